Source: an optimization exercise on an open RTL-to-GDS flow (aim: small area and a short achievable clock period). Production flows keep margins and buffers that such runs may drop. The RTL was checked by simulation tests, not by an equivalence proof against the original design. The runs stand in the order in which they began. Some may have run side by side, so a run need not build on the results above it, and the first need not be the original design. Not every run is shown, and edits may drop behaviour that the tests do not exercise. Power is estimated from default activity; no workload was simulated.

==> design/flow/design.v <==
`default_nettype none
package pkt_capture_pkg;
    localparam int DATA_W          = 32;               
    localparam int MAX_PKT_BYTES   = 64;
    localparam int MAX_PKT_WORDS   = MAX_PKT_BYTES / 4;
    localparam int HDR_WORDS       = 4;                
    localparam int BURST_MAX       = 4;                
    localparam int BURST_W         = $clog2(BURST_MAX + 1);
    localparam int DATA_FIFO_DEPTH = 64;
    localparam int DESC_FIFO_DEPTH = 8;
    localparam int NS_PER_CYCLE    = 20;               
    localparam int NS_PER_SEC      = 1_000_000_000;
    typedef logic [15:0] len_t;                        
    localparam int DESC_W          = 16 + 32 + 32;      
    typedef struct packed {
        len_t        length;
        logic [31:0] sec;
        logic [31:0] nsec;
    } pkt_desc_t;
endpackage
`default_nettype wire
`timescale 1ns/1ps
`default_nettype none
module timestamp_counter (
    input  wire         clk,
    input  wire         reset,
    input  wire         i_set,
    input  wire  [31:0] i_sec,
    input  wire  [31:0] i_nsec,
    output logic [31:0] o_sec,
    output logic [31:0] o_nsec
);
    localparam int NS_PER_CYCLE = pkt_capture_pkg::NS_PER_CYCLE;
    localparam int NS_PER_SEC = pkt_capture_pkg::NS_PER_SEC;
    logic [31:0] nsec_inc;
    logic        sec_wrap;
    assign nsec_inc = o_nsec + 32'(NS_PER_CYCLE);
    assign sec_wrap = (nsec_inc >= 32'(NS_PER_SEC));
    always_ff @(posedge clk) begin
        if (!reset) begin
            o_sec  <= '0;
            o_nsec <= '0;
        end else if (i_set) begin
            o_sec  <= i_sec;     
            o_nsec <= i_nsec;
        end else if (sec_wrap) begin
            o_sec  <= o_sec + 1'b1;
            o_nsec <= nsec_inc - 32'(NS_PER_SEC);    
        end else begin
            o_nsec <= nsec_inc;
        end
    end
endmodule
`default_nettype wire
`timescale 1ns/1ps
`default_nettype none
module word_fifo #(
    parameter int WIDTH = 32,
    parameter int DEPTH = 64,
    parameter int CNT_W = $clog2(DEPTH + 1)
) (
    input  wire              clk,
    input  wire              reset,
    input  wire              push,        
    input  wire  [WIDTH-1:0] push_data,
    input  wire              pop,         
    output logic [WIDTH-1:0] head,        
    output logic             empty,
    output logic             full,
    output logic [CNT_W-1:0] used
);
    localparam int PTR_W = $clog2(DEPTH);
    logic [WIDTH-1:0] mem [DEPTH];
    logic [PTR_W-1:0] wr_ptr;
    logic [PTR_W-1:0] rd_ptr;
    logic [CNT_W-1:0] count;
    logic             do_push;
    logic             do_pop;
    assign do_push = push && !full;
    assign do_pop  = pop && !empty;
    always_ff @(posedge clk) begin
        if (!reset) begin
            wr_ptr <= '0;
            rd_ptr <= '0;
            count  <= '0;
        end else begin
            if (do_push) begin
                wr_ptr <= (wr_ptr == PTR_W'(DEPTH - 1)) ? '0 : wr_ptr + 1'b1;
            end
            if (do_pop) begin
                rd_ptr <= (rd_ptr == PTR_W'(DEPTH - 1)) ? '0 : rd_ptr + 1'b1;
            end
            case ({do_push, do_pop})
                2'b10:   count <= count + 1'b1;
                2'b01:   count <= count - 1'b1;
                default: count <= count;     
            endcase
        end
    end
    always_ff @(posedge clk) begin
        if (do_push) begin
            mem[wr_ptr] <= push_data;
        end
    end
    assign head  = mem[rd_ptr];
    assign empty = (count == '0);
    assign full  = (count == CNT_W'(DEPTH));
    assign used  = count;
endmodule
`default_nettype wire
`timescale 1ns/1ps
`default_nettype none
module rx_packet_framer (
    input  wire                               clk,
    input  wire                               reset,
    input  wire                               i_rx_valid,
    input  wire                               i_rx_first,
    input  wire                               i_rx_last,
    input  wire  [2:0]                        i_rx_last_bytes,
    input  wire  [pkt_capture_pkg::DATA_W-1:0] i_rx_data,
    input  wire  [31:0]                       i_sec,
    input  wire  [31:0]                       i_nsec,
    output logic                              o_data_push,
    output logic [pkt_capture_pkg::DATA_W-1:0] o_data_push_data,
    input  wire  [$clog2(pkt_capture_pkg::DATA_FIFO_DEPTH + 1)-1:0] i_data_used,
    output logic                              o_desc_push,
    output pkt_capture_pkg::pkt_desc_t        o_desc_push_data,
    input  wire  [$clog2(pkt_capture_pkg::DESC_FIFO_DEPTH + 1)-1:0] i_desc_used,
    output logic [15:0]                       o_drop_count
);
    localparam int MAX_PKT_WORDS = pkt_capture_pkg::MAX_PKT_WORDS;
    localparam int DATA_FIFO_DEPTH = pkt_capture_pkg::DATA_FIFO_DEPTH;
    localparam int DESC_FIFO_DEPTH = pkt_capture_pkg::DESC_FIFO_DEPTH;
    typedef pkt_capture_pkg::len_t len_t;
    typedef pkt_capture_pkg::pkt_desc_t pkt_desc_t;
    logic        keep_pkt;       
    len_t        word_cnt;
    logic [31:0] ts_sec;
    logic [31:0] ts_nsec;
    int          data_fill;
    int          desc_fill;
    logic        room_ok;
    logic        keep_word;
    len_t        cur_words;
    len_t        byte_len;
    pkt_desc_t   desc_next;
    always_comb begin
        data_fill = int'(i_data_used) + int'(o_data_push);
        desc_fill = int'(i_desc_used) + int'(o_desc_push);
        room_ok   = (data_fill + MAX_PKT_WORDS <= DATA_FIFO_DEPTH) &&
                    (desc_fill < DESC_FIFO_DEPTH);
        keep_word = i_rx_first ? room_ok : keep_pkt;
        cur_words = i_rx_first ? 16'(1) : word_cnt + 1'b1;
        byte_len  = (cur_words << 2) - 16'(3'd4 - i_rx_last_bytes);
        desc_next.length = byte_len;
        desc_next.sec    = i_rx_first ? i_sec : ts_sec;    
        desc_next.nsec   = i_rx_first ? i_nsec : ts_nsec;
    end
    always_ff @(posedge clk) begin
        if (!reset) begin
            keep_pkt     <= 1'b0;
            word_cnt     <= '0;
            o_drop_count <= '0;
            o_data_push  <= 1'b0;
            o_desc_push  <= 1'b0;
        end else begin
            o_data_push <= i_rx_valid && keep_word;
            o_desc_push <= i_rx_valid && i_rx_last && keep_word;
            if (i_rx_valid) begin
                word_cnt <= cur_words;
                if (i_rx_first) begin
                    keep_pkt <= room_ok;
                    if (!room_ok) begin
                        o_drop_count <= o_drop_count + 1'b1;   
                    end
                end
            end
        end
    end
    always_ff @(posedge clk) begin
        o_data_push_data <= i_rx_data;
        o_desc_push_data <= desc_next;
        if (i_rx_valid && i_rx_first) begin
            ts_sec  <= i_sec;    
            ts_nsec <= i_nsec;
        end
    end
endmodule
`default_nettype wire
`timescale 1ns/1ps
`default_nettype none
module burst_writer (
    input  wire                                 clk,
    input  wire                                 reset,
    input  wire  [pkt_capture_pkg::DATA_W-1:0]  i_base_addr,
    output logic                                o_data_pop,
    input  wire  [pkt_capture_pkg::DATA_W-1:0]  i_data_head,
    output logic                                o_desc_pop,
    input  pkt_capture_pkg::pkt_desc_t          i_desc_head,
    input  wire                                 i_desc_empty,
    output logic [pkt_capture_pkg::DATA_W-1:0]  o_av_address,
    output logic [pkt_capture_pkg::DATA_W-1:0]  o_av_writedata,
    output logic                                o_av_write,
    output logic [pkt_capture_pkg::BURST_W-1:0] o_av_burstcount,
    input  wire                                 i_av_waitrequest,
    output logic                                o_record_done
);
    localparam int DATA_W = pkt_capture_pkg::DATA_W;
    localparam int HDR_WORDS = pkt_capture_pkg::HDR_WORDS;
    localparam int BURST_MAX = pkt_capture_pkg::BURST_MAX;
    localparam int BURST_W = pkt_capture_pkg::BURST_W;
    typedef pkt_capture_pkg::len_t len_t;
    typedef pkt_capture_pkg::pkt_desc_t pkt_desc_t;
    localparam int HDR_IDX_W = $clog2(HDR_WORDS);
    typedef enum logic [1:0] {
        IDLE,
        HEADER,
        DATA
    } state_t;
    state_t               state;
    pkt_desc_t            desc_head;
    pkt_desc_t            desc_q;        
    len_t                 rec_words;
    len_t                 rec_left;      
    logic [BURST_W-1:0]   burst_left;
    logic [HDR_IDX_W-1:0] hdr_idx;
    logic [DATA_W-1:0]    rec_addr;      
    logic [DATA_W-1:0]    burst_end_addr;
    logic                 desc_pop;
    logic                 word_acc;
    function automatic logic [BURST_W-1:0] burst_size(input len_t words);
        if (words > 16'(BURST_MAX)) begin
            burst_size = BURST_W'(BURST_MAX);
        end else begin
            burst_size = BURST_W'(words);
        end
    endfunction
    assign desc_head = i_desc_head;
    assign rec_words = 16'(HDR_WORDS) + ((desc_head.length + 16'(3)) >> 2);
    assign word_acc       = o_av_write && !i_av_waitrequest;
    assign burst_end_addr = o_av_address + DATA_W'({o_av_burstcount, 2'b00});
    assign desc_pop       = (state == IDLE) && !i_desc_empty;
    assign o_desc_pop     = desc_pop;
    assign o_data_pop     = (state == DATA) && word_acc;    
    always_comb begin
        if (state == DATA) begin
            o_av_writedata = i_data_head;
        end else begin
            case (hdr_idx)
                2'd0:    o_av_writedata = desc_q.sec;
                2'd1:    o_av_writedata = desc_q.nsec;
                default: o_av_writedata = DATA_W'(desc_q.length);   
            endcase
        end
    end
    always_ff @(posedge clk) begin
        if (desc_pop) begin
            desc_q <= desc_head;
        end
    end
    always_ff @(posedge clk) begin
        if (!reset) begin
            state         <= IDLE;
            o_av_write    <= 1'b0;
            o_record_done <= 1'b0;
            rec_addr      <= i_base_addr;
            rec_left      <= '0;
            burst_left    <= '0;
            hdr_idx       <= '0;
        end else begin
            o_record_done <= 1'b0;
            case (state)
                IDLE: begin
                    if (desc_pop) begin
                        state           <= HEADER;
                        o_av_write      <= 1'b1;
                        o_av_address    <= rec_addr;
                        o_av_burstcount <= burst_size(rec_words);
                        burst_left      <= burst_size(rec_words);
                        rec_left        <= rec_words;
                        hdr_idx         <= '0;
                    end
                end
                default: begin
                    if (word_acc) begin
                        rec_left   <= rec_left - 1'b1;
                        burst_left <= burst_left - 1'b1;
                        if (state == HEADER) begin
                            hdr_idx <= hdr_idx + 1'b1;
                            if (hdr_idx == HDR_IDX_W'(HDR_WORDS - 1)) begin
                                state <= DATA;
                            end
                        end
                        if (burst_left == BURST_W'(1)) begin
                            if (rec_left == 16'(1)) begin
                                state         <= IDLE;
                                o_av_write    <= 1'b0;
                                o_record_done <= 1'b1;
                                rec_addr      <= burst_end_addr;    
                            end else begin
                                o_av_address    <= burst_end_addr;
                                o_av_burstcount <= burst_size(rec_left - 1'b1);
                                burst_left      <= burst_size(rec_left - 1'b1);
                            end
                        end
                    end
                end
            endcase
        end
    end
endmodule
`default_nettype wire
`timescale 1ns/1ps
`default_nettype none
module pkt_capture_top (
    input  wire                                 clk,
    input  wire                                 reset,
    input  wire  [pkt_capture_pkg::DATA_W-1:0]  i_base_addr,
    input  wire                                 i_rx_valid,
    input  wire                                 i_rx_first,
    input  wire                                 i_rx_last,
    input  wire  [2:0]                          i_rx_last_bytes,
    input  wire  [pkt_capture_pkg::DATA_W-1:0]  i_rx_data,
    input  wire                                 i_ts_set,
    input  wire  [31:0]                         i_ts_sec,
    input  wire  [31:0]                         i_ts_nsec,
    output logic [pkt_capture_pkg::DATA_W-1:0]  o_av_address,
    output logic [pkt_capture_pkg::DATA_W-1:0]  o_av_writedata,
    output logic                                o_av_write,
    output logic [pkt_capture_pkg::BURST_W-1:0] o_av_burstcount,
    input  wire                                 i_av_waitrequest,
    output logic [15:0]                         o_drop_count,
    output logic                                o_record_done
);
    localparam int DATA_W = pkt_capture_pkg::DATA_W;
    localparam int DESC_W = pkt_capture_pkg::DESC_W;
    localparam int DATA_FIFO_DEPTH = pkt_capture_pkg::DATA_FIFO_DEPTH;
    localparam int DESC_FIFO_DEPTH = pkt_capture_pkg::DESC_FIFO_DEPTH;
    typedef pkt_capture_pkg::pkt_desc_t pkt_desc_t;
    logic [31:0] ts_sec;
    logic [31:0] ts_nsec;
    localparam int DCNT_W = $clog2(DATA_FIFO_DEPTH + 1);
    localparam int QCNT_W = $clog2(DESC_FIFO_DEPTH + 1);
    logic              data_push;
    logic [DATA_W-1:0] data_push_data;
    logic              data_pop;
    logic [DATA_W-1:0] data_head;
    logic              data_empty;
    logic              data_full;
    logic [DCNT_W-1:0] data_used;
    logic              desc_push;
    pkt_desc_t         desc_push_data;
    logic              desc_pop;
    pkt_desc_t         desc_head;
    logic              desc_empty;
    logic              desc_full;
    logic [QCNT_W-1:0] desc_used;
    timestamp_counter u_ts (
        .clk    (clk),
        .reset  (reset),
        .i_set  (i_ts_set),
        .i_sec  (i_ts_sec),
        .i_nsec (i_ts_nsec),
        .o_sec  (ts_sec),
        .o_nsec (ts_nsec)
    );
    rx_packet_framer u_framer (
        .clk             (clk),
        .reset           (reset),
        .i_rx_valid      (i_rx_valid),
        .i_rx_first      (i_rx_first),
        .i_rx_last       (i_rx_last),
        .i_rx_last_bytes (i_rx_last_bytes),
        .i_rx_data       (i_rx_data),
        .i_sec           (ts_sec),
        .i_nsec          (ts_nsec),
        .o_data_push      (data_push),
        .o_data_push_data (data_push_data),
        .i_data_used      (data_used),
        .o_desc_push      (desc_push),
        .o_desc_push_data (desc_push_data),
        .i_desc_used      (desc_used),
        .o_drop_count    (o_drop_count)
    );
    word_fifo #(.WIDTH(DATA_W), .DEPTH(DATA_FIFO_DEPTH)) u_data_fifo (
        .clk       (clk),
        .reset     (reset),
        .push      (data_push),
        .push_data (data_push_data),
        .pop       (data_pop),
        .head      (data_head),
        .empty     (data_empty),
        .full      (data_full),
        .used      (data_used)
    );
    word_fifo #(.WIDTH(DESC_W), .DEPTH(DESC_FIFO_DEPTH)) u_desc_fifo (
        .clk       (clk),
        .reset     (reset),
        .push      (desc_push),
        .push_data (desc_push_data),
        .pop       (desc_pop),
        .head      (desc_head),
        .empty     (desc_empty),
        .full      (desc_full),
        .used      (desc_used)
    );
    burst_writer u_writer (
        .clk              (clk),
        .reset            (reset),
        .i_base_addr      (i_base_addr),
        .o_data_pop       (data_pop),
        .i_data_head      (data_head),
        .o_desc_pop       (desc_pop),
        .i_desc_head      (desc_head),
        .i_desc_empty     (desc_empty),
        .o_av_address     (o_av_address),
        .o_av_writedata   (o_av_writedata),
        .o_av_write       (o_av_write),
        .o_av_burstcount  (o_av_burstcount),
        .i_av_waitrequest (i_av_waitrequest),
        .o_record_done    (o_record_done)
    );
endmodule
`default_nettype wire
==> design/flow/run.sh <==
#!/bin/bash
# synth_recipe.tcl (not shown) runs the flow's synth.tcl, then flattens the netlist and writes it again
# the make line also repeats each setting of config.mk as NAME=value (left out here)
make -C /OpenROAD-flow-scripts/flow DESIGN_CONFIG=/design/flow/config.mk WORK_HOME=/design/flow/orfs CLKGATE_MAP_FILE= SYNTH_SCRIPT=/design/flow/synth_recipe.tcl finish
==> design/flow/config.mk <==
export PLATFORM = sky130hd
export DESIGN_NAME = pkt_capture_top
export DESIGN_NICKNAME = pkt_capture_top
export VERILOG_FILES = /design/flow/design.v
export SDC_FILE = /design/flow/constraint.sdc
export NUM_CORES = 4
export LEC_CHECK = 0
export CAP_MARGIN = 20
export CORE_MARGIN = 2
export CORE_UTILIZATION = 40
export SLEW_MARGIN = 20
==> design/flow/constraint.sdc <==
create_clock -name core_clock -period 7.0 [get_ports {clk}]
set_input_delay 1.4000 -clock core_clock [delete_from_list [all_inputs] [get_ports {clk}]]
set_output_delay 1.4000 -clock core_clock [all_outputs]
set_load 0.01 [all_outputs]
==> qor.yml, run 1 <==
grt-ovfl-total: 0
drc: 0
cp_num_buf_inv: 2
dp.cells: 10200
multiInputGateArea_sq_um: 30000
relSlewSlack_pct: 24.4
cpMostUsedCell: "mux4_2"
timing.final.hold_violations: 0
drive_gt1_share_pct: 26.0
synth_cells: 6006
synth_edf_count: 2899
antenna_found_initial: 21
min_path_cells: 2
seq_area_sq_um: 92600
first_iter_violations: 7162
cpLargestDelayFamily: "multiplexers"
min_period_ns: 6.63
vias_per_cell: 5.74
cp_data_arrival_time_ns: 5.23
max_cap_viol_count: 0
num_rows: 203
drt_wl_total_um: 323000
clock_latency_ns: 0.90
ant_nets: 0
cp_max_fo: 22
outcome: "no timing/DRC/antenna violations"
slowest_delay_ns: 0.75
cts_resized: 0
design.core.area_sq_um: 306000
post-route-period-util_pct: 94.7
grt_util_all_layers_pct: 20.3
worstPathRequired_ns: 5.60
grt_pass1_vias: 62000
numCtsBuffers: 326
layout.nets: 6610
netlist.area_leader.share_pct: 70.5
startpoint_type: "register"
synth_top_cell_by_area: "edfxtp_1"
power_mw: 43.3
hold_path.class: "register to register"
setup_viol: 0
rsz0062_at_grt: "false"
rr_worst_depth: 14
ios: 223
grt_first_pass_wirelength_um: 460000
avgSynthCellArea_sq_um: 20.6
syn-cell-area_sq_um: 123000
gp_congestion: 0.806
start_util_pct: 40.3
cp_slowest_cell: "dfxtp_4"
synth-seq-area-share_pct: 74.9
port_buffers: 222
clk_pin_slew_ns: 0.06
wl_per_cell_um: 29.9
tightest_slew_ns: 1.13
synthToLayoutAreaGrowth_pct: 15.3
skew_ns: 0.0852
detailedPlacementHpwl_um: 185000
fillCellCount: 25400
p_leak_nw: 43.5
htree_num_levels: 5
die_h_um: 559
die_w_um: 559
ys_seq_elements: 3171
cts_hold_buf: 0
final_cells: 10800
cts_tree: "done"
reg2reg_slack_ns: 1.54
crit_path_end_kind: "output port"
critPathKind: "register to output port"
postCtsSetupBuffers: 0
path_cells: "buf_4 > mux4_2 > mux4_2 > mux4_2 > nor2_1 > nor2_1 > clkdlybuf4s50_1"
ir_drop_mv: 0.240
drv_slew: 0
synthArstFlopShare_pct: 0
grt_max_degree: 119
clk_path_buf_depth: 4
clkSinkCount: 3171
via_count: 62000
dieArea_sq_um: 313000
ys_warn_count: 5
ys.flop_type: "edfxtp_1"
critical_path_depth: 7
max_freq_ghz: 0.151
firstDrtPassIters: 5
cts_root_buf: "clkbuf_16"
final_common_cell: "edfxtp_1"
yosys-top-cells-area: "edfxtp_1 (71%), mux4_2 (15%), dfxtp_1 (4.4%)"
power.density_nw_per_um2: 304
netlist-cell-type-count: 95
final_cell_mix: "edfxtp_1 (2899), mux4_2 (816), clkbuf_16 (333)"
-- path summary, 6_finish.rpt --
kind / start / to
setup / recovery: register / o_av_writedata[28]
hold / removal: u_framer.keep_pkt / u_framer.keep_pkt
setup reg to reg: register / u_writer.o_av_burstcount[1]
hold reg to reg: u_framer.keep_pkt / u_framer.keep_pkt
-- power by group --
part           internal, mW  total (mW)  switching (mW)
logic                  1.79        4.16            2.37
clock network          9.83        17.0            7.19
registers              21.5        22.1           0.647
total                  33.1        43.3            10.2
-- stage by stage --
step                      TNS (ns)  utilization [%]  setup WS, ns  hold slack, ns  area [sq um]
after floorplan            -631.05                -         -2.73           0.403        123000
after global placement           0             43.0          1.05           0.439        132000
after detailed placement         0             43.1          1.05           0.454        132000
after CTS                        0             46.4         0.140           0.462        142000
after global routing             0             46.5         0.140           0.489        142000
final                            0             46.5         0.369           0.461        142000
-- cell type report --
| type | instances | share of cell area, % |
|---|---|---|
| flip-flops and latches | 3171 | 65.1 |
| repair buffers | 389 | 2.77 |
| multi-input cells | 2468 | 21.1 |
| inverters | 62 | 0.168 |
| well taps | 4100 | 3.60 |
| diodes | 7 | 0.0123 |
| clock inverters | 162 | 1.08 |
| clock buffers | 428 | 6.22 |
-- per-layer routing --
metal	routed length (um)	share of wire, %	GRT usage (%)
met1	140000	43	29.7
met4	6690	2.1	4.54
met5	45	0.014	0
met2	153000	47	32.1
met3	23200	7.2	3.05
-- flip-flops by register name, summed over array words and instances (netlist names), 4 cells and up, named ones only --
| register | cells |
|---|---|
| u_writer.rec_left | 16 |
| u_framer.ts_nsec | 32 |
| u_writer.desc_q | 80 |
| u_ts.o_nsec | 32 |
| u_desc_fifo.mem | 640 |
| u_data_fifo.mem | 2048 |
| u_writer.rec_addr | 32 |
| u_framer.ts_sec | 32 |
| u_data_fifo.rd_ptr | 6 |
| u_framer.o_desc_push_data | 80 |
| u_ts.o_sec | 32 |
| u_framer.word_cnt | 14 |
| u_writer.o_av_address | 32 |
| u_data_fifo.wr_ptr | 6 |
| u_desc_fifo.count | 4 |
| u_framer.o_drop_count | 16 |
| u_data_fifo.count | 7 |
| u_framer.o_data_push_data | 32 |
-- Yosys cell counts, types with 30 or more instances --
cell type,count
nor2_1,369
inv_1,60
nand3_1,72
buf_1,91
ha_1,51
o21ai_0,77
nand2_1,162
mux2_2,140
nand4_1,30
edfxtp_1,2899
mux4_2,816
xor2_1,76
dfxtp_1,272
a21oi_1,143
mux2i_1,40
nor3_1,38
clkbuf_1,192
xnor2_1,84
-- worst min-delay path: stages, from the launching register on --
cell and delay (ns):
dfxtp_1 0.31, nand2_1 0.05, a21oi_1 0.05
-- kinds of logic after synthesis --
logic type / share of synthesized area [%]
and+or+nand+nor: 3.19
muxes: 16.8
AOI/OAI and AO/OA: 2.12
adders and majority gates: 0.575
xor gates and xnor gates: 1.14
DFF: 74.9
buffers and inverters: 1.20
==> run 2: changes to the inputs <==
==> design/flow/design.v (replaced) <==
`timescale 1ns/1ps
`default_nettype none
module pkt_capture_top (
    input  wire         clk,
    input  wire         reset,
    input  wire  [31:0] i_base_addr,
    input  wire         i_rx_valid,
    input  wire         i_rx_first,
    input  wire         i_rx_last,
    input  wire  [2:0]  i_rx_last_bytes,
    input  wire  [31:0] i_rx_data,
    input  wire         i_ts_set,
    input  wire  [31:0] i_ts_sec,
    input  wire  [31:0] i_ts_nsec,
    output logic [31:0] o_av_address,
    output logic [31:0] o_av_writedata,
    output logic        o_av_write,
    output logic [2:0]  o_av_burstcount,
    input  wire         i_av_waitrequest,
    output logic [15:0] o_drop_count,
    output logic        o_record_done
);
    logic [31:0] ts_sec;
    logic [29:0] ts_nsec;
    logic        ts_wrap;
    assign ts_wrap = (ts_nsec >= 30'd999_999_980);
    always_ff @(posedge clk) begin
        if (!reset) begin
            ts_sec  <= '0;
            ts_nsec <= '0;
        end else if (i_ts_set) begin
            ts_sec  <= i_ts_sec;
            ts_nsec <= i_ts_nsec[29:0];
        end else if (ts_wrap) begin
            ts_sec  <= ts_sec + 1'b1;
            ts_nsec <= ts_nsec - 30'd999_999_980;
        end else begin
            ts_nsec <= ts_nsec + 30'd20;
        end
    end
    logic [6:0]  wr;         
    logic [6:0]  rd;         
    logic [5:0]  rdf;        
    logic [3:0]  dwr;        
    logic [3:0]  dwr_vis;    
    logic [3:0]  drd;        
    logic [6:0]  fill;
    logic [3:0]  dfill;
    logic        full;
    logic        dfull;
    logic        room_ok;
    assign fill    = wr - rd;
    assign dfill   = dwr - drd;
    assign full    = fill[6];
    assign dfull   = dfill[3];
    assign room_ok = (fill <= 7'd48) && !dfull;
    logic        keep_pkt;
    logic        in_pkt;     
    logic [3:0]  wc;         
    logic        keep_word;
    assign keep_word = i_rx_first ? room_ok : keep_pkt;
    always_ff @(posedge clk) begin
        if (!reset) begin
            keep_pkt     <= 1'b0;
            in_pkt       <= 1'b0;
            wc           <= '0;
            o_drop_count <= '0;
            wr           <= '0;
            dwr          <= '0;
        end else if (i_rx_valid) begin
            wc     <= i_rx_first ? 4'd1 : wc + 1'b1;
            in_pkt <= keep_word && !i_rx_last;
            if (i_rx_first) begin
                keep_pkt <= room_ok;
                if (!room_ok) begin
                    o_drop_count <= o_drop_count + 1'b1;
                end
            end
            if (keep_word) begin
                wr <= wr + 1'b1;
                if (i_rx_last) begin
                    dwr <= dwr + 1'b1;
                end
            end
        end
    end
    logic [31:0] mem   [64];
    logic [31:0] d_sec [8];
    logic [29:0] d_nsec[8];
    logic [3:0]  d_wc  [8];      
    logic [1:0]  d_lb  [8];      
    always_ff @(posedge clk) begin
        for (int i = 0; i < 64; i++) begin
            if (!full && wr[5:0] == 6'(i)) begin
                mem[i] <= i_rx_data;
            end
        end
    end
    always_ff @(posedge clk) begin
        for (int i = 0; i < 8; i++) begin
            if (!dfull && dwr[2:0] == 3'(i)) begin
                if (!in_pkt) begin
                    d_sec[i]  <= ts_sec;
                    d_nsec[i] <= ts_nsec;
                end
                d_wc[i] <= i_rx_first ? 4'd0 : wc;
                d_lb[i] <= i_rx_last_bytes[1:0];
            end
        end
    end
    logic [29:0] nsec_q;
    logic [6:0]  len_q;
    logic [4:0]  rec_left;   
    logic [1:0]  blft;       
    logic [1:0]  hdr;
    logic        dphase;
    logic        d_vis;
    logic        acc;
    logic [3:0]  h_wc;
    logic [1:0]  h_lb;
    logic [6:0]  h_len;
    logic [2:0]  bc_next;
    assign d_vis   = (dwr_vis != drd);
    assign acc     = o_av_write && !i_av_waitrequest;
    assign h_wc    = d_wc[drd[2:0]];
    assign h_lb    = d_lb[drd[2:0]];
    assign h_len   = {1'b0, h_wc, 2'b00} + {4'b0, (h_lb == 2'd0), h_lb};
    assign bc_next = (rec_left > 5'd5) ? 3'd4 : 3'(rec_left - 5'd1);
    always_ff @(posedge clk) begin
        if (!reset) begin
            o_av_write    <= 1'b0;
            o_record_done <= 1'b0;
            o_av_address  <= i_base_addr;
            dwr_vis       <= '0;
            drd           <= '0;
            rd            <= '0;
            rdf           <= '0;
        end else begin
            dwr_vis       <= dwr;
            o_record_done <= 1'b0;
            if (!o_av_write) begin
                if (d_vis) begin
                    o_av_write <= 1'b1;
                    drd        <= drd + 1'b1;
                end
            end else if (acc) begin
                if (dphase) begin
                    rd <= rd + 1'b1;
                end
                if (dphase ? (rec_left != 5'd1) : (hdr == 2'd3)) begin
                    rdf <= rdf + 1'b1;
                end
                if (blft == 2'd0) begin
                    o_av_address <= o_av_address + {27'b0, o_av_burstcount, 2'b00};
                    if (rec_left == 5'd1) begin
                        o_av_write    <= 1'b0;
                        o_record_done <= 1'b1;
                    end
                end
            end
        end
    end
    always_ff @(posedge clk) begin
        if (!o_av_write) begin
            o_av_writedata  <= d_sec[drd[2:0]];
            nsec_q          <= d_nsec[drd[2:0]];
            len_q           <= h_len;
            rec_left        <= 5'(h_wc) + 5'd5;
            blft            <= 2'd3;
            o_av_burstcount <= 3'd4;
            hdr             <= '0;
            dphase          <= 1'b0;
        end else if (acc) begin
            rec_left <= rec_left - 1'b1;
            blft     <= blft - 1'b1;
            if (!dphase) begin
                hdr <= hdr + 1'b1;
                if (hdr == 2'd3) begin
                    dphase <= 1'b1;
                end
            end
            if (!dphase && hdr == 2'd0) begin
                o_av_writedata <= {2'b00, nsec_q};
            end else if (!dphase && hdr != 2'd3) begin
                o_av_writedata <= {25'b0, len_q};
            end else begin
                o_av_writedata <= mem[rdf];
            end
            if (blft == 2'd0) begin
                o_av_burstcount <= bc_next;
                blft            <= 2'(bc_next - 3'd1);
            end
        end
    end
endmodule
`default_nettype wire
==> qor.yml, run 2 <==
cts_hold_buf: 0
rsz0062_at_grt: "false"
firstDrtPassIters: 9
cts_tree: "done"
ir_drop_mv: 0.236
power_mw: 38.1
netlist-cell-type-count: 76
synthArstFlopShare_pct: 0
netlist.area_leader.share_pct: 75.9
postCtsSetupBuffers: 0
ios: 223
worstReg2RegStart: "rdf[3]"
finalWorstSetupSlack_ns: 1.60
synth_cells: 6478
reg.largest.list: "mem: 2048 flops, d_sec: 256 flops, d_nsec: 240 flops"
power.density_nw_per_um2: 307
startpoint_type: "register"
reg2reg_slack_ns: 1.60
min_path_cells: 2
rr_endpoint: "o_av_writedata[11]"
cts_resized: 0
critPathKind: "register to register"
relSlewSlack_pct: 14.9
dp.cells: 10100
synth_commonest_cells: "edfxtp_1 (2698), a22oi_1 (759), and3_1 (391), clkbuf_1 (324), nor2_1 (299)"
first_iter_violations: 15800
finalSetupTns_ns: 0
cts_root_buf: "clkbuf_16"
timing.final.hold_violations: 0
num_rows: 189
via_count: 72000
max_cap_viol_count: 0
grt_pass1_vias: 65600
port_buffers: 219
holdPathEnd: "wc[2]"
wl_per_cell_um: 40.0
skew_ns: 0.0648
layout.nets: 7052
crit_path_end_kind: "register"
grt-ovfl-total: 0
synth_edf_count: 2698
clkSinkCount: 2824
grt_util_all_layers_pct: 30.5
die_w_um: 521
drt_wl_total_um: 427000
synth_most_common_cell: "edfxtp_1"
clk_path_buf_depth: 4
dieArea_sq_um: 271000
htree_num_levels: 5
syn-cell-area_sq_um: 107000
antenna_found_initial: 63
gp_congestion: 0.915
stdcell_area_sq_um: 124000
min_period_ns: 5.40
ant_nets: 0
ys_seq_elements: 2824
cp_data_arrival_time_ns: 5.97
drv_slew: 0
ys.flop_type: "edfxtp_1"
clk_pin_slew_ns: 0.06
p_leak_nw: 40.6
tightest_slew_ns: 1.27
post-route-period-util_pct: 77.2
start_util_pct: 40.2
die_h_um: 521
grt_first_pass_wirelength_um: 565000
design.core.area_sq_um: 265000
clock_latency_ns: 0.90
numCtsBuffers: 282
max_freq_ghz: 0.185
synthToLayoutAreaGrowth_pct: 16.1
worstPathRequired_ns: 7.56
drive_gt1_share_pct: 13.8
setup_viol: 0
drc: 0
final_common_cell: "edfxtp_1"
synth_top_cell_by_area: "edfxtp_1"
vias_per_cell: 6.76
avgSynthCellArea_sq_um: 16.5
final_cells: 10700
placed_area_sq_um: 115000
hold_path.class: "register to register"
final_cell_mix: "edfxtp_1 (2698), a22oi_1 (759), and3_1 (384)"
dp_slack_ns: 1.91
hold_start: "wc[2]"
top_register: "mem"
rr_worst_depth: 8
yosys-top-cells-area: "edfxtp_1 (76%), a22oi_1 (5.3%), dfxtp_1 (2.4%)"
ys_warn_count: 6
grt_max_degree: 87
cp_max_fo: 17
outcome: "no timing/DRC/antenna violations"
detailedPlacementHpwl_um: 239000
largest_reg_flops: 2048
synth-seq-area-share_pct: 78.3
run 2: power by group:
group / internal [mW] / switching [mW] / leakage (nW)
registers: 19.5 / 0.423 / 25.6
logic: 1.14 / 2.39 / 10.7
clock network: 8.29 / 6.40 / 4.24
total: 28.9 / 9.22 / 40.6
run 2: area by class of cell:
| type | count | area [sq um] |
|---|---|---|
| inverter | 51 | 193 |
| tap | 3533 | 4420 |
| clock buffer | 368 | 7610 |
| multi-input combinational | 3220 | 22700 |
| timing repair buffer | 491 | 4320 |
| antenna | 45 | 113 |
| fill | 22600 | 141000 |
| sequential | 2824 | 83500 |
| clock inverter | 122 | 1060 |
run 2: worst max-delay path by stage:
stage / startpoint / endpoint / slack, ns
2_1_floorplan: drd[2] / d_nsec[3][0] / 2.42
3_3_place_gp: rdf[3] / o_av_writedata[11] / 1.99
3_5_place_dp: rdf[3] / o_av_writedata[16] / 1.91
4_1_cts: rdf[3] / o_av_writedata[16] / 1.88
5_1_grt: rdf[3] / o_av_writedata[11] / 1.61
6_report: rdf[3] / o_av_writedata[11] / 1.60
run 2: kinds of logic (layout without fill, tap and decap cells):
| group | count (synthesis) | after routing | share of synthesized area [%] |
|---|---|---|---|
| compound gates | 1410 | 1410 | 9.96 |
| xor+xnor | 97 | 97 | 0.796 |
| fa+ha+maj | 44 | 44 | 0.523 |
| buf+inv | 434 | 1032 | 1.57 |
| flops | 2824 | 2824 | 78.3 |
| mux | 119 | 119 | 1.24 |
| other cells | 0 | 45 | 0 |
| simple gates | 1550 | 1550 | 7.64 |
run 2: through the flow:
| stage | hold WS [ns] | util (%) |
|---|---|---|
| CTS | 0.487 | 46.6 |
| detailed placement | 0.478 | 43.4 |
| finish | 0.484 | 46.7 |
| global route | 0.524 | 46.7 |
| floorplan | 0.448 | - |
| global placement | 0.473 | 43.3 |
run 2: critical path, cell delays in order (launching register included):
cell and delay [ns]:
dfxtp_1 0.77, nand2b_2 0.85, nor2_4 0.31, buf_4 0.40, a2111oi_0 0.70, nand3_1 0.20, or4_1 0.52, a211oi_2 1.03
o221ai_1 0.27
run 2: metal layers:
| layer | GRT usage [%] | vias to the layer above | share of wire [%] | routed length [um] |
|---|---|---|---|---|
| met4 | 16.1 | 26 | 6.5 | 27700 |
| li1 | - | 27300 | - | - |
| met5 | 0 | - | 0.039 | 167 |
| met1 | 39.7 | 36200 | 34 | 146000 |
| met2 | 44.7 | 6947 | 43 | 182000 |
| met3 | 11.1 | 1523 | 17 | 71300 |
==> run 3: changes to the inputs <==
--- a/design/flow/design.v
+++ b/design/flow/design.v
@@ -40,7 +40,8 @@
     end
     logic [6:0]  wr;         
     logic [6:0]  rd;         
-    logic [5:0]  rdf;        
+    logic [7:0]  rfa;        
+    logic [7:0]  rfb;        
     logic [3:0]  dwr;        
     logic [3:0]  dwr_vis;    
     logic [3:0]  drd;        
@@ -120,6 +121,18 @@
     logic [1:0]  h_lb;
     logic [6:0]  h_len;
     logic [2:0]  bc_next;
+    logic [31:0] fetch;
+    logic [31:0] fetch_grp [8];
+    always_comb begin
+        fetch = '0;
+        for (int b = 0; b < 8; b++) begin
+            fetch_grp[b] = '0;
+            for (int a = 0; a < 8; a++) begin
+                fetch_grp[b] = fetch_grp[b] | (mem[8*b+a] & {32{rfa[a]}});
+            end
+            fetch = fetch | (fetch_grp[b] & {32{rfb[b]}});
+        end
+    end
     assign d_vis   = (dwr_vis != drd);
     assign acc     = o_av_write && !i_av_waitrequest;
     assign h_wc    = d_wc[drd[2:0]];
@@ -134,7 +147,8 @@
             dwr_vis       <= '0;
             drd           <= '0;
             rd            <= '0;
-            rdf           <= '0;
+            rfa           <= 8'd1;
+            rfb           <= 8'd1;
         end else begin
             dwr_vis       <= dwr;
             o_record_done <= 1'b0;
@@ -148,7 +162,10 @@
                     rd <= rd + 1'b1;
                 end
                 if (dphase ? (rec_left != 5'd1) : (hdr == 2'd3)) begin
-                    rdf <= rdf + 1'b1;
+                    rfa <= {rfa[6:0], rfa[7]};
+                    if (rfa[7]) begin
+                        rfb <= {rfb[6:0], rfb[7]};
+                    end
                 end
                 if (blft == 2'd0) begin
                     o_av_address <= o_av_address + {27'b0, o_av_burstcount, 2'b00};
@@ -184,7 +201,7 @@
             end else if (!dphase && hdr != 2'd3) begin
                 o_av_writedata <= {25'b0, len_q};
             end else begin
-                o_av_writedata <= mem[rdf];
+                o_av_writedata <= fetch;
             end
             if (blft == 2'd0) begin
                 o_av_burstcount <= bc_next;
--- a/design/flow/config.mk
+++ b/design/flow/config.mk
@@ -8,4 +8,8 @@
 export CAP_MARGIN = 20
 export CORE_MARGIN = 2
 export CORE_UTILIZATION = 40
+export CTS_CLUSTER_DIAMETER = 90
+export CTS_CLUSTER_SIZE = 25
+export SETUP_SLACK_MARGIN = 3.8
 export SLEW_MARGIN = 20
+export TNS_END_PERCENT = 5
==> qor.yml, run 3 <==
wl_per_cell_um: 32.1
num_rows: 188
synth_top_cell_by_area: "edfxtp_1"
cts_hold_buf: 0
stdcell_area_sq_um: 118000
top_register: "mem"
grt_first_pass_wirelength_um: 451000
synth_comb_area_leader: "compound AO/OA/AOI/OAI gates"
via_count: 62400
synth_simple_gate_area_share_pct: 4.69
port_buffers: 219
hold_start: "keep_pkt"
yosys-top-cells-area: "edfxtp_1 (77%), a22oi_1 (8.1%), dfxtp_1 (2.6%)"
timing.final.hold_violations: 0
layout.nets: 6618
worstReg2RegStart: "rfa[5]"
cp_slowest_cell: "nand4_1"
max_freq_ghz: 0.279
synth_cells: 6188
final_common_cell: "edfxtp_1"
final_cell_mix: "edfxtp_1 (2698), a22oi_1 (1120), nand4_1 (321)"
cp_num_buf_inv: 1
placed_area_sq_um: 113000
ant_nets: 0
cts_tree: "done"
start_util_pct: 40.2
min_period_ns: 3.59
slowest_delay_ns: 0.85
detailedPlacementHpwl_um: 179000
finalSetupTns_ns: 0
synth-seq-area-share_pct: 79.4
firstDrtPassIters: 6
worstPathRequired_ns: 7.58
dieArea_sq_um: 268000
drt_wl_total_um: 322000
critical_path_depth: 6
netlist.area_leader.share_pct: 76.8
synthToLayoutAreaGrowth_pct: 12.2
p_leak_nw: 35.3
synthAdderAreaFrac_pct: 0.482
startpoint_type: "register"
drv_slew: 0
grt-ovfl-total: 0
die_h_um: 518
synth_most_common_cell: "edfxtp_1"
htree_num_levels: 4
synth_edf_count: 2698
outcome: "no timing/DRC/antenna violations"
path_cells: "buf_12 > a22oi_1 > nand4_1 > a22oi_1 > nand4_1 > a221o_1"
clk_pin_slew_ns: 0.10
skew_ns: 0.0465
vias_per_cell: 6.23
fillCellCount: 22500
synth_commonest_cells: "edfxtp_1 (2698), a22oi_1 (1135), clkbuf_1 (329), nand4_1 (321), nor2_1 (245)"
final_util_pct: 45.1
post-route-period-util_pct: 51.3
ys.flop_type: "edfxtp_1"
synth_xor_area_share_pct: 0.963
ios: 223
clk_path_buf_depth: 3
tightest_slew_ns: 1.22
reg.largest.list: "mem: 2048 flops, d_sec: 256 flops, d_nsec: 240 flops"
min_path_cells: 2
grt_pass1_vias: 59300
clkSinkCount: 2834
rr_endpoint: "o_av_writedata[15]"
grt_util_all_layers_pct: 23.2
rr_worst_depth: 6
ys_seq_elements: 2834
largest_reg_flops: 2048
gp_congestion: 0.840
die_w_um: 518
antenna_found_initial: 29
power_mw: 32.6
critPathKind: "register to register"
ir_drop_mv: 0.276
setup_viol: 0
grt_max_degree: 108
holdPathEnd: "keep_pkt"
max_cap_viol_count: 0
rsz0062_at_grt: "true"
cpLargestDelayFamily: "compound AO/OA/AOI/OAI gates"
first_iter_violations: 9240
drc: 0
cp_max_fo: 59
avgSynthCellArea_sq_um: 17.0
hold_path.class: "register to register"
dp.cells: 9688
design.core.area_sq_um: 262000
clock_latency_ns: 0.83
synthMuxAreaShare_pct: 1.33
crit_path_end_kind: "register"
synthArstFlopShare_pct: 0
power.density_nw_per_um2: 276
relSlewSlack_pct: 18.7
cts_root_buf: "clkbuf_16"
numCtsBuffers: 135
netlist-cell-type-count: 69
ys_warn_count: 7
syn-cell-area_sq_um: 105000
drive_gt1_share_pct: 12.0
reg2reg_slack_ns: 3.41
final_cells: 10000
synth_compound_area_share_pct: 11.5
cp_data_arrival_time_ns: 4.17
==> run 3: cell count changes in the layout (fill, tap and decap cells not counted), moves of 113 or more <==
cell | previous run | this run
a2111oi_0 | 117 | 4
a22oi_1 | 759 | 1120
and3_1 | 384 | 27
clkbuf_16 | 290 | 141
nand3_1 | 232 | 47
nand4_1 | 122 | 321
==> run 3: worst reg2reg max path: stages, from the launching register on <==
cell and delay (ns):
dfxtp_4 0.51, buf_12 0.29, a22oi_1 0.42, nand4_1 0.15
a22oi_1 0.59, nand4_1 0.85, a221o_1 0.55
==> run 3: power breakdown <==
part           internal [mW]  switching, mW  total, mW  leakage [nW]
logic                   1.25           2.49       3.74          7.69
registers               19.5          0.445       19.9          25.7
clock network           3.74           5.23       8.97          1.89
==> run 3: cells by family (layout without fill, tap and decap cells) <==
group	Yosys count	after routing
AOI/OAI and AO/OA	1641	1641
xor gates and xnor gates	116	116
adders and majority gates	40	40
buffers and inverters	453	736
DFF	2834	2834
muxes	127	127
other	0	8
and+or+nand+nor	977	999
==> run 3: how the worst max path moves through the flow <==
| stage | to | slack (ns) | start |
|---|---|---|---|
| after floorplan | d_nsec[7][0] | 3.44 | drd[2] |
| after global placement | mem[40][2] | 1.69 | wr[1] |
| after detailed placement | mem[40][1] | 1.69 | wr[1] |
| after CTS | o_av_writedata[19] | 3.59 | rfa[2] |
| after global routing | o_drop_count[6] | 3.56 | o_drop_count[6] |
| final | o_av_writedata[15] | 3.41 | rfa[5] |
==> run 3: stage by stage <==
stage	hold slack [ns]	setup slack, ns
3_5_place_dp	0.456	1.69
4_1_cts	0.470	3.59
6_report	0.470	3.41
5_1_grt	0.480	3.56
3_3_place_gp	0.443	1.69
2_1_floorplan	0.436	3.44
==> run 3: metal layers <==
layer	GRT usage, %	vias to the layer above	wire length (um)
li1	-	25900	-
met1	32.7	32600	129000
met2	37.6	3531	153000
met3	4.30	446	32000
met4	5.33	8	7750
met5	0	-	53
==> run 3: area by class of cell <==
class / count / area [sq um] / share of cell area, %
Timing Repair Buffer: 505 / 4990 / 4.22
Tap cell: 3515 / 4400 / 3.72
Inverter: 41 / 155 / 0.131
Clock inverter: 23 / 246 / 0.208
Clock buffer: 167 / 3630 / 3.07
Multi-Input combinational cell: 2923 / 21100 / 17.8
Antenna cell: 8 / 20.0 / 0.0169
Sequential cell: 2834 / 83800 / 70.8
==> run 3: what timing repair did <==
| item | 4_1_cts | 5_1_grt |
|---|---|---|
| hold endpoints to repair | 0 | 0 |
| gates cloned | 23 | 0 |
| setup buffers | 95 | 12 |
| pin swaps | 74 | 9 |
| endpoints found under the setup margin | 2674 | 2570 |
| gates resized for setup | 97 | 22 |
==> run 4: changes to the inputs <==
==> design/flow/design.v (replaced) <==
`timescale 1ns/1ps
`default_nettype none
module pkt_capture_top (
    input  wire         clk,
    input  wire         reset,
    input  wire  [31:0] i_base_addr,
    input  wire         i_rx_valid,
    input  wire         i_rx_first,
    input  wire         i_rx_last,
    input  wire  [2:0]  i_rx_last_bytes,
    input  wire  [31:0] i_rx_data,
    input  wire         i_ts_set,
    input  wire  [31:0] i_ts_sec,
    input  wire  [31:0] i_ts_nsec,
    output logic [31:0] o_av_address,
    output logic [31:0] o_av_writedata,
    output logic        o_av_write,
    output logic [2:0]  o_av_burstcount,
    input  wire         i_av_waitrequest,
    output logic [15:0] o_drop_count,
    output logic        o_record_done
);
    logic [31:0] ts_sec;
    logic [29:0] ts_nsec;
    logic        ts_wrap;    
    always_ff @(posedge clk) begin
        if (!reset) begin
            ts_sec  <= '0;
            ts_nsec <= '0;
            ts_wrap <= 1'b0;
        end else if (i_ts_set) begin
            ts_sec  <= i_ts_sec;
            ts_nsec <= i_ts_nsec[29:0];
            ts_wrap <= (i_ts_nsec[29:0] >= 30'd999_999_980);
        end else if (ts_wrap) begin
            ts_wrap <= 1'b0;     
            ts_sec  <= ts_sec + 1'b1;
            ts_nsec <= ts_nsec - 30'd999_999_980;
        end else begin
            ts_nsec <= ts_nsec + 30'd20;
            ts_wrap <= (ts_nsec >= 30'd999_999_960);
        end
    end
    logic [6:0]  fill;       
    logic [3:0]  dfill;      
    logic [7:0]  wa, wb;     
    logic [7:0]  rfa, rfb;   
    logic [7:0]  dwo;        
    logic [7:0]  dro;        
    logic        dpend;      
    logic        full;
    logic        dfull;
    logic        room_ok;
    logic        room_d;     
    logic        room_q;     
    logic        d_vis;
    assign full    = fill[6];
    assign dfull   = dfill[3];
    assign room_ok = room_d && room_q;
    assign d_vis   = (dfill != 4'd0) && !(dfill == 4'd1 && dpend);
    logic        keep_pkt;
    logic        in_pkt;     
    logic [3:0]  wc;         
    logic        keep_word;
    logic        push;
    logic        dpush;
    assign keep_word = i_rx_first ? room_ok : keep_pkt;
    assign push      = i_rx_valid && keep_word;
    assign dpush     = push && i_rx_last;
    always_ff @(posedge clk) begin
        if (!reset) begin
            keep_pkt     <= 1'b0;
            in_pkt       <= 1'b0;
            wc           <= '0;
            o_drop_count <= '0;
            wa           <= 8'd1;
            wb           <= 8'd1;
            dwo          <= 8'd1;
        end else if (i_rx_valid) begin
            wc     <= i_rx_first ? 4'd1 : wc + 1'b1;
            in_pkt <= keep_word && !i_rx_last;
            if (i_rx_first) begin
                keep_pkt <= room_ok;
                if (!room_ok) begin
                    o_drop_count <= o_drop_count + 1'b1;
                end
            end
            if (keep_word) begin
                wa <= {wa[6:0], wa[7]};
                if (wa[7]) begin
                    wb <= {wb[6:0], wb[7]};
                end
                if (i_rx_last) begin
                    dwo <= {dwo[6:0], dwo[7]};
                end
            end
        end
    end
    logic [31:0] mem   [64];
    logic [31:0] d_sec [8];
    logic [29:0] d_nsec[8];
    logic [3:0]  d_wc  [8];      
    logic [1:0]  d_lb  [8];      
    always_ff @(posedge clk) begin
        for (int i = 0; i < 64; i++) begin
            if (!full && wb[i / 8] && wa[i % 8]) begin
                mem[i] <= i_rx_data;
            end
        end
    end
    always_ff @(posedge clk) begin
        for (int i = 0; i < 8; i++) begin
            if (!dfull && dwo[i]) begin
                if (!in_pkt) begin
                    d_sec[i]  <= ts_sec;
                    d_nsec[i] <= ts_nsec;
                end
                d_wc[i] <= i_rx_first ? 4'd0 : wc;
                d_lb[i] <= i_rx_last_bytes[1:0];
            end
        end
    end
    logic        busy;       
    logic [29:0] nsec_q;
    logic [3:0]  wc_q;       
    logic [1:0]  lb_q;
    logic [6:0]  len;        
    logic [4:0]  rec_left;   
    logic [1:0]  blft;       
    logic [1:0]  hdr;
    logic        dphase;
    logic        acc;
    logic        pop;
    logic        dpop;
    logic [31:0] h_sec;
    logic [29:0] h_nsec;
    logic [3:0]  h_wc;
    logic [1:0]  h_lb;
    logic [2:0]  bc_next;
    logic [31:0] fetch;
    logic [31:0] nxt;        
    logic        load_data;  
    logic        refill;     
    logic [31:0] fetch_grp [8];
    assign acc  = busy && !i_av_waitrequest;
    assign pop  = acc && dphase;
    assign dpop = !busy && d_vis;
    assign load_data = acc && (dphase ? (rec_left != 5'd1) : (hdr == 2'd3));
    assign refill    = load_data && (rec_left != 5'd2);
    always_comb begin
        h_sec  = '0;
        h_nsec = '0;
        h_wc   = '0;
        h_lb   = '0;
        for (int i = 0; i < 8; i++) begin
            h_sec  = h_sec  | (d_sec[i]  & {32{dro[i]}});
            h_nsec = h_nsec | (d_nsec[i] & {30{dro[i]}});
            h_wc   = h_wc   | (d_wc[i]   & {4{dro[i]}});
            h_lb   = h_lb   | (d_lb[i]   & {2{dro[i]}});
        end
    end
    always_comb begin
        fetch = '0;
        for (int b = 0; b < 8; b++) begin
            fetch_grp[b] = '0;
            for (int a = 0; a < 8; a++) begin
                fetch_grp[b] = fetch_grp[b] | (mem[8*b+a] & {32{rfa[a]}});
            end
            fetch = fetch | (fetch_grp[b] & {32{rfb[b]}});
        end
    end
    logic [6:0] fill_inc, fill_dec;
    logic [3:0] dfill_inc, dfill_dec;
    assign fill_inc  = fill + 1'b1;
    assign fill_dec  = fill - 1'b1;
    assign dfill_inc = dfill + 1'b1;
    assign dfill_dec = dfill - 1'b1;
    assign len     = (lb_q == 2'd0) ? {5'(wc_q) + 5'd1, 2'b00} : {1'b0, wc_q, lb_q};
    assign bc_next = (rec_left > 5'd5) ? 3'd4 : 3'(rec_left - 5'd1);
    always_ff @(posedge clk) begin
        if (!reset) begin
            fill   <= '0;
            dfill  <= '0;
            dpend  <= 1'b0;
            room_d <= 1'b1;
            room_q <= 1'b1;
        end else begin
            case ({push, pop})
                2'b10: begin
                    fill   <= fill_inc;
                    room_d <= (fill <= 7'd47);
                end
                2'b01: begin
                    fill   <= fill_dec;
                    room_d <= (fill <= 7'd49);
                end
                default: begin
                    fill   <= fill;
                    room_d <= (fill <= 7'd48);
                end
            endcase
            case ({dpush, dpop})
                2'b10: begin
                    dfill  <= dfill_inc;
                    room_q <= (dfill <= 4'd6);
                end
                2'b01: begin
                    dfill  <= dfill_dec;
                    room_q <= 1'b1;
                end
                default: begin
                    dfill  <= dfill;
                    room_q <= (dfill <= 4'd7);
                end
            endcase
            dpend <= dpush;
        end
    end
    always_ff @(posedge clk) begin
        if (!reset) begin
            busy          <= 1'b0;
            o_av_write    <= 1'b0;
            o_record_done <= 1'b0;
            o_av_address  <= i_base_addr;
            dro           <= 8'd1;
            rfa           <= 8'd1;
            rfb           <= 8'd1;
        end else begin
            o_record_done <= 1'b0;
            if (dpop || refill) begin
                rfa <= {rfa[6:0], rfa[7]};
                if (rfa[7]) begin
                    rfb <= {rfb[6:0], rfb[7]};
                end
            end
            if (!busy) begin
                if (d_vis) begin
                    busy       <= 1'b1;
                    o_av_write <= 1'b1;
                    dro        <= {dro[6:0], dro[7]};
                end
            end else if (acc) begin
                if (blft == 2'd0) begin
                    o_av_address <= o_av_address + {27'b0, o_av_burstcount, 2'b00};
                    if (rec_left == 5'd1) begin
                        busy          <= 1'b0;
                        o_av_write    <= 1'b0;
                        o_record_done <= 1'b1;
                    end
                end
            end
        end
    end
    always_ff @(posedge clk) begin
        if (!busy || refill) begin
            nxt <= fetch;
        end
        if (!busy) begin
            o_av_writedata  <= h_sec;
            nsec_q          <= h_nsec;
            wc_q            <= h_wc;
            lb_q            <= h_lb;
            rec_left        <= 5'(h_wc) + 5'd5;
            blft            <= 2'd3;
            o_av_burstcount <= 3'd4;
            hdr             <= '0;
            dphase          <= 1'b0;
        end else if (acc) begin
            rec_left <= rec_left - 1'b1;
            blft     <= blft - 1'b1;
            if (!dphase) begin
                hdr <= hdr + 1'b1;
                if (hdr == 2'd3) begin
                    dphase <= 1'b1;
                end
            end
            if (!dphase && hdr == 2'd0) begin
                o_av_writedata <= {2'b00, nsec_q};
            end else if (!dphase && hdr != 2'd3) begin
                o_av_writedata <= {25'b0, len};
            end else begin
                o_av_writedata <= nxt;
            end
            if (blft == 2'd0) begin
                o_av_burstcount <= bc_next;
                blft            <= 2'(bc_next - 3'd1);
            end
        end
    end
endmodule
`default_nettype wire
--- a/design/flow/config.mk
+++ b/design/flow/config.mk
@@ -10,6 +10,6 @@
 export CORE_UTILIZATION = 40
 export CTS_CLUSTER_DIAMETER = 90
 export CTS_CLUSTER_SIZE = 25
-export SETUP_SLACK_MARGIN = 3.8
+export SETUP_SLACK_MARGIN = 4.4
 export SLEW_MARGIN = 20
-export TNS_END_PERCENT = 5
+export TNS_END_PERCENT = 20
==> qor.yml, run 4 <==
ys.flop_type: "edfxtp_1"
rsz0062_at_grt: "true"
ios: 223
yosys-top-cells-area: "edfxtp_1 (77%), a22oi_1 (9.4%), dfxtp_1 (3.0%)"
critPathKind: "register to output port"
crit_path_end_kind: "output port"
drive_gt1_share_pct: 11.7
grt_util_all_layers_pct: 21.7
netlist-cell-type-count: 63
ir_drop_mv: 0.283
max_cap_viol_count: 0
drv_slew: 0
clk_pin_slew_ns: 0.10
drc: 0
via_count: 60700
die_w_um: 519
netlist.area_leader.share_pct: 77.3
synthArstFlopShare_pct: 0
ys_warn_count: 7
clkSinkCount: 2887
slowest_delay_ns: 0.49
reg.largest.list: "mem: 2048 flops, d_sec: 256 flops, d_nsec: 240 flops"
firstDrtPassIters: 6
largest_reg_flops: 2048
synth_cells: 6115
synth-seq-area-share_pct: 80.3
cpLargestDelayFamily: "flip-flops"
outcome: "no timing/DRC/antenna violations"
min_period_ns: 2.91
cp_slowest_cell: "edfxtp_1"
cts_hold_buf: 0
first_iter_violations: 8056
detailedPlacementHpwl_um: 162000
max_freq_ghz: 0.344
finalSetupTns_ns: 0
worstPathRequired_ns: 5.60
synth_most_common_cell: "edfxtp_1"
avgSynthCellArea_sq_um: 17.3
relSlewSlack_pct: 23.8
numCtsBuffers: 137
dieArea_sq_um: 269000
path_cells: "buf_2"
antenna_found_initial: 24
synth_commonest_cells: "edfxtp_1 (2729), a22oi_1 (1333), clkbuf_1 (353), nand4_1 (352), nor2_1 (208)"
skew_ns: 0.0494
rr_worst_depth: 5
critical_path_depth: 1
final_cells: 9898
design.core.area_sq_um: 263000
syn-cell-area_sq_um: 106000
startpoint_type: "register"
grt_first_pass_wirelength_um: 428000
synthToLayoutAreaGrowth_pct: 11.3
htree_num_levels: 4
final_common_cell: "edfxtp_1"
die_h_um: 519
vias_per_cell: 6.14
fillCellCount: 22600
cts_tree: "done"
grt-ovfl-total: 0
num_rows: 188
dp.cells: 9588
layout.nets: 6492
power.density_nw_per_um2: 294
gp_congestion: 0.839
min_path_cells: 2
p_leak_nw: 35.9
grt_max_degree: 111
tightest_slew_ns: 1.14
cts_root_buf: "clkbuf_16"
setup_viol: 0
clock_latency_ns: 0.86
cp_data_arrival_time_ns: 1.51
synth_top_cell_by_area: "edfxtp_1"
start_util_pct: 40.3
ant_nets: 0
cp_max_fo: 1
port_buffers: 219
synth_edf_count: 2729
wl_per_cell_um: 31.2
final_cell_mix: "edfxtp_1 (2729), a22oi_1 (1286), nand4_1 (352)"
ys_seq_elements: 2887
cp_num_buf_inv: 1
power_mw: 34.6
timing.final.hold_violations: 0
post-route-period-util_pct: 41.6
grt_pass1_vias: 57700
clk_path_buf_depth: 3
final_util_pct: 44.8
hold_path.class: "register to register"
drt_wl_total_um: 309000
top_register: "mem"
run 4: what timing repair did:
action,in CTS,in global routing
pin swaps,6,43
resized for setup,382,160
setup buffers,50,42
cloned,1,9
setup endpoints to repair,258,559
run 4: area by class of cell:
class / count / area, sq um / area share [%]
Tap cell: 3515 / 4400 / 3.73
Antenna cell: 5 / 12.5 / 0.0106
Sequential cell: 2887 / 85200 / 72.3
Clock inverter: 29 / 344 / 0.292
Inverter: 34 / 133 / 0.113
Clock buffer: 173 / 3610 / 3.06
Multi-Input combinational cell: 2795 / 19700 / 16.7
Timing Repair Buffer: 460 / 4420 / 3.75
run 4: cell families after synthesis:
| family | share of synthesized area, % |
|---|---|
| xor gates and xnor gates | 0.934 |
| buffers and inverters | 1.55 |
| muxes | 0.363 |
| AOI/OAI and AO/OA | 11.9 |
| and+or+nand+nor | 4.49 |
| DFF | 80.3 |
| adders and majority gates | 0.475 |
run 4: path summary, 6_finish.rpt:
check        slack, ns                  to                from
max reg2reg       4.29             nxt[11]              rfa[3]
min               0.48              rfb[6]              rfb[5]
min reg2reg       0.48              rfb[6]              rfb[5]
max               4.09  o_av_writedata[26]  o_av_writedata[26]
run 4: routing by layer:
metal	share of wire, %	vias up	GRT usage (%)
met4	1.5	10	4.02
met3	8.7	301	3.11
met5	0.021	-	0
met2	48	2967	35.2
met1	41	32000	31.4
li1	-	25500	-
run 4: per-stage QoR:
step | hold WS [ns] | cell area (sq um) | worst slack, ns
finish | 0.476 | 118000 | 4.09
CTS | 0.477 | 117000 | 4.03
global placement | 0.449 | 112000 | 2.42
global route | 0.509 | 118000 | 4.04
detailed placement | 0.463 | 112000 | 2.46
floorplan | 0.440 | 106000 | 3.66
run 4: worst reg2reg max path: cells and delay by family (launching register included):
family,cells,cell delay (ns)
AND/OR/NAND/NOR,2,0.59
buffers and inverters,1,0.31
flip-flops,1,0.48
AO/OA/AOI/OAI,2,0.90
run 4: report_power, final:
| part | internal, mW | leakage [nW] | switching (mW) |
|---|---|---|---|
| Combinational | 1.72 | 7.64 | 3.48 |
| Clock | 3.74 | 1.91 | 5.35 |
| Sequential | 19.7 | 26.3 | 0.583 |
| Total | 25.2 | 35.9 | 9.41 |
==> run 5: changes to the inputs <==
--- a/design/flow/design.v
+++ b/design/flow/design.v
@@ -121,6 +121,10 @@
         end
     end
     logic        busy;       
+    logic [31:0] addr, addr_new;
+    logic [31:0] wd, wd_new;
+    logic [2:0]  bcnt, bcnt_new;
+    logic        wd_ld, bcnt_ld, addr_ld;
     logic [29:0] nsec_q;
     logic [3:0]  wc_q;       
     logic [1:0]  lb_q;
@@ -221,7 +225,6 @@
             busy          <= 1'b0;
             o_av_write    <= 1'b0;
             o_record_done <= 1'b0;
-            o_av_address  <= i_base_addr;
             dro           <= 8'd1;
             rfa           <= 8'd1;
             rfb           <= 8'd1;
@@ -241,7 +244,6 @@
                 end
             end else if (acc) begin
                 if (blft == 2'd0) begin
-                    o_av_address <= o_av_address + {27'b0, o_av_burstcount, 2'b00};
                     if (rec_left == 5'd1) begin
                         busy          <= 1'b0;
                         o_av_write    <= 1'b0;
@@ -251,19 +253,41 @@
             end
         end
     end
+    always_comb begin
+        wd_ld    = !busy || acc;
+        bcnt_ld  = !busy || (acc && blft == 2'd0);
+        addr_ld  = !reset || (busy && acc && blft == 2'd0);
+        bcnt_new = busy ? bc_next : 3'd4;
+        addr_new = reset ? addr + {27'b0, bcnt, 2'b00} : i_base_addr;
+        if (!busy) begin
+            wd_new = h_sec;
+        end else if (!dphase && hdr == 2'd0) begin
+            wd_new = {2'b00, nsec_q};
+        end else if (!dphase && hdr != 2'd3) begin
+            wd_new = {25'b0, len};
+        end else begin
+            wd_new = nxt;
+        end
+    end
+    always_ff @(posedge clk) begin
+        wd              <= wd_ld   ? wd_new   : o_av_writedata;
+        bcnt            <= bcnt_ld ? bcnt_new : o_av_burstcount;
+        addr            <= addr_ld ? addr_new : o_av_address;
+        o_av_writedata  <= wd_ld   ? wd_new   : wd;
+        o_av_burstcount <= bcnt_ld ? bcnt_new : bcnt;
+        o_av_address    <= addr_ld ? addr_new : addr;
+    end
     always_ff @(posedge clk) begin
         if (!busy || refill) begin
             nxt <= fetch;
         end
         if (!busy) begin
-            o_av_writedata  <= h_sec;
             nsec_q          <= h_nsec;
             wc_q            <= h_wc;
             lb_q            <= h_lb;
             rec_left        <= 5'(h_wc) + 5'd5;
             blft            <= 2'd3;
-            o_av_burstcount <= 3'd4;
-            hdr             <= '0;
+ hdr             <= '0;
             dphase          <= 1'b0;
         end else if (acc) begin
             rec_left <= rec_left - 1'b1;
@@ -274,16 +298,8 @@
                     dphase <= 1'b1;
                 end
             end
-            if (!dphase && hdr == 2'd0) begin
-                o_av_writedata <= {2'b00, nsec_q};
-            end else if (!dphase && hdr != 2'd3) begin
-                o_av_writedata <= {25'b0, len};
-            end else begin
-                o_av_writedata <= nxt;
-            end
             if (blft == 2'd0) begin
-                o_av_burstcount <= bc_next;
-                blft            <= 2'(bc_next - 3'd1);
+                blft <= 2'(bc_next - 3'd1);
             end
         end
     end
==> qor.yml, run 5 <==
top_register: "mem"
num_rows: 191
synth_commonest_cells: "edfxtp_1 (2665), a22oi_1 (1425), clkbuf_1 (376), nand4_1 (361), dfxtp_1 (289)"
gp_congestion: 0.816
hold_path.class: "register to register"
synthArstFlopShare_pct: 0
reg.largest.list: "mem: 2048 flops, d_sec: 256 flops, d_nsec: 240 flops"
rr_endpoint: "nxt[18]"
rsz0062_at_grt: "true"
crit_path_end_kind: "output port"
synth_most_common_cell: "edfxtp_1"
dieArea_sq_um: 276000
setup_viol: 0
grt-ovfl-total: 0
grt_util_all_layers_pct: 22.2
final_common_cell: "edfxtp_1"
synthToLayoutAreaGrowth_pct: 11.8
vias_per_cell: 6.21
ios: 223
post-route-period-util_pct: 39.9
drv_slew: 0
detailedPlacementHpwl_um: 170000
numCtsBuffers: 142
holdPathEnd: "o_av_writedata[19]"
synth_top_cell_by_area: "edfxtp_1"
max_freq_ghz: 0.358
ys_warn_count: 7
drive_gt1_share_pct: 12.5
clk_pin_slew_ns: 0.10
final_util_pct: 45.0
power.density_nw_per_um2: 297
tightest_slew_ns: 1.14
grt_first_pass_wirelength_um: 448000
avgSynthCellArea_sq_um: 16.7
multiInputGateArea_sq_um: 21900
yosys-top-cells-area: "edfxtp_1 (74%), a22oi_1 (9.8%), dfxtp_1 (5.3%)"
netlist-cell-type-count: 84
worstReg2RegStart: "rfa[1]"
rr_worst_depth: 7
wl_per_cell_um: 31.4
final_cell_mix: "edfxtp_1 (2665), a22oi_1 (1361), nand4_1 (361)"
synth_edf_count: 2665
ir_drop_mv: 0.216
first_iter_violations: 8916
synth_cells: 6538
ant_nets: 0
cts_root_buf: "clkbuf_16"
startpoint_type: "register"
cp_num_buf_inv: 1
antenna_found_initial: 20
path_cells: "buf_6"
port_buffers: 219
max_cap_viol_count: 0
slowest_delay_ns: 0.41
relSlewSlack_pct: 24.0
layout.nets: 6889
finalSetupTns_ns: 0
worstPathRequired_ns: 5.60
die_w_um: 526
critPathKind: "register to output port"
min_period_ns: 2.79
cp_max_fo: 2
syn-cell-area_sq_um: 109000
ys_seq_elements: 2954
p_leak_nw: 37.4
netlist.area_leader.share_pct: 73.5
clk_path_buf_depth: 3
reg2reg_slack_ns: 4.25
drc: 0
finalWorstSetupSlack_ns: 4.21
min_path_cells: 1
cts_tree: "done"
grt_max_degree: 92
grt_pass1_vias: 61100
firstDrtPassIters: 6
via_count: 64300
start_util_pct: 40.2
cpLargestDelayFamily: "flip-flops"
drt_wl_total_um: 326000
synth-seq-area-share_pct: 78.8
fillCellCount: 23300
clock_latency_ns: 0.86
timing.final.hold_violations: 0
dp_slack_ns: 2.30
clkSinkCount: 2954
cp_data_arrival_time_ns: 1.39
hold_start: "wd[19]"
skew_ns: 0.0701
die_h_um: 526
ys.flop_type: "edfxtp_1"
htree_num_levels: 4
outcome: "no timing/DRC/antenna violations"
largest_reg_flops: 2048
design.core.area_sq_um: 271000
seq_area_sq_um: 86000
cp_slowest_cell: "dfxtp_4"
run 5: worst max-delay path by stage:
stage	startpoint	endpoint	slack, ns	cells past startpoint
after detailed placement	i_av_waitrequest	addr[19]	2.30	6
after global placement	i_av_waitrequest	o_av_address[19]	2.38	6
after CTS	o_av_burstcount[1]	o_av_burstcount[1]	4.16	1
after global routing	o_av_burstcount[0]	o_av_burstcount[0]	4.15	1
after floorplan	i_av_waitrequest	fill[4]	3.71	12
final	o_av_burstcount[0]	o_av_burstcount[0]	4.21	1
run 5: report_power, final:
part / internal (mW) / total (mW) / switching [mW]
Sequential: 20.1 / 20.8 / 0.718
Combinational: 2.10 / 5.83 / 3.73
Clock: 3.94 / 9.49 / 5.55
run 5: area by class of cell:
type,instances,area share (%)
clock inverters,31,0.392
multi-input cells,3110,18.0
diodes,12,0.0247
clock buffers,180,3.07
inverters,40,0.125
flip-flops and latches,2954,70.7
well taps,3570,3.67
repair buffers,464,4.06
run 5: cells by family after synthesis:
family	count (synthesis)	synth area share, %
flip-flops	2954	78.8
AO/OA/AOI/OAI	1890	12.7
AND/OR/NAND/NOR	1052	5.28
buffers and inverters	475	1.67
XOR/XNOR	100	0.805
adder cells (fa/ha/maj)	39	0.462
multiplexers	28	0.263
run 5: metrics by stage:
step / std cells / power (mW) / hold WS [ns] / area (sq um)
after global routing: 10400 / 37.2 / 0.446 / 122000
after detailed placement: 10000 / 26.3 / 0.408 / 115000
after global placement: 10000 / 26.2 / 0.407 / 115000
final: 10400 / 36.2 / 0.410 / 122000
after floorplan: 6538 / 23.7 / 0.399 / 109000
after CTS: 10300 / 35.8 / 0.409 / 120000
run 5: what timing repair did:
item | CTS | global route
setup buffers | 33 | 52
cloned | 3 | 13
hold buffers | 0 | 0
gates resized for setup | 601 | 135
pin swaps | 14 | 47
setup endpoints to repair | 561 | 556
run 5: layer usage:
metal,routed length (um),track usage [%],vias up
met5,205,0,-
met4,7390,4.98,8
li1,-,-,27000
met1,133000,31.5,33500
met3,30900,3.26,373
met2,154000,36.1,3334
==> run 6: changes to the inputs <==
==> design/flow/design.v: back to that of run 4 <==
==> design/flow/flow/run.sh (new file) <==
#!/bin/bash
set -euo pipefail
export BUFFER_PORTS_ARGS="-buffer_cell sky130_fd_sc_hd__buf_2"
export DONT_USE_CELLS="sky130_fd_sc_hd__clkdlybuf4s15_1 sky130_fd_sc_hd__clkdlybuf4s15_2 sky130_fd_sc_hd__clkdlybuf4s18_1 sky130_fd_sc_hd__clkdlybuf4s18_2 sky130_fd_sc_hd__clkdlybuf4s25_1 sky130_fd_sc_hd__clkdlybuf4s25_2 sky130_fd_sc_hd__clkdlybuf4s50_1 sky130_fd_sc_hd__clkdlybuf4s50_2 sky130_fd_sc_hd__dlygate4sd1_1 sky130_fd_sc_hd__dlygate4sd2_1 sky130_fd_sc_hd__dlygate4sd3_1 sky130_fd_sc_hd__dlymetal6s2s_1 sky130_fd_sc_hd__dlymetal6s4s_1 sky130_fd_sc_hd__dlymetal6s6s_1"
bash standard.sh > standard.log 2>&1
==> design/flow/standard.sh (new file) <==
#!/bin/bash
# synth_recipe.tcl (not shown) runs the flow's synth.tcl, then flattens the netlist and writes it again
# the make line also repeats each setting of config.mk as NAME=value (left out here)
make -C /OpenROAD-flow-scripts/flow DESIGN_CONFIG=/design/flow/config.mk WORK_HOME=/design/flow/orfs CLKGATE_MAP_FILE= SYNTH_SCRIPT=/design/flow/synth_recipe.tcl "${@:-finish}"
removed: design/flow/run.sh
==> qor.yml, run 6 <==
via_count: 60800
cpLargestDelayFamily: "flip-flops"
synth_cells: 6115
startpoint_type: "register"
power.density_nw_per_um2: 297
port_buffers: 219
whs_ns: 0.474
htree_num_levels: 4
gp_congestion: 0.835
seqPwrFrac_pct: 58.7
synth-seq-area-share_pct: 80.3
drt_wl_total_um: 310000
swShare_pct: 27.2
critPathKind: "register to output port"
reg.largest.list: "mem: 2048 flops, d_sec: 256 flops, d_nsec: 240 flops"
start_util_pct: 40.3
final_common_cell: "edfxtp_1"
cts_tree: "done"
grt-ovfl-total: 0
dp_slack_ns: 2.86
drc: 0
syn-cell-area_sq_um: 106000
firstDrtPassIters: 6
synth_top_cell_by_area: "edfxtp_1"
ios: 223
crit_path_end_kind: "output port"
grt_max_degree: 90
rsz0062_at_grt: "true"
final_cell_mix: "edfxtp_1 (2729), a22oi_1 (1310), nand4_1 (352)"
slowest_delay_ns: 0.51
largest_reg_flops: 2048
netlist.area_leader.share_pct: 77.3
grt_util_all_layers_pct: 22.1
fillCellCount: 22600
path_cells: "buf_2"
post-route-period-util_pct: 41.8
wl_per_cell_um: 31.3
ys_warn_count: 7
clk_pin_slew_ns: 0.10
timing.final.hold_violations: 0
share_comb_of_total_power_pct: 14.7
seq_area_sq_um: 85200
multiInputGateArea_sq_um: 19600
netlist-cell-type-count: 63
reg2reg_slack_ns: 4.22
drive_gt1_share_pct: 12.8
finalSetupTns_ns: 0
die_h_um: 519
cp_num_buf_inv: 1
p_leak_nw: 35.8
drv_slew: 0
synth_most_common_cell: "edfxtp_1"
ys.flop_type: "edfxtp_1"
power.share.clock_pct: 26.6
cts_root_buf: "clkbuf_16"
ir_drop_mv: 0.289
relSlewSlack_pct: 24.5
num_rows: 188
setup_viol: 0
synth_commonest_cells: "edfxtp_1 (2729), a22oi_1 (1333), clkbuf_1 (353), nand4_1 (352), nor2_1 (208)"
clk_path_buf_depth: 3
ys_seq_elements: 2887
tightest_slew_ns: 1.13
design.core.area_sq_um: 263000
cp_max_fo: 1
vias_per_cell: 6.15
max_cap_viol_count: 0
avgSynthCellArea_sq_um: 17.3
yosys-top-cells-area: "edfxtp_1 (77%), a22oi_1 (9.4%), dfxtp_1 (3.0%)"
hold_path.class: "register to register"
antenna_found_initial: 16
synthToLayoutAreaGrowth_pct: 10.6
layout.nets: 6488
first_iter_violations: 7929
max_freq_ghz: 0.342
cp_data_arrival_time_ns: 1.53
grt_pass1_vias: 58500
skew_ns: 0.0415
top_register: "mem"
grt_first_pass_wirelength_um: 432000
finalWorstSetupSlack_ns: 4.07
die_w_um: 519
min_period_ns: 2.93
p_sw_mw: 9.46
cp_slowest_cell: "edfxtp_1"
synthArstFlopShare_pct: 0
synth_edf_count: 2729
internal_power_mw: 25.3
clkSinkCount: 2887
clock_latency_ns: 0.85
ant_nets: 0
numCtsBuffers: 139
detailedPlacementHpwl_um: 161000
outcome: "no timing/DRC/antenna violations"
dieArea_sq_um: 269000
worstPathRequired_ns: 5.60
## run 6: path summary, 6_finish.rpt
check                                        start                 end  depth (start not counted)
worst max-delay path            o_av_writedata[16]  o_av_writedata[16]                          1
worst min-delay path                        rfb[4]              rfb[4]                          2
worst max register to register              hdr[0]   o_av_writedata[9]                          7
worst min register to register              rfb[4]              rfb[4]                          2
## run 6: worst reg2reg max path: cells and delay by family, from the launching register on
kind | cells | cell delay (ns)
compound gates | 2 | 0.89
flops | 1 | 0.35
buf+inv | 2 | 0.65
simple gates | 2 | 0.44
fa+ha+maj | 1 | 0.14
## run 6: stage by stage
stage	total power [mW]	util, %	std cells	cell area [sq um]
after floorplan	23.1	-	6115	106000
after CTS	34.7	44.3	9845	116000
after detailed placement	25.5	42.3	9588	111000
after global routing	35.8	44.6	9891	117000
final	34.8	44.6	9896	117000
after global placement	25.4	42.3	9588	111000
## run 6: cells by family (layout without fill, tap and decap cells)
family                     count (synthesis)  in the layout  synth area share, %
adders and majority gates                 39             39                0.475
other                                      0              6                    0
buffers and inverters                    434            692                 1.55
AOI/OAI and AO/OA                       1712           1712                 11.9
and+or+nand+nor                          892            894                 4.49
xor gates and xnor gates                 113            113                0.934
DFF                                     2887           2887                 80.3
muxes                                     38             38                0.363
## run 6: cell type report
| cell class | count | share of cell area (%) |
|---|---|---|
| flip-flops and latches | 2887 | 72.7 |
| diodes | 6 | 0.0128 |
| repair buffers | 453 | 3.14 |
| inverters | 34 | 0.115 |
| clock buffers | 173 | 3.11 |
| multi-input cells | 2796 | 16.8 |
| clock inverters | 32 | 0.372 |
| well taps | 3515 | 3.75 |
## run 6: power by group through the flow
stage | combinational, mW | clock (mW) | sequential [mW]
finish | 5.10 | 9.26 | 20.4
CTS | 4.88 | 9.37 | 20.4
global route | 5.41 | 9.96 | 20.4
global placement | 4.62 | 0 | 20.8
floorplan | 2.70 | 0 | 20.4
detailed placement | 4.65 | 0 | 20.8
## run 6: repair_timing
action,CTS,global route
gates cloned,5,1
pin swaps,12,7
endpoints found under the setup margin,467,569
hold buffers,0,0
gates resized for setup,98,65
setup buffers,47,40
## run 6: per-layer routing
layer	track usage, %	up-vias	part of all wire (%)
met5	0	-	0.0087
met4	4.53	4	2.1
met3	5.14	388	9.8
met2	35.6	3018	47
met1	30.6	31900	41
li1	-	25500	-
==> run 7: changes to the inputs <==
==> design/flow/run.sh (new file) <==
#!/bin/bash
# synth_recipe.tcl (not shown) runs the flow's synth.tcl, then flattens the netlist and writes it again
# the make line also repeats each setting of config.mk as NAME=value (left out here)
make -C /OpenROAD-flow-scripts/flow DESIGN_CONFIG=/design/flow/config.mk WORK_HOME=/design/flow/orfs CLKGATE_MAP_FILE= SYNTH_SCRIPT=/design/flow/synth_recipe.tcl finish
--- a/design/flow/config.mk
+++ b/design/flow/config.mk
@@ -7,9 +7,10 @@
 export LEC_CHECK = 0
 export CAP_MARGIN = 20
 export CORE_MARGIN = 2
-export CORE_UTILIZATION = 40
+export CORE_UTILIZATION = 50
 export CTS_CLUSTER_DIAMETER = 90
 export CTS_CLUSTER_SIZE = 25
+export PLACE_DENSITY = 0.7
 export SETUP_SLACK_MARGIN = 4.4
 export SLEW_MARGIN = 20
 export TNS_END_PERCENT = 20
removed: design/flow/flow/run.sh
removed: design/flow/standard.sh
==> qor.yml, run 7 <==
synth_xor_area_share_pct: 0.934
rr_worst_depth: 5
path_cells: "buf_2"
clk_pin_slew_ns: 0.10
outcome: "no timing/DRC/antenna violations"
cp_slowest_cell: "edfxtp_1"
ys_warn_count: 7
grt_max_degree: 120
finalSetupTns_ns: 0
synth_compound_area_share_pct: 11.9
grt_first_pass_wirelength_um: 412000
final_cell_mix: "edfxtp_1 (2729), a22oi_1 (1295), nand4_1 (352)"
drt_wl_total_um: 298000
synth_top_cell_by_area: "edfxtp_1"
dp_slack_ns: 2.48
setup_viol: 0
timing.final.hold_violations: 0
stdcell_area_sq_um: 117000
reg2reg_slack_ns: 4.25
holdPathEnd: "dwo[1]"
skew_ns: 0.0399
synthAdderAreaFrac_pct: 0.475
cp_num_buf_inv: 1
port_buffers: 219
vias_per_cell: 6.72
synth_most_common_cell: "edfxtp_1"
finalWorstSetupSlack_ns: 4.11
ios: 223
whs_ns: 0.492
critPathKind: "register to output port"
num_rows: 168
start_util_pct: 50.4
numCtsBuffers: 138
detailedPlacementHpwl_um: 157000
synthToLayoutAreaGrowth_pct: 10.5
relSlewSlack_pct: 22.4
crit_path_end_kind: "output port"
layout.nets: 6500
reg.largest.list: "mem: 2048 flops, d_sec: 256 flops, d_nsec: 240 flops"
cts_hold_buf: 0
drive_gt1_share_pct: 11.8
cp_max_fo: 1
ant_nets: 0
drv_slew: 0
min_path_cells: 2
clock_latency_ns: 0.84
ys.flop_type: "edfxtp_1"
worstReg2RegStart: "dphase"
cts_root_buf: "clkbuf_16"
synth_edf_count: 2729
avgSynthCellArea_sq_um: 17.3
synthMuxAreaShare_pct: 0.363
power_mw: 34.5
final_util_pct: 55.7
syn-cell-area_sq_um: 106000
netlist-cell-type-count: 63
firstDrtPassIters: 6
synth_commonest_cells: "edfxtp_1 (2729), a22oi_1 (1333), clkbuf_1 (353), nand4_1 (352), nor2_1 (208)"
synth-seq-area-share_pct: 80.3
drc: 0
slowest_delay_ns: 0.49
yosys-top-cells-area: "edfxtp_1 (77%), a22oi_1 (9.4%), dfxtp_1 (3.0%)"
min_period_ns: 2.89
htree_num_levels: 4
ir_drop_mv: 0.249
tightest_slew_ns: 1.16
dp.cells: 8876
cts_tree: "done"
rsz0062_at_grt: "true"
clkSinkCount: 2887
clk_path_buf_depth: 3
die_w_um: 464
antenna_found_initial: 13
post-route-period-util_pct: 41.3
gp_congestion: 0.854
die_h_um: 464
synth_comb_area_leader: "compound AO/OA/AOI/OAI gates"
max_freq_ghz: 0.346
first_iter_violations: 9443
rr_endpoint: "o_av_writedata[12]"
final_cells: 9185
grt-ovfl-total: 0
p_leak_nw: 35.9
cpLargestDelayFamily: "flip-flops"
power.density_nw_per_um2: 295
dieArea_sq_um: 216000
grt_util_all_layers_pct: 26.2
top_register: "mem"
synthArstFlopShare_pct: 0
worstPathRequired_ns: 5.60
placed_area_sq_um: 111000
hold_path.class: "register to register"
netlist.area_leader.share_pct: 77.3
synth_cells: 6115
fillCellCount: 15800
wl_per_cell_um: 32.5
max_cap_viol_count: 0
startpoint_type: "register"
cp_data_arrival_time_ns: 1.49
synth_simple_gate_area_share_pct: 4.49
hold_start: "dwo[0]"
largest_reg_flops: 2048
grt_pass1_vias: 57900
ys_seq_elements: 2887
final_common_cell: "edfxtp_1"
design.core.area_sq_um: 210000
via_count: 61700
[run 7: cell counts after synthesis]
Identical to the previous run, type by type.
[run 7: how the worst max path moves through the flow]
stage	cells after the start	to	slack (ns)	from
final	1	o_av_writedata[31]	4.11	o_av_writedata[31]
after global routing	1	o_av_writedata[31]	4.06	o_av_writedata[31]
after CTS	1	o_av_writedata[31]	4.07	o_av_writedata[31]
after detailed placement	12	dfill[3]	2.48	i_rx_first
after global placement	12	dfill[3]	2.52	i_rx_first
after floorplan	14	fill[6]	3.66	i_rx_first
[run 7: where the power goes]
| part | switching, mW | internal, mW | total, mW | leakage [nW] |
|---|---|---|---|---|
| sequential | 0.576 | 19.7 | 20.3 | 26.3 |
| combinational | 3.41 | 1.76 | 5.17 | 7.72 |
| clock | 5.23 | 3.81 | 9.03 | 1.92 |
| total | 9.21 | 25.3 | 34.5 | 35.9 |
[run 7: logic make-up (layout without fill, tap and decap cells)]
family,after synthesis,count (layout)
flops,2887,2887
xor+xnor,113,113
compound gates,1712,1712
mux,38,38
buf+inv,434,697
fa+ha+maj,39,39
other cells,0,1
simple gates,892,893
[run 7: what timing repair did]
action                     4_1_cts  5_1_grt
setup buffers                   48       49
cloned                           1        9
pin swaps                        3       34
setup endpoints to repair      264      495
gates resized for setup        377      151
[run 7: layer usage]
layer  up-vias  GRT usage (%)  part of all wire, %
met4        14           6.45                  2.5
li1      25500              -                    -
met5         -              0                0.032
met2      4175           42.4                   48
met3       461           5.78                   12
met1     31600           36.2                   37
[run 7: cell type report]
cell class | count | area (sq um) | share of cell area (%)
inverter | 34 | 138 | 0.118
clock inverter | 20 | 267 | 0.228
tap | 2805 | 3510 | 3.00
sequential | 2887 | 85200 | 72.8
multi-input combinational | 2795 | 19700 | 16.9
timing repair buffer | 467 | 4460 | 3.81
antenna | 1 | 2.50 | 0.00214
clock buffer | 176 | 3700 | 3.16
==> run 8: changes to the inputs <==
--- a/design/flow/design.v
+++ b/design/flow/design.v
@@ -43,8 +43,11 @@
     end
     logic [6:0]  fill;       
     logic [3:0]  dfill;      
-    logic [7:0]  wa, wb;     
-    logic [7:0]  rfa, rfb;   
+    logic [8:0]  wa;         
+    logic [6:0]  wb;
+    logic [8:0]  rfa;        
+    logic [6:0]  rfb;
+    logic [5:0]  phys;       
     logic [7:0]  dwo;        
     logic [7:0]  dro;        
     logic        dpend;      
@@ -54,7 +57,7 @@
     logic        room_d;     
     logic        room_q;     
     logic        d_vis;
-    assign full    = fill[6];
+    assign full    = (phys == 6'd63) && !dpop;
     assign dfull   = dfill[3];
     assign room_ok = room_d && room_q;
     assign d_vis   = (dfill != 4'd0) && !(dfill == 4'd1 && dpend);
@@ -73,8 +76,8 @@
             in_pkt       <= 1'b0;
             wc           <= '0;
             o_drop_count <= '0;
-            wa           <= 8'd1;
-            wb           <= 8'd1;
+            wa           <= 9'd1;
+            wb           <= 7'd1;
             dwo          <= 8'd1;
         end else if (i_rx_valid) begin
             wc     <= i_rx_first ? 4'd1 : wc + 1'b1;
@@ -86,9 +89,9 @@
                 end
             end
             if (keep_word) begin
-                wa <= {wa[6:0], wa[7]};
-                if (wa[7]) begin
-                    wb <= {wb[6:0], wb[7]};
+                wa <= {wa[7:0], wa[8]};
+                if (wa[8]) begin
+                    wb <= {wb[5:0], wb[6]};
                 end
                 if (i_rx_last) begin
                     dwo <= {dwo[6:0], dwo[7]};
@@ -96,14 +99,14 @@
             end
         end
     end
-    logic [31:0] mem   [64];
+    logic [31:0] mem   [63];
     logic [31:0] d_sec [8];
     logic [29:0] d_nsec[8];
     logic [3:0]  d_wc  [8];      
     logic [1:0]  d_lb  [8];      
     always_ff @(posedge clk) begin
-        for (int i = 0; i < 64; i++) begin
-            if (!full && wb[i / 8] && wa[i % 8]) begin
+        for (int i = 0; i < 63; i++) begin
+            if (!full && wb[i / 9] && wa[i % 9]) begin
                 mem[i] <= i_rx_data;
             end
         end
@@ -121,6 +124,10 @@
         end
     end
     logic        busy;       
+    logic [31:2] addr, addr_new, addr_q;
+    logic [31:0] wd, wd_new;
+    logic [2:0]  bcnt, bcnt_new;
+    logic        wd_ld, bcnt_ld, addr_ld;
     logic [29:0] nsec_q;
     logic [3:0]  wc_q;       
     logic [1:0]  lb_q;
@@ -141,7 +148,7 @@
     logic [31:0] nxt;        
     logic        load_data;  
     logic        refill;     
-    logic [31:0] fetch_grp [8];
+    logic [31:0] fetch_grp [7];
     assign acc  = busy && !i_av_waitrequest;
     assign pop  = acc && dphase;
     assign dpop = !busy && d_vis;
@@ -161,10 +168,10 @@
     end
     always_comb begin
         fetch = '0;
-        for (int b = 0; b < 8; b++) begin
+        for (int b = 0; b < 7; b++) begin
             fetch_grp[b] = '0;
-            for (int a = 0; a < 8; a++) begin
-                fetch_grp[b] = fetch_grp[b] | (mem[8*b+a] & {32{rfa[a]}});
+            for (int a = 0; a < 9; a++) begin
+                fetch_grp[b] = fetch_grp[b] | (mem[9*b+a] & {32{rfa[a]}});
             end
             fetch = fetch | (fetch_grp[b] & {32{rfb[b]}});
         end
@@ -184,7 +191,13 @@
             dpend  <= 1'b0;
             room_d <= 1'b1;
             room_q <= 1'b1;
+            phys   <= '0;
         end else begin
+            case ({push, dpop || refill})
+                2'b10:   phys <= phys + 1'b1;
+                2'b01:   phys <= phys - 1'b1;
+                default: phys <= phys;
+            endcase
             case ({push, pop})
                 2'b10: begin
                     fill   <= fill_inc;
@@ -221,16 +234,15 @@
             busy          <= 1'b0;
             o_av_write    <= 1'b0;
             o_record_done <= 1'b0;
-            o_av_address  <= i_base_addr;
             dro           <= 8'd1;
-            rfa           <= 8'd1;
-            rfb           <= 8'd1;
+            rfa           <= 9'd1;
+            rfb           <= 7'd1;
         end else begin
             o_record_done <= 1'b0;
             if (dpop || refill) begin
-                rfa <= {rfa[6:0], rfa[7]};
-                if (rfa[7]) begin
-                    rfb <= {rfb[6:0], rfb[7]};
+                rfa <= {rfa[7:0], rfa[8]};
+                if (rfa[8]) begin
+                    rfb <= {rfb[5:0], rfb[6]};
                 end
             end
             if (!busy) begin
@@ -241,7 +253,6 @@
                 end
             end else if (acc) begin
                 if (blft == 2'd0) begin
-                    o_av_address <= o_av_address + {27'b0, o_av_burstcount, 2'b00};
                     if (rec_left == 5'd1) begin
                         busy          <= 1'b0;
                         o_av_write    <= 1'b0;
@@ -251,19 +262,42 @@
             end
         end
     end
+    always_comb begin
+        wd_ld    = !busy || acc;
+        bcnt_ld  = !busy || (acc && blft == 2'd0);
+        addr_ld  = !reset || (busy && acc && blft == 2'd0);
+        bcnt_new = busy ? bc_next : 3'd4;
+        addr_new = reset ? addr + 30'(bcnt) : i_base_addr[31:2];
+        if (!busy) begin
+            wd_new = h_sec;
+        end else if (!dphase && hdr == 2'd0) begin
+            wd_new = {2'b00, nsec_q};
+        end else if (!dphase && hdr != 2'd3) begin
+            wd_new = {25'b0, len};
+        end else begin
+            wd_new = nxt;
+        end
+    end
+    always_ff @(posedge clk) begin
+        wd              <= wd_ld   ? wd_new   : o_av_writedata;
+        bcnt            <= bcnt_ld ? bcnt_new : o_av_burstcount;
+        addr            <= addr_ld ? addr_new : addr_q;
+        o_av_writedata  <= wd_ld   ? wd_new   : wd;
+        o_av_burstcount <= bcnt_ld ? bcnt_new : bcnt;
+        addr_q          <= addr_ld ? addr_new : addr;
+    end
+    assign o_av_address = {addr_q, 2'b00};
     always_ff @(posedge clk) begin
         if (!busy || refill) begin
             nxt <= fetch;
         end
         if (!busy) begin
-            o_av_writedata  <= h_sec;
             nsec_q          <= h_nsec;
             wc_q            <= h_wc;
             lb_q            <= h_lb;
             rec_left        <= 5'(h_wc) + 5'd5;
             blft            <= 2'd3;
-            o_av_burstcount <= 3'd4;
-            hdr             <= '0;
+ hdr             <= '0;
             dphase          <= 1'b0;
         end else if (acc) begin
             rec_left <= rec_left - 1'b1;
@@ -274,16 +308,8 @@
                     dphase <= 1'b1;
                 end
             end
-            if (!dphase && hdr == 2'd0) begin
-                o_av_writedata <= {2'b00, nsec_q};
-            end else if (!dphase && hdr != 2'd3) begin
-                o_av_writedata <= {25'b0, len};
-            end else begin
-                o_av_writedata <= nxt;
-            end
             if (blft == 2'd0) begin
-                o_av_burstcount <= bc_next;
-                blft            <= 2'(bc_next - 3'd1);
+                blft <= 2'(bc_next - 3'd1);
             end
         end
     end
--- a/design/flow/config.mk
+++ b/design/flow/config.mk
@@ -7,10 +7,9 @@
 export LEC_CHECK = 0
 export CAP_MARGIN = 20
 export CORE_MARGIN = 2
-export CORE_UTILIZATION = 50
+export CORE_UTILIZATION = 40
 export CTS_CLUSTER_DIAMETER = 90
 export CTS_CLUSTER_SIZE = 25
-export PLACE_DENSITY = 0.7
 export SETUP_SLACK_MARGIN = 4.4
 export SLEW_MARGIN = 20
 export TNS_END_PERCENT = 20
==> qor.yml, run 8 <==
ys_seq_elements: 2924
firstDrtPassIters: 9
detailedPlacementHpwl_um: 164000
avgSynthCellArea_sq_um: 16.9
reg.largest.list: "mem: 2016 flops, d_sec: 256 flops, d_nsec: 240 flops"
synth_commonest_cells: "edfxtp_1 (2633), a22oi_1 (595), clkbuf_1 (354), dfxtp_1 (291), nand3_1 (288)"
synth_edf_count: 2633
drive_gt1_share_pct: 17.3
netlist-cell-type-count: 73
synth_top_cell_by_area: "edfxtp_1"
skew_ns: 0.0589
dieArea_sq_um: 272000
clk_pin_slew_ns: 0.10
startpoint_type: "register"
clkSinkCount: 2924
power.share.clock_pct: 25.3
grt_max_degree: 95
power_mw: 37.1
relSlewSlack_pct: 14.6
ys_warn_count: 7
design.core.area_sq_um: 267000
worstReg2RegStart: "rfa[5]"
p_sw_mw: 10.4
power.density_nw_per_um2: 295
drc: 0
timing.final.hold_violations: 0
min_period_ns: 3.26
rr_worst_depth: 6
max_freq_ghz: 0.307
final_util_pct: 47.1
ys.flop_type: "edfxtp_1"
startpoint: "rfa[5]"
gp_congestion: 0.804
antenna_found_initial: 22
vias_per_cell: 6.39
synthArstFlopShare_pct: 0
rsz0062_at_grt: "true"
grt_first_pass_wirelength_um: 462000
layout.nets: 6935
outcome: "no timing/DRC/antenna violations"
critPathKind: "register to register"
ios: 223
reg2reg_slack_ns: 3.74
final_common_cell: "edfxtp_1"
yosys-top-cells-area: "edfxtp_1 (74%), dfxtp_1 (5.4%), a22oi_1 (4.2%)"
wl_per_cell_um: 34.3
ant_nets: 0
via_count: 66400
multiInputGateArea_sq_um: 22000
synthToLayoutAreaGrowth_pct: 17.3
hold_path.class: "register to register"
syn-cell-area_sq_um: 107000
rr_endpoint: "nxt[0]"
internal_power_mw: 26.7
max_cap_viol_count: 0
drv_slew: 0
first_iter_violations: 11600
grt_pass1_vias: 60600
crit_path_end_kind: "register"
min_path_cells: 1
tightest_slew_ns: 1.28
synth_cells: 6332
seq_area_sq_um: 85100
largest_reg_flops: 2016
synth_most_common_cell: "edfxtp_1"
synth-seq-area-share_pct: 79.2
share_comb_of_total_power_pct: 19.0
die_h_um: 522
numCtsBuffers: 138
cp_max_fo: 11
final_cell_mix: "edfxtp_1 (2633), a22oi_1 (578), nand3_1 (264)"
fillCellCount: 22300
drt_wl_total_um: 357000
cp_data_arrival_time_ns: 3.74
p_leak_nw: 40.2
num_rows: 190
cts_root_buf: "clkbuf_16"
netlist.area_leader.share_pct: 73.7
port_buffers: 215
die_w_um: 522
seqPwrFrac_pct: 55.6
post-route-period-util_pct: 46.6
worstPathRequired_ns: 7.49
crit_end: "nxt[0]"
grt_util_all_layers_pct: 23.6
clk_path_buf_depth: 3
final_cells: 10400
htree_num_levels: 4
dp.cells: 9826
top_register: "mem"
ir_drop_mv: 0.225
swShare_pct: 28.0
finalSetupTns_ns: 0
setup_viol: 0
clock_latency_ns: 0.86
cts_tree: "done"
start_util_pct: 40.1
whs_ns: 0.424
grt-ovfl-total: 0
[run 8: through the flow]
| step | instance area, sq um | setup slack [ns] |
|---|---|---|
| floorplan | 108000 | 3.42 |
| global placement | 114000 | 2.00 |
| detailed placement | 114000 | 2.04 |
| CTS | 122000 | 3.96 |
| global route | 126000 | 3.82 |
| finish | 126000 | 3.74 |
[run 8: cell families after synthesis]
group,after synthesis,synth area share [%]
flops,2924,79.2
compound gates,1757,12.7
simple gates,977,4.59
buf+inv,470,1.66
xor+xnor,123,1.00
fa+ha+maj,42,0.504
mux,38,0.356
other cells,1,0.00350
[run 8: what timing repair did]
item                       4_1_cts  5_1_grt
setup buffers                  130       91
gates resized for setup        448      674
hold buffers                     0        0
pin swaps                       45      146
gates cloned                    41       78
setup endpoints to repair     2616     2470
[run 8: cell type report]
| class | count | share of cell area, % |
|---|---|---|
| sequential | 2924 | 67.7 |
| multi-input combinational | 2939 | 17.5 |
| timing repair buffer | 716 | 7.90 |
| tap | 3552 | 3.53 |
| clock buffer | 191 | 2.97 |
| clock inverter | 26 | 0.303 |
| inverter | 36 | 0.124 |
| antenna | 13 | 0.0259 |
[run 8: worst max-delay path: stages (launching register included)]
cell	delay (ns)
dfxtp_4	0.46
buf_12	0.21
a22o_1	0.20
a221oi_1	0.32
nand3_1	0.17
a222oi_1	1.11
nand4_1	0.41
[run 8: worst min path at each step]
stage	to	start	slack, ns
after CTS	o_av_writedata[1]	wd[1]	0.43
after detailed placement	o_av_writedata[24]	wd[24]	0.41
final	o_av_writedata[9]	wd[9]	0.42
after floorplan	o_av_writedata[4]	wd[4]	0.39
after global routing	o_av_writedata[15]	wd[15]	0.44
after global placement	o_av_writedata[4]	wd[4]	0.40
[run 8: power groups by stage]
stage,combinational (mW),clock (mW),sequential [mW]
floorplan,3.24,0,20.6
global placement,5.33,0,21.1
detailed placement,5.40,0,21.1
CTS,6.33,9.50,20.7
global route,7.35,10.1,20.7
finish,7.07,9.41,20.7
[run 8: routing by layer]
layer	share of wire [%]	vias up	global-route usage, %
li1	-	27000	-
met1	38	34400	33.0
met2	46	4359	37.9
met3	12	591	4.07
met4	4.1	16	7.06
met5	0.032	-	0
==> run 9: changes to the inputs <==
--- a/design/flow/design.v
+++ b/design/flow/design.v
@@ -43,11 +43,8 @@
     end
     logic [6:0]  fill;       
     logic [3:0]  dfill;      
-    logic [8:0]  wa;         
-    logic [6:0]  wb;
-    logic [8:0]  rfa;        
-    logic [6:0]  rfb;
-    logic [5:0]  phys;       
+    logic [7:0]  wa, wb;     
+    logic [7:0]  rfa, rfb;   
     logic [7:0]  dwo;        
     logic [7:0]  dro;        
     logic        dpend;      
@@ -57,7 +54,7 @@
     logic        room_d;     
     logic        room_q;     
     logic        d_vis;
-    assign full    = (phys == 6'd63) && !dpop;
+    assign full    = fill[6];
     assign dfull   = dfill[3];
     assign room_ok = room_d && room_q;
     assign d_vis   = (dfill != 4'd0) && !(dfill == 4'd1 && dpend);
@@ -76,8 +73,8 @@
             in_pkt       <= 1'b0;
             wc           <= '0;
             o_drop_count <= '0;
-            wa           <= 9'd1;
-            wb           <= 7'd1;
+            wa           <= 8'd1;
+            wb           <= 8'd1;
             dwo          <= 8'd1;
         end else if (i_rx_valid) begin
             wc     <= i_rx_first ? 4'd1 : wc + 1'b1;
@@ -89,9 +86,9 @@
                 end
             end
             if (keep_word) begin
-                wa <= {wa[7:0], wa[8]};
-                if (wa[8]) begin
-                    wb <= {wb[5:0], wb[6]};
+                wa <= {wa[6:0], wa[7]};
+                if (wa[7]) begin
+                    wb <= {wb[6:0], wb[7]};
                 end
                 if (i_rx_last) begin
                     dwo <= {dwo[6:0], dwo[7]};
@@ -99,14 +96,14 @@
             end
         end
     end
-    logic [31:0] mem   [63];
+    logic [31:0] mem   [64];
     logic [31:0] d_sec [8];
     logic [29:0] d_nsec[8];
     logic [3:0]  d_wc  [8];      
     logic [1:0]  d_lb  [8];      
     always_ff @(posedge clk) begin
-        for (int i = 0; i < 63; i++) begin
-            if (!full && wb[i / 9] && wa[i % 9]) begin
+        for (int i = 0; i < 64; i++) begin
+            if (!full && wb[i / 8] && wa[i % 8]) begin
                 mem[i] <= i_rx_data;
             end
         end
@@ -148,7 +145,7 @@
     logic [31:0] nxt;        
     logic        load_data;  
     logic        refill;     
-    logic [31:0] fetch_grp [7];
+    logic [31:0] fetch_grp [8];
     assign acc  = busy && !i_av_waitrequest;
     assign pop  = acc && dphase;
     assign dpop = !busy && d_vis;
@@ -168,10 +165,10 @@
     end
     always_comb begin
         fetch = '0;
-        for (int b = 0; b < 7; b++) begin
+        for (int b = 0; b < 8; b++) begin
             fetch_grp[b] = '0;
-            for (int a = 0; a < 9; a++) begin
-                fetch_grp[b] = fetch_grp[b] | (mem[9*b+a] & {32{rfa[a]}});
+            for (int a = 0; a < 8; a++) begin
+                fetch_grp[b] = fetch_grp[b] | (mem[8*b+a] & {32{rfa[a]}});
             end
             fetch = fetch | (fetch_grp[b] & {32{rfb[b]}});
         end
@@ -191,13 +188,7 @@
             dpend  <= 1'b0;
             room_d <= 1'b1;
             room_q <= 1'b1;
-            phys   <= '0;
         end else begin
-            case ({push, dpop || refill})
-                2'b10:   phys <= phys + 1'b1;
-                2'b01:   phys <= phys - 1'b1;
-                default: phys <= phys;
-            endcase
             case ({push, pop})
                 2'b10: begin
                     fill   <= fill_inc;
@@ -235,14 +226,14 @@
             o_av_write    <= 1'b0;
             o_record_done <= 1'b0;
             dro           <= 8'd1;
-            rfa           <= 9'd1;
-            rfb           <= 7'd1;
+            rfa           <= 8'd1;
+            rfb           <= 8'd1;
         end else begin
             o_record_done <= 1'b0;
             if (dpop || refill) begin
-                rfa <= {rfa[7:0], rfa[8]};
-                if (rfa[8]) begin
-                    rfb <= {rfb[5:0], rfb[6]};
+                rfa <= {rfa[6:0], rfa[7]};
+                if (rfa[7]) begin
+                    rfb <= {rfb[6:0], rfb[7]};
                 end
             end
             if (!busy) begin
@@ -297,7 +288,7 @@
             lb_q            <= h_lb;
             rec_left        <= 5'(h_wc) + 5'd5;
             blft            <= 2'd3;
- hdr             <= '0;
+            hdr             <= '0;
             dphase          <= 1'b0;
         end else if (acc) begin
             rec_left <= rec_left - 1'b1;
--- a/design/flow/config.mk
+++ b/design/flow/config.mk
@@ -7,9 +7,10 @@
 export LEC_CHECK = 0
 export CAP_MARGIN = 20
 export CORE_MARGIN = 2
-export CORE_UTILIZATION = 40
+export CORE_UTILIZATION = 50
 export CTS_CLUSTER_DIAMETER = 90
 export CTS_CLUSTER_SIZE = 25
+export PLACE_DENSITY = 0.7
 export SETUP_SLACK_MARGIN = 4.4
 export SLEW_MARGIN = 20
 export TNS_END_PERCENT = 20
==> qor.yml, run 9 <==
outcome: "no timing/DRC/antenna violations"
largest_reg_flops: 2048
design.core.area_sq_um: 215000
drt_wl_total_um: 296000
cp_num_buf_inv: 1
dieArea_sq_um: 220000
syn-cell-area_sq_um: 108000
netlist.area_leader.share_pct: 74.0
htree_num_levels: 4
synth_cells: 6435
drive_gt1_share_pct: 12.1
synth_top_cell_by_area: "edfxtp_1"
timing.final.hold_violations: 0
clkSinkCount: 2950
die_h_um: 469
ant_nets: 0
skew_ns: 0.0397
min_period_ns: 2.78
ir_drop_mv: 0.320
relSlewSlack_pct: 23.0
hold_path.class: "register to register"
clk_path_buf_depth: 3
synth_most_common_cell: "edfxtp_1"
cp_data_arrival_time_ns: 1.38
yosys-top-cells-area: "edfxtp_1 (74%), a22oi_1 (9.9%), dfxtp_1 (5.3%)"
fillCellCount: 16200
via_count: 63300
port_buffers: 215
num_rows: 170
multiInputGateArea_sq_um: 21200
ys_warn_count: 7
dp.cells: 9207
drv_slew: 0
critPathKind: "register to output port"
synthToLayoutAreaGrowth_pct: 10.4
setup_viol: 0
synth_commonest_cells: "edfxtp_1 (2665), a22oi_1 (1425), clkbuf_1 (353), nand4_1 (353), dfxtp_1 (285)"
ys_seq_elements: 2950
grt-ovfl-total: 0
worstReg2RegStart: "dro[1]"
max_freq_ghz: 0.360
startpoint: "o_av_burstcount[2]"
grt_first_pass_wirelength_um: 414000
netlist-cell-type-count: 77
grt_pass1_vias: 60400
synth-seq-area-share_pct: 79.3
cts_hold_buf: 0
tightest_slew_ns: 1.16
final_cell_mix: "edfxtp_1 (2665), a22oi_1 (1372), nand4_1 (353)"
clock_latency_ns: 0.84
path_cells: "buf_6"
p_leak_nw: 37.1
wl_per_cell_um: 31.2
first_iter_violations: 8809
power.density_nw_per_um2: 295
start_util_pct: 50.3
drc: 0
dp_slack_ns: 2.29
seq_area_sq_um: 86000
cp_slowest_cell: "dfxtp_4"
ios: 223
detailedPlacementHpwl_um: 155000
numCtsBuffers: 139
vias_per_cell: 6.66
cts_root_buf: "clkbuf_16"
clk_pin_slew_ns: 0.10
reg.largest.list: "mem: 2048 flops, d_sec: 256 flops, d_nsec: 240 flops"
whs_ns: 0.424
avgSynthCellArea_sq_um: 16.8
firstDrtPassIters: 8
die_w_um: 469
synthArstFlopShare_pct: 0
finalSetupTns_ns: 0
rsz0062_at_grt: "true"
startpoint_type: "register"
final_common_cell: "edfxtp_1"
hold_start: "wd[7]"
layout.nets: 6778
max_cap_viol_count: 0
post-route-period-util_pct: 39.7
antenna_found_initial: 21
worstPathRequired_ns: 5.60
cp_max_fo: 2
grt_max_degree: 107
cts_tree: "done"
top_register: "mem"
final_cells: 9509
gp_congestion: 0.833
finalWorstSetupSlack_ns: 4.22
grt_util_all_layers_pct: 25.8
synth_edf_count: 2665
slowest_delay_ns: 0.42
ys.flop_type: "edfxtp_1"
crit_path_end_kind: "output port"
cpLargestDelayFamily: "flip-flops"
-- run 9: metal layers --
metal  vias up  track usage (%)  part of all wire, %
met5         -                0                0.032
met3       492             4.59                   11
met4        14             7.26                  3.0
li1      26400                -                    -
met2      4025             42.4                   48
met1     32300             35.4                   38
-- run 9: repair_timing --
item / 4_1_cts / 5_1_grt
gates resized for setup: 536 / 152
setup endpoints to repair: 332 / 519
pin swaps: 7 / 35
gates cloned: 1 / 9
setup buffers: 30 / 46
-- run 9: cell type report --
type	count	share of cell area, %
clock buffers	180	3.10
clock inverters	24	0.260
well taps	2838	2.97
repair buffers	437	3.77
inverters	38	0.128
flip-flops and latches	2950	72.0
diodes	7	0.0147
multi-input cells	3035	17.8
-- run 9: where the power goes --
group	switching [mW]	total, mW	internal, mW
Combinational	3.44	5.35	1.92
Sequential	0.686	20.8	20.1
Clock	5.33	9.14	3.81
Total	9.45	35.3	25.8
-- run 9: worst paths after layout --
kind | endpoint | slack, ns | cells after the start
worst min register to register | o_av_writedata[7] | 0.42 | 2
worst max-delay path | o_av_burstcount[2] | 4.22 | 1
worst max register to register | o_av_writedata[14] | 4.29 | 5
worst min-delay path | o_av_writedata[7] | 0.42 | 2
-- run 9: cell families (layout without fill, tap and decap cells) --
kind of cell / count (synthesis) / after routing / synth area share [%]
AO/OA/AOI/OAI: 1852 / 1852 / 12.4
multiplexers: 37 / 37 / 0.346
XOR/XNOR: 130 / 130 / 1.05
flip-flops: 2950 / 2950 / 79.3
buffers and inverters: 451 / 679 / 1.59
other: 1 / 9 / 0.00347
adder cells (fa/ha/maj): 39 / 39 / 0.465
AND/OR/NAND/NOR: 975 / 975 / 4.82
-- run 9: per-stage QoR --
| step | total power [mW] | cell area [sq um] | utilization [%] |
|---|---|---|---|
| after detailed placement | 25.9 | 113000 | 52.8 |
| after floorplan | 23.5 | 108000 | - |
| after CTS | 34.9 | 118000 | 54.9 |
| after global placement | 25.8 | 113000 | 52.8 |
| after global routing | 36.3 | 119000 | 55.6 |
| final | 35.3 | 119000 | 55.6 |
==> run 10: changes to the inputs <==
--- a/design/flow/config.mk
+++ b/design/flow/config.mk
@@ -7,10 +7,9 @@
 export LEC_CHECK = 0
 export CAP_MARGIN = 20
 export CORE_MARGIN = 2
-export CORE_UTILIZATION = 50
+export CORE_UTILIZATION = 40
 export CTS_CLUSTER_DIAMETER = 90
 export CTS_CLUSTER_SIZE = 25
-export PLACE_DENSITY = 0.7
 export SETUP_SLACK_MARGIN = 4.4
 export SLEW_MARGIN = 20
 export TNS_END_PERCENT = 20
==> qor.yml, run 10 <==
rsz0062_at_grt: "true"
syn-cell-area_sq_um: 108000
clk_path_buf_depth: 3
yosys-top-cells-area: "edfxtp_1 (74%), a22oi_1 (9.9%), dfxtp_1 (5.3%)"
wl_per_cell_um: 31.4
final_util_pct: 45.4
detailedPlacementHpwl_um: 172000
ant_nets: 0
power.density_nw_per_um2: 295
first_iter_violations: 8315
top_register: "mem"
port_buffers: 215
synthArstFlopShare_pct: 0
crit_path_end_kind: "register"
cts_root_buf: "clkbuf_16"
via_count: 63400
cp_data_arrival_time_ns: 3.13
design.core.area_sq_um: 268000
synth_top_cell_by_area: "edfxtp_1"
synth_cells: 6435
grt-ovfl-total: 0
netlist-cell-type-count: 77
p_leak_nw: 37.8
stdcell_area_sq_um: 122000
setup_viol: 0
ir_drop_mv: 0.268
synth_most_common_cell: "edfxtp_1"
cp_slowest_cell: "nand4_1"
outcome: "no timing/DRC/antenna violations"
critPathKind: "register to register"
whs_ns: 0.421
firstDrtPassIters: 6
finalWorstSetupSlack_ns: 4.22
synth-seq-area-share_pct: 79.3
grt_util_all_layers_pct: 22.7
slowest_delay_ns: 0.67
die_h_um: 524
largest_reg_flops: 2048
min_period_ns: 2.78
num_rows: 190
die_w_um: 524
timing.final.hold_violations: 0
cts_tree: "done"
drive_gt1_share_pct: 13.7
ys.flop_type: "edfxtp_1"
avgSynthCellArea_sq_um: 16.8
ys_seq_elements: 2950
fillCellCount: 22900
ys_warn_count: 7
cp_num_buf_inv: 2
drc: 0
final_common_cell: "edfxtp_1"
relSlewSlack_pct: 22.1
numCtsBuffers: 141
drv_slew: 0
max_freq_ghz: 0.359
worstPathRequired_ns: 7.34
clk_pin_slew_ns: 0.10
gp_congestion: 0.836
cp_max_fo: 22
reg.largest.list: "mem: 2048 flops, d_sec: 256 flops, d_nsec: 240 flops"
netlist.area_leader.share_pct: 74.0
antenna_found_initial: 22
max_cap_viol_count: 0
dp.cells: 9951
start_util_pct: 40.3
placed_area_sq_um: 115000
final_cell_mix: "edfxtp_1 (2665), a22oi_1 (1342), nand4_1 (353)"
startpoint_type: "register"
synth_commonest_cells: "edfxtp_1 (2665), a22oi_1 (1425), clkbuf_1 (353), nand4_1 (353), dfxtp_1 (285)"
skew_ns: 0.0474
synth_edf_count: 2665
grt_first_pass_wirelength_um: 451000
dp_slack_ns: 2.44
tightest_slew_ns: 1.17
clock_latency_ns: 0.85
cts_hold_buf: 0
post-route-period-util_pct: 39.8
grt_max_degree: 77
hold_path.class: "register to register"
dieArea_sq_um: 274000
drt_wl_total_um: 323000
final_cells: 10300
grt_pass1_vias: 61200
finalSetupTns_ns: 0
htree_num_levels: 4
synthToLayoutAreaGrowth_pct: 12.7
ios: 223
clkSinkCount: 2950
power_mw: 35.9
cpMostUsedCell: "nand4_1"
layout.nets: 6857
path_cells: "buf_4 > buf_12 > a22oi_1 > nand4_1 > a22oi_2 > nand4_1"
cpLargestDelayFamily: "simple AND/OR/NAND/NOR gates"
vias_per_cell: 6.16
## run 10: cell counts after synthesis
No cell type changed its count.
## run 10: worst reg2reg max path, stage by stage, from the launching register on
cell and delay, ns:
dfxtp_4 0.43, buf_4 0.20, buf_12 0.17, a22oi_1 0.19, nand4_1 0.15, a22oi_2 0.47
nand4_1 0.68
## run 10: report_power, final
| group | internal, mW | switching, mW |
|---|---|---|
| registers | 20.1 | 0.662 |
| logic | 2.12 | 3.71 |
| clock network | 3.90 | 5.43 |
| total | 26.1 | 9.80 |
## run 10: final timing paths
kind / endpoint / cells after the start / slack (ns) / startpoint
worst min-delay path: o_av_writedata[9] / 2 / 0.42 / wd[9]
worst min register to register: o_av_writedata[9] / 2 / 0.42 / wd[9]
worst max register to register: nxt[6] / 6 / 4.22 / rfa[6]
worst max-delay path: nxt[6] / 6 / 4.22 / rfa[6]
## run 10: repair_timing
action                                 4_1_cts  5_1_grt
cloned                                      19       12
endpoints found under the hold margin        0        0
resized for setup                          608      194
pin swaps                                   32       47
setup buffers                               69       37
setup endpoints to repair                  269      631
## run 10: layout make-up
class | count | area, sq um | share of cell area (%)
clock inverters | 23 | 304 | 0.250
diodes | 6 | 15.0 | 0.0123
multi-input cells | 3035 | 21400 | 17.5
flip-flops and latches | 2950 | 86000 | 70.6
inverters | 38 | 148 | 0.121
clock buffers | 179 | 3780 | 3.10
well taps | 3552 | 4440 | 3.65
repair buffers | 514 | 5820 | 4.78
## run 10: logic make-up after synthesis
group	share of synthesized area [%]
compound gates	12.4
buf+inv	1.59
fa+ha+maj	0.465
mux	0.346
flops	79.3
xor+xnor	1.05
other cells	0.00347
simple gates	4.82
## run 10: layer usage
metal / vias to the layer above / track usage [%] / share of wire (%)
met5: - / 0 / 0.038
met4: 16 / 4.60 / 2.0
met3: 361 / 4.05 / 9.5
met2: 3106 / 37.1 / 48
met1: 33300 / 31.9 / 41
li1: 26600 / - / -
==> run 11: changes to the inputs <==
--- a/design/flow/config.mk
+++ b/design/flow/config.mk
@@ -7,9 +7,10 @@
 export LEC_CHECK = 0
 export CAP_MARGIN = 20
 export CORE_MARGIN = 2
-export CORE_UTILIZATION = 40
+export CORE_UTILIZATION = 55
 export CTS_CLUSTER_DIAMETER = 90
 export CTS_CLUSTER_SIZE = 25
+export PLACE_DENSITY = 0.75
 export SETUP_SLACK_MARGIN = 4.4
 export SLEW_MARGIN = 20
 export TNS_END_PERCENT = 20
==> qor.yml, run 11 <==
outcome: "no timing/DRC/antenna violations"
grt-ovfl-total: 0
cts_root_buf: "clkbuf_16"
synthMuxAreaShare_pct: 0.346
drc: 0
ir_drop_mv: 0.310
num_rows: 162
firstDrtPassIters: 8
die_h_um: 447
avgSynthCellArea_sq_um: 16.8
synthAdderAreaFrac_pct: 0.465
post-route-period-util_pct: 39.2
die_w_um: 447
synth_edf_count: 2665
final_cells: 9287
dp.cells: 8992
ios: 223
whs_ns: 0.432
synthToLayoutAreaGrowth_pct: 9.89
relSlewSlack_pct: 21.5
p_leak_nw: 37.0
timing.final.hold_violations: 0
critPathKind: "register to output port"
antenna_found_initial: 15
placed_area_sq_um: 113000
finalSetupTns_ns: 0
worstPathRequired_ns: 5.60
vias_per_cell: 6.88
power_mw: 35.2
drt_wl_total_um: 295000
cp_slowest_cell: "dfxtp_4"
cts_tree: "done"
first_iter_violations: 10500
drv_slew: 0
dp_slack_ns: 2.27
clk_pin_slew_ns: 0.10
start_util_pct: 55.4
netlist-cell-type-count: 77
netlist.area_leader.share_pct: 74.0
power.density_nw_per_um2: 296
skew_ns: 0.0375
synth_simple_gate_area_share_pct: 4.82
synth_xor_area_share_pct: 1.05
clk_path_buf_depth: 3
cts_hold_buf: 0
grt_util_all_layers_pct: 28.4
yosys-top-cells-area: "edfxtp_1 (74%), a22oi_1 (9.9%), dfxtp_1 (5.3%)"
synth-seq-area-share_pct: 79.3
cp_num_buf_inv: 1
design.core.area_sq_um: 195000
tightest_slew_ns: 1.18
rsz0062_at_grt: "true"
final_common_cell: "edfxtp_1"
reg.largest.list: "mem: 2048 flops, d_sec: 256 flops, d_nsec: 240 flops"
ys_warn_count: 7
min_period_ns: 2.74
ys_seq_elements: 2950
startpoint_type: "register"
stdcell_area_sq_um: 119000
syn-cell-area_sq_um: 108000
numCtsBuffers: 138
synth_comb_area_leader: "compound AO/OA/AOI/OAI gates"
setup_viol: 0
final_util_pct: 60.9
finalWorstSetupSlack_ns: 4.26
cp_max_fo: 2
top_register: "mem"
ant_nets: 0
synth_commonest_cells: "edfxtp_1 (2665), a22oi_1 (1425), clkbuf_1 (353), nand4_1 (353), dfxtp_1 (285)"
max_cap_viol_count: 0
ys.flop_type: "edfxtp_1"
synthArstFlopShare_pct: 0
slowest_delay_ns: 0.41
hold_path.class: "register to register"
htree_num_levels: 4
crit_path_end_kind: "output port"
grt_max_degree: 102
gp_congestion: 0.863
grt_pass1_vias: 61600
dieArea_sq_um: 200000
via_count: 63900
drive_gt1_share_pct: 11.8
path_cells: "buf_6"
clock_latency_ns: 0.82
synth_compound_area_share_pct: 12.4
cp_data_arrival_time_ns: 1.34
final_cell_mix: "edfxtp_1 (2665), a22oi_1 (1383), nand4_1 (353)"
fillCellCount: 13500
layout.nets: 6778
max_freq_ghz: 0.364
synth_cells: 6435
largest_reg_flops: 2048
detailedPlacementHpwl_um: 155000
clkSinkCount: 2950
synth_most_common_cell: "edfxtp_1"
cpLargestDelayFamily: "flip-flops"
synth_top_cell_by_area: "edfxtp_1"
wl_per_cell_um: 31.8
port_buffers: 215
grt_first_pass_wirelength_um: 415000
[run 11: cell counts after synthesis]
No cell type changed its count.
[run 11: power breakdown]
group | switching [mW] | internal [mW]
registers | 0.694 | 20.1
clock network | 5.20 | 3.86
logic | 3.45 | 1.88
total | 9.35 | 25.8
[run 11: final timing paths]
check | start | end | slack [ns] | cells past startpoint
worst max-delay path | o_av_writedata[11] | o_av_writedata[11] | 4.26 | 1
worst min-delay path | wd[20] | o_av_writedata[20] | 0.43 | 1
worst max register to register | ts_nsec[2] | ts_nsec[28] | 4.31 | 8
worst min register to register | wd[20] | o_av_writedata[20] | 0.43 | 1
[run 11: timing repair]
item                       CTS  global route
setup endpoints to repair  340           569
setup buffers               30            51
gates resized for setup    527           121
pin swaps                    9            31
gates cloned                 0            10
[run 11: layout make-up]
class	instances	area, sq um	area share (%)
Clock inverter	15	179	0.151
Antenna cell	2	5.00	0.00421
Timing Repair Buffer	436	4300	3.62
Sequential cell	2950	85900	72.3
Multi-Input combinational cell	3037	21100	17.8
Inverter	38	150	0.126
Clock buffer	185	3800	3.20
Tap cell	2624	3280	2.76
[run 11: logic make-up after synthesis]
logic type	Yosys count
AO/OA/AOI/OAI	1852
flip-flops	2950
multiplexers	37
adder cells (fa/ha/maj)	39
other	1
XOR/XNOR	130
buffers and inverters	451
AND/OR/NAND/NOR	975
[run 11: layer usage]
metal	up-vias	track usage [%]	share of wire, %
li1	26400	-	-
met1	32300	38.8	36
met3	585	5.45	12
met2	4515	46.3	48
met4	16	9.19	3.5
met5	-	0	0.040
==> run 12: changes to the inputs <==
--- a/design/flow/config.mk
+++ b/design/flow/config.mk
@@ -7,10 +7,10 @@
 export LEC_CHECK = 0
 export CAP_MARGIN = 20
 export CORE_MARGIN = 2
-export CORE_UTILIZATION = 55
+export CORE_UTILIZATION = 50
 export CTS_CLUSTER_DIAMETER = 90
 export CTS_CLUSTER_SIZE = 25
-export PLACE_DENSITY = 0.75
+export PLACE_DENSITY = 0.7
 export SETUP_SLACK_MARGIN = 4.4
 export SLEW_MARGIN = 20
-export TNS_END_PERCENT = 20
+export TNS_END_PERCENT = 10
==> qor.yml, run 12 <==
outcome: "no timing/DRC/antenna violations"
worstPathRequired_ns: 5.60
avgSynthCellArea_sq_um: 16.8
cts_root_buf: "clkbuf_16"
grt_pass1_vias: 60400
cts_hold_buf: 0
rsz0062_at_grt: "true"
hold_start: "wd[7]"
relSlewSlack_pct: 22.2
design.core.area_sq_um: 215000
first_iter_violations: 8914
synth_most_common_cell: "edfxtp_1"
ys.flop_type: "edfxtp_1"
die_h_um: 469
ir_drop_mv: 0.324
antenna_found_initial: 21
grt_max_degree: 107
rr_endpoint: "o_av_writedata[14]"
cp_slowest_cell: "dfxtp_4"
max_cap_viol_count: 0
setup_viol: 0
top_register: "mem"
via_count: 63000
reg2reg_slack_ns: 4.32
whs_ns: 0.425
worstReg2RegStart: "dro[1]"
rr_worst_depth: 5
final_cells: 9504
dp_slack_ns: 2.29
synth_edf_count: 2665
drv_slew: 0
tightest_slew_ns: 1.17
numCtsBuffers: 139
hold_path.class: "register to register"
cts_tree: "done"
finalSetupTns_ns: 0
port_buffers: 215
power.density_nw_per_um2: 295
synth_commonest_cells: "edfxtp_1 (2665), a22oi_1 (1425), clkbuf_1 (353), nand4_1 (353), dfxtp_1 (285)"
startpoint_type: "register"
cp_max_fo: 2
drc: 0
synth_top_cell_by_area: "edfxtp_1"
clk_path_buf_depth: 3
crit_path_end_kind: "output port"
ios: 223
gp_congestion: 0.833
final_util_pct: 55.4
ys_warn_count: 7
dp.cells: 9207
timing.final.hold_violations: 0
cpLargestDelayFamily: "flip-flops"
min_period_ns: 2.78
synthToLayoutAreaGrowth_pct: 10.2
critPathKind: "register to output port"
ant_nets: 0
grt_util_all_layers_pct: 25.7
clock_latency_ns: 0.85
die_w_um: 469
max_freq_ghz: 0.360
clkSinkCount: 2950
placed_area_sq_um: 113000
netlist-cell-type-count: 77
largest_reg_flops: 2048
p_leak_nw: 37.0
vias_per_cell: 6.63
grt_first_pass_wirelength_um: 414000
skew_ns: 0.0380
synth_cells: 6435
yosys-top-cells-area: "edfxtp_1 (74%), a22oi_1 (9.9%), dfxtp_1 (5.3%)"
final_cell_mix: "edfxtp_1 (2665), a22oi_1 (1372), nand4_1 (353)"
layout.nets: 6774
netlist.area_leader.share_pct: 74.0
power_mw: 35.2
synth-seq-area-share_pct: 79.3
finalWorstSetupSlack_ns: 4.22
min_path_cells: 2
htree_num_levels: 4
synthArstFlopShare_pct: 0
drive_gt1_share_pct: 11.9
holdPathEnd: "o_av_writedata[7]"
drt_wl_total_um: 296000
dieArea_sq_um: 220000
reg.largest.list: "mem: 2048 flops, d_sec: 256 flops, d_nsec: 240 flops"
num_rows: 170
stdcell_area_sq_um: 119000
start_util_pct: 50.3
syn-cell-area_sq_um: 108000
wl_per_cell_um: 31.2
cp_num_buf_inv: 1
grt-ovfl-total: 0
slowest_delay_ns: 0.41
cp_data_arrival_time_ns: 1.38
detailedPlacementHpwl_um: 155000
clk_pin_slew_ns: 0.09
firstDrtPassIters: 5
path_cells: "buf_6"
post-route-period-util_pct: 39.7
ys_seq_elements: 2950
final_common_cell: "edfxtp_1"
[run 12: cell count changes in the layout (fill, tap and decap cells not counted), moves of 5 or more]
cell,change
buf_6,-44
buf_2,+41
buf_4,-12
a22oi_1,-11
a22oi_2,+11
buf_16,+8
dfxtp_2,-5
[run 12: area by class of cell]
class                      count  area, sq um
sequential                  2950        85900
timing repair buffer         433         4220
tap                         2838         3550
inverter                      38          153
antenna                        6         15.0
clock inverter                24          310
fill                       16200        95700
clock buffer                 180         3700
multi-input combinational   3035        21200
[run 12: kinds of logic (layout without fill, tap and decap cells)]
| logic type | count (synthesis) | count (layout) | synth area share [%] |
|---|---|---|---|
| buf+inv | 451 | 675 | 1.59 |
| xor+xnor | 130 | 130 | 1.05 |
| compound gates | 1852 | 1852 | 12.4 |
| simple gates | 975 | 975 | 4.82 |
| fa+ha+maj | 39 | 39 | 0.465 |
| other cells | 1 | 8 | 0.00347 |
| mux | 37 | 37 | 0.346 |
| flops | 2950 | 2950 | 79.3 |
[run 12: layer usage]
metal  up-vias  track usage (%)  wire length (um)
li1      26400                -                 -
met1     32100             35.4            112000
met2      3997             42.4            142000
met3       482             4.62             33800
met4        14             7.27              8610
met5         -                0                94
[run 12: how the worst max path moves through the flow]
stage / cells after the start / end / slack, ns / start
3_3_place_gp: 13 / fill[6] / 2.33 / i_av_waitrequest
3_5_place_dp: 13 / fill[6] / 2.29 / i_av_waitrequest
6_report: 1 / o_av_burstcount[2] / 4.22 / o_av_burstcount[2]
2_1_floorplan: 14 / fill[6] / 3.66 / i_rx_first
4_1_cts: 1 / o_av_burstcount[2] / 4.17 / o_av_burstcount[2]
5_1_grt: 1 / o_av_burstcount[2] / 4.17 / o_av_burstcount[2]
[run 12: power by group]
| part | leakage, nW | internal, mW | switching [mW] |
|---|---|---|---|
| sequential | 26.7 | 20.1 | 0.673 |
| combinational | 8.35 | 1.85 | 3.43 |
| clock | 1.93 | 3.81 | 5.34 |
[run 12: timing repair]
action | 4_1_cts | 5_1_grt
resized for setup | 489 | 139
gates cloned | 1 | 9
setup buffers | 27 | 45
endpoints found under the setup margin | 332 | 519
pin swaps | 7 | 35

[afterwards: timing with drivers on the ports]
The results above use ideal ports. As a check the final layouts listed here were re-extracted and re-timed, cells and wires unchanged. Step 1 sets driving cells, clkbuf_16 on the clock port and buf_2 on the other inputs (assumed; they add their load-dependent delay and slew). Step 2 also shifts input and output timing later by t, the mid clock arrival at the registers, as if the neighbouring blocks saw the same clock. Three values: no drivers, after step 1, after step 2; two values: the first two.
run	t (ns)	slack for setup (ns)	slew at the worst register clock pin (ns)	worst slew at a driven data input, ns
run 1	0.957	0.369 / 0.273 / 1.229	0.07 / 0.07	0.19
run 2	0.957	1.596 / 1.596 / 1.596	0.07 / 0.07	0.28
run 3	0.907	3.411 / 3.411 / 3.313	0.11 / 0.11	0.19
run 4	0.923	4.089 / 4.000 / 3.333	0.11 / 0.11	0.19
run 5	0.922	4.209 / 4.113 / 3.459	0.10 / 0.10	0.19
run 6	0.921	4.073 / 3.984 / 3.360	0.11 / 0.11	0.19
run 7	0.901	4.107 / 4.024 / 3.369	0.11 / 0.11	0.18
run 8	0.930	3.741 / 3.741 / 3.301	0.10 / 0.10	0.16
run 9	0.918	4.219 / 4.127 / 3.509	0.11 / 0.11	0.20
run 10	0.919	4.216 / 4.139 / 3.348	0.10 / 0.10	0.23
run 11	0.893	4.256 / 4.166 / 3.427	0.11 / 0.11	0.16
run 12	0.925	4.219 / 4.125 / 3.518	0.11 / 0.11	0.20
After both steps every run listed still meets setup and hold. For run 10, which loses most, drivers alone change the setup slack by -0.077 ns; drivers and shift together by -0.868 ns.
